What follows belongs to an exercise in optimizing a design on an open flow for small area, a short achievable clock period and few clock cycles per item; a production flow would make more cautious choices. Only simulation tests tie the RTL to the original design; equivalence was not proved. Order is by start time. A run may have started before the one above it ended, and the first run may already hold edits. The series may have gaps, and a smaller design here may also do less where the tests do not look. Power figures rest on the tool's default switching activity, not on a simulated workload.

[flow/design.v]
`default_nettype none
package diablo_alu_pkg;
  localparam int ALU_OP_W = 4;
  typedef enum logic [ALU_OP_W-1:0] {
    ALU_ADD  = 4'd0,
    ALU_SUB  = 4'd1,
    ALU_AND  = 4'd2,
    ALU_OR   = 4'd3,
    ALU_XOR  = 4'd4,
    ALU_SLL  = 4'd5,
    ALU_SRL  = 4'd6,
    ALU_SRA  = 4'd7,
    ALU_SLT  = 4'd8,
    ALU_SLTU = 4'd9,
    ALU_MUL  = 4'd10,
    ALU_DIV  = 4'd11,
    ALU_DIVU = 4'd12,
    ALU_REM  = 4'd13,
    ALU_REMU = 4'd14
  } alu_op_e;
  typedef enum logic [1:0] {
    ST_IDLE = 2'd0,
    ST_BUSY = 2'd1,
    ST_DONE = 2'd2
  } alu_state_e;
  function automatic logic op_is_iter(input alu_op_e op);
    case (op)
      diablo_alu_pkg::ALU_MUL, diablo_alu_pkg::ALU_DIVU, diablo_alu_pkg::ALU_REMU: op_is_iter = 1'b1;
      diablo_alu_pkg::ALU_DIV, diablo_alu_pkg::ALU_REM: op_is_iter = 1'b1;
      default:                     op_is_iter = 1'b0;
    endcase
  endfunction
endpackage
`default_nettype wire
`default_nettype none
module alu_muldiv_iter
#(
  parameter int XLEN = 64
) (
  input  logic            clk,
  input  logic            rst_n,
  input  logic            i_start,
  input  diablo_alu_pkg::alu_op_e i_op,
  input  logic [XLEN-1:0] i_a,
  input  logic [XLEN-1:0] i_b,
  output logic            o_done,
  output logic [XLEN-1:0] o_result
);
  localparam int            CW     = $clog2(XLEN);
  localparam logic [CW-1:0] C_LAST = CW'(XLEN - 1);
  logic            r_busy;
  logic [CW-1:0]   r_cnt;
  logic            r_is_mul;
  logic            r_want_rem;
  logic [XLEN-1:0] r_acc;
  logic [XLEN-1:0] r_y;
  logic [XLEN-1:0] r_z;
  logic [XLEN-1:0] w_acc_nxt;
  logic [XLEN-1:0] w_y_nxt;
  logic [XLEN-1:0] w_z_nxt;
  logic [XLEN:0]   w_rem_shift;
  logic            w_ge;
  logic [XLEN-1:0] w_op_a;
  logic [XLEN-1:0] w_op_b;
  logic [XLEN-1:0] w_quo;
  logic [XLEN-1:0] w_rem;
  always_comb begin
    w_rem_shift = {r_acc, r_y[XLEN-1]};
    w_ge        = (w_rem_shift >= {1'b0, r_z});
    if (r_is_mul) begin
      w_acc_nxt = r_z[0] ? (r_acc + r_y) : r_acc;
      w_y_nxt   = r_y << 1;
      w_z_nxt   = r_z >> 1;
    end else begin
      w_acc_nxt = w_ge ? (w_rem_shift[XLEN-1:0] - r_z) : w_rem_shift[XLEN-1:0];
      w_y_nxt   = {r_y[XLEN-2:0], w_ge};
      w_z_nxt   = r_z;
    end
  end
  logic w_signed;
  logic w_neg_a;
  logic w_neg_b;
  logic r_neg_q;
  logic r_neg_r;
  always_comb begin
    w_signed = (i_op == diablo_alu_pkg::ALU_DIV) || (i_op == diablo_alu_pkg::ALU_REM);
    w_neg_a  = w_signed && i_a[XLEN-1];
    w_neg_b  = w_signed && i_b[XLEN-1];
    w_op_a   = w_neg_a ? (-i_a) : i_a;
    w_op_b   = w_neg_b ? (-i_b) : i_b;
    w_quo    = r_neg_q ? (-w_y_nxt) : w_y_nxt;
    w_rem    = r_neg_r ? (-w_acc_nxt) : w_acc_nxt;
  end
  always_ff @(posedge clk or negedge rst_n) begin
    if (!rst_n) begin
      r_neg_q <= 1'b0;
      r_neg_r <= 1'b0;
    end else if (i_start) begin
      r_neg_q <= w_signed && (w_neg_a ^ w_neg_b) && (i_b != '0);
      r_neg_r <= w_neg_a;
    end
  end
  always_ff @(posedge clk or negedge rst_n) begin
    if (!rst_n) begin
      r_busy     <= 1'b0;
      r_cnt      <= '0;
      r_is_mul   <= 1'b0;
      r_want_rem <= 1'b0;
      r_acc      <= '0;
      r_y        <= '0;
      r_z        <= '0;
    end else if (i_start) begin
      r_busy     <= 1'b1;
      r_cnt      <= '0;
      r_is_mul   <= (i_op == diablo_alu_pkg::ALU_MUL);
      r_want_rem <= (i_op == diablo_alu_pkg::ALU_REM) || (i_op == diablo_alu_pkg::ALU_REMU);
      r_acc      <= '0;
      r_y        <= w_op_a;
      r_z        <= w_op_b;
    end else if (r_busy) begin
      r_acc <= w_acc_nxt;
      r_y   <= w_y_nxt;
      r_z   <= w_z_nxt;
      if (r_cnt == C_LAST) begin
        r_busy <= 1'b0;
        r_cnt  <= '0;
      end else begin
        r_cnt <= r_cnt + 1'b1;
      end
    end
  end
  assign o_done   = r_busy && (r_cnt == C_LAST);
  assign o_result = r_is_mul ? w_acc_nxt : (r_want_rem ? w_rem : w_quo);
endmodule
`default_nettype wire
`default_nettype none
module alu_seq
#(
  parameter int XLEN = 64
) (
  input  logic            clk,
  input  logic            rst_n,
  input  logic            in_valid,
  output logic            in_ready,
  input  logic [diablo_alu_pkg::ALU_OP_W-1:0] in_op,
  input  logic [XLEN-1:0] in_a,
  input  logic [XLEN-1:0] in_b,
  output logic            out_valid,
  input  logic            out_ready,
  output logic [XLEN-1:0] out_result,
  output logic            out_err
);
  localparam int SHW = $clog2(XLEN);
  diablo_alu_pkg::alu_state_e      r_state;
  diablo_alu_pkg::alu_state_e      w_state_nxt;
  logic            r_alive;
  logic [XLEN-1:0] r_result;
  logic            r_err;
  logic            w_accept;
  logic            w_iter;
  logic            w_md_done;
  logic [XLEN-1:0] w_md_result;
  logic [XLEN-1:0] w_alu_result;
  logic            w_alu_err;
  logic [SHW-1:0]  w_shamt;
  diablo_alu_pkg::alu_op_e         w_op;
  assign in_ready   = r_alive && ((r_state == diablo_alu_pkg::ST_IDLE) || ((r_state == diablo_alu_pkg::ST_DONE) && out_ready));
  assign w_accept   = in_valid && in_ready;
  assign w_op       = diablo_alu_pkg::alu_op_e'(in_op);
  assign w_iter     = diablo_alu_pkg::op_is_iter(w_op);
  assign w_shamt    = in_b[SHW-1:0];
  assign out_valid  = (r_state == diablo_alu_pkg::ST_DONE);
  assign out_result = r_result;
  assign out_err    = r_err;
  always_comb begin
    w_alu_result = '0;
    w_alu_err    = 1'b0;
    case (w_op)
      diablo_alu_pkg::ALU_ADD:  w_alu_result = in_a + in_b;
      diablo_alu_pkg::ALU_SUB:  w_alu_result = in_a - in_b;
      diablo_alu_pkg::ALU_AND:  w_alu_result = in_a & in_b;
      diablo_alu_pkg::ALU_OR:   w_alu_result = in_a | in_b;
      diablo_alu_pkg::ALU_XOR:  w_alu_result = in_a ^ in_b;
      diablo_alu_pkg::ALU_SLL:  w_alu_result = in_a << w_shamt;
      diablo_alu_pkg::ALU_SRL:  w_alu_result = in_a >> w_shamt;
      diablo_alu_pkg::ALU_SRA:  w_alu_result = $signed(in_a) >>> w_shamt;
      diablo_alu_pkg::ALU_SLT:  w_alu_result = {{(XLEN-1){1'b0}}, ($signed(in_a) < $signed(in_b))};
      diablo_alu_pkg::ALU_SLTU: w_alu_result = {{(XLEN-1){1'b0}}, (in_a < in_b)};
      default:  w_alu_err    = 1'b1;
    endcase
  end
  always_comb begin
    w_state_nxt = r_state;
    case (r_state)
      diablo_alu_pkg::ST_IDLE: begin
        if (w_accept) w_state_nxt = w_iter ? diablo_alu_pkg::ST_BUSY : diablo_alu_pkg::ST_DONE;
      end
      diablo_alu_pkg::ST_BUSY: begin
        if (w_md_done) w_state_nxt = diablo_alu_pkg::ST_DONE;
      end
      diablo_alu_pkg::ST_DONE: begin
        if (w_accept)       w_state_nxt = w_iter ? diablo_alu_pkg::ST_BUSY : diablo_alu_pkg::ST_DONE;
        else if (out_ready) w_state_nxt = diablo_alu_pkg::ST_IDLE;
      end
      default: w_state_nxt = diablo_alu_pkg::ST_IDLE;
    endcase
  end
  always_ff @(posedge clk or negedge rst_n) begin
    if (!rst_n) begin
      r_state <= diablo_alu_pkg::ST_IDLE;
      r_alive <= 1'b0;
    end else begin
      r_state <= w_state_nxt;
      r_alive <= 1'b1;
    end
  end
  always_ff @(posedge clk or negedge rst_n) begin
    if (!rst_n) begin
      r_result <= '0;
      r_err    <= 1'b0;
    end else if (w_accept && !w_iter) begin
      r_result <= w_alu_result;
      r_err    <= w_alu_err;
    end else if ((r_state == diablo_alu_pkg::ST_BUSY) && w_md_done) begin
      r_result <= w_md_result;
      r_err    <= 1'b0;
    end
  end
  alu_muldiv_iter #(
    .XLEN (XLEN)
  ) u_muldiv (
    .clk      (clk),
    .rst_n    (rst_n),
    .i_start  (w_accept && w_iter),
    .i_op     (w_op),
    .i_a      (in_a),
    .i_b      (in_b),
    .o_done   (w_md_done),
    .o_result (w_md_result)
  );
endmodule
`default_nettype wire
[flow/run.sh]
#!/bin/bash
# synth_recipe.tcl (not shown) runs the flow's synth.tcl, then flattens the netlist and writes it again
# the make line also repeats each setting of config.mk as NAME=value (left out here)
make -C /OpenROAD-flow-scripts/flow DESIGN_CONFIG=/design/flow/config.mk WORK_HOME=/design/flow/orfs CLKGATE_MAP_FILE= SYNTH_SCRIPT=/design/flow/synth_recipe.tcl finish
[flow/config.mk]
export PLATFORM = sky130hd
export DESIGN_NAME = alu_seq
export DESIGN_NICKNAME = alu_seq
export VERILOG_FILES = /design/flow/design.v
export SDC_FILE = /design/flow/constraint.sdc
export NUM_CORES = 4
export LEC_CHECK = 0
export CAP_MARGIN = 20
export CORE_MARGIN = 2
export CORE_UTILIZATION = 40
export SLEW_MARGIN = 20
[flow/constraint.sdc]
create_clock -name core_clock -period 10.0 [get_ports {clk}]
set_input_delay 2.0000 -clock core_clock [delete_from_list [all_inputs] [get_ports {clk}]]
set_output_delay 2.0000 -clock core_clock [all_outputs]
set_load 0.01 [all_outputs]
==> results.txt, run 1 <==
- Most used DFF post-synth: dfrtp_1
- Combinational share of power: 75.6%
- Via/cell ratio: 7.04
- Total power divided by cell area: 328 nW/um2
- Detailed-route DRC error count: 0
- Worst min-delay path class: flip-flop to flip-flop
- Most frequent cell on the critical path: a21oi_1
- Total of buffers placed on input and output ports: 202
- Buffer cell driving the clock tree root: clkbuf_16
- Number of synthesized flops with an enable pin: 0
- Type of destination of the critical path: flip-flop
- TritonCTS buffer count: 38
- Iteration-0 DRC count of the detailed router: 9,390
- Startpoint of the lowest-slack register-to-register path: u_muldiv.r_z[47]$_DFFE_PN0P_
- Synthesized area: 47,100 um2
- Total placed instance area: 50,400 um2
- Final #Nets: 7,141
- Worst min-delay path startpoint: u_muldiv.r_z[1]$_DFFE_PN0P_
- Buffers inserted by post-CTS timing repair: 0
- Peak ir drop on the vdd network: 0.185 mV
- Outcome: timing/DRC/antenna clean
- Synth warnings: 2
- Critical path peak fanout: 7
- End of the worst register-to-register path: r_result[38]$_DFFE_PN0P_
- Remaining global-route overflow: 0
- Number of ports placed on the die boundary: 203
- Core Region: 117,000 um2
- Number of hold violations in the final report: 0
- Total of fill cells in the finished design: 12,300
- Proportion of synthesized flip-flops having asynchronous set or reset: 100%
- Final-report max-slew violation count: 0
- Number of global-route vias before repair: 53,100
- Leakage power summed over all cells: 20.9 nW
- Cell internal power dissipation: 6.79 mW
- Instance count of the mapped netlist: 6,772
- Height of the die: 347 um
- Syn Area/Cell: 6.96 um2
- Setup slack on the worst flop-to-flop path: 2.26 ns
- Crit. path cell count: 20
- Clk Latency, worst-skew pair: 0.64 ns
- Clk_skew: 0.0421 ns
- Combined global-route utilization of all metal layers: 48.4%
- Total clock sinks: 271
- Buffer levels on the longest clock path: 3
- Depth of the most critical reg-to-reg path: 19
- Share of post-route cells with drive strength above 1: 6.42%
- Die Area: 121,000 um2
- Post-synthesis sequential element count: 271
- Hold Path Stages: 2
- Setup TNS Final: 0 ns
- First-pass DRT Iterations: 7
- Area growth from synthesis to final layout: 9.86%
- Part of the total power dissipated in sequential elements: 15.9%
- Switch Pwr: 10.2 mW
- Clk pwr share: 8.5%
- Setup repair after global routing missed its margin: false
- Critical Path, Cell by Cell: clkdlybuf4s50_1 -> inv_1 -> ha_1 -> inv_1 -> fa_1 -> nor2b_1 -> o221ai_1 -> a21oi_1 -> o211ai_1 -> a21oi_1 -> o31ai_1 -> a21oi_1 -> o41ai_1 -> o31ai_1 -> a2111oi_0 -> o21ai_0 -> nand3_1 -> mux2i_1 -> nor2_1 -> o32a_1
- Final wirelength: 303,000 um
- Arrival time of the worst setup path: 8.41 ns
- Antenna-violating nets left: 0
- Non-Filler Cell Area, Final: 51,800 um2
- Achievable frequency: 0.127 GHz
- Worst Path Required: 10.50 ns
- Standard-cell rows: 125
- Number of nets in the synthesized netlist: 7,237
- Global-route wire length before repair: 417,000 um
- Overall die width: 347 um
- Clock-pin transition on the worst setup and hold timing paths: 0.06 ns
- Antenna violations before repair: 54
- Critical setup path kind: input pin to flip-flop
- Worst path top cell family by delay: compound AO/OA/AOI/OAI gates
- Pin count of the biggest net entering global routing: 137
- Detailed placer's ending HPWL: 240,000 um
- Share of the yosys chip area belonging to registers: 14.4%
- Transition time of the tightest slew-check pin: 1.36 ns
- H-tree depth: 2
- Longest individual stage delay on the worst path: 0.68 ns
- Clock tree from TritonCTS: built
- Element type at the critical path start: input pin
- Cts-stage hold buffer count: 0
- Relative slew slack: 8.53%
- Standard cell with the maximum stage delay on the critical path: clkdlybuf4s50_1
- Wire length per cell after detailed routing: 36.8 um
- Cell variety after synth: 114
- Switching power as a share of total power: 60.0%
- Initial cell density of the core: 40.4%
- Worst hold path endpoint: u_muldiv.r_z[1]$_DFFE_PN0P_
- Final GP Congestion: 1.13
- Routed vias: 58,000
- Number of instances resized during post-cts repair: 0
- Max-capacitance violation count: 0
- Final period demand of the worst path: 7.90 ns
- Number of buffers and inverters on the critical path: 3
- Share of the clock period used by the worst path: 79.0%
- Final setup violation count: 0
## per-layer routing
layer | up-vias | GRT usage [%] | part of all wire, %
met5 | - | 0 | 0.098
met3 | 944 | 17.6 | 14
met2 | 4219 | 67.9 | 40
met1 | 28000 | 61.2 | 38
met4 | 46 | 33.6 | 8.4
li1 | 24800 | - | -
## cells in the mapped netlist (all sizes together) (31+ instances only)
cell,instances,area [um2]
mux2i,288,2880
o21bai,71,544
o22ai,85,532
nor2,854,3210
mux4,41,923
mux2,31,349
clkbuf,379,1420
nand2,629,2360
o41ai,33,297
and3,51,319
xor2,75,657
nor4,51,377
a31oi,99,619
nand4,104,684
a21o,76,571
xnor2,227,1990
nand3,139,708
o221ai,47,418
o211ai,81,613
o21ai,631,3170
a211oi,116,891
o21a,50,375
dfrtp,271,6780
nor3,132,671
ha,325,4070
a21oi,656,3320
inv,305,1140
a221oi,65,576
or3,73,467
a22oi,42,315
o31ai,70,526
buf,113,524
nor2b,42,263
nand2b,55,344
and2,38,238
## worst reg2reg max path: cells and delay by family (launching register included)
| kind | cells | cell delay (ns) |
|---|---|---|
| AND/OR/NAND/NOR | 6 | 2.89 |
| AO/OA/AOI/OAI | 7 | 2.63 |
| buffers and inverters | 4 | 0.99 |
| adder cells (fa/ha/maj) | 1 | 0.54 |
| flip-flops | 1 | 0.38 |
| XOR/XNOR | 1 | 0.10 |
## area by class of cell
| type | count | area (um2) | area share (%) |
|---|---|---|---|
| Antenna cell | 21 | 52.6 | 0.102 |
| Sequential cell | 271 | 6790 | 13.1 |
| Multi-Input combinational cell | 5702 | 37400 | 72.2 |
| Clock buffer | 45 | 1030 | 1.99 |
| Inverter | 307 | 1160 | 2.24 |
| Timing Repair Buffer | 356 | 3220 | 6.22 |
| Clock inverter | 21 | 225 | 0.435 |
| Tap cell | 1524 | 1910 | 3.68 |
## flip-flops by register name, indices dropped and copies added (netlist names), 2 cells and up
signal	flops
u_muldiv.r_y	64
r_result	64
r_state	2
u_muldiv.r_acc	64
u_muldiv.r_z	64
u_muldiv.r_cnt	6
## how the worst max path moves through the flow
| stage | start | end | slack, ns |
|---|---|---|---|
| after global routing | in_a[0] | r_result[60]$_DFFE_PN0P_ | 1.89 |
| after global placement | in_a[0] | r_result[60]$_DFFE_PN0P_ | 1.96 |
| final | in_a[0] | r_result[60]$_DFFE_PN0P_ | 2.10 |
| after CTS | in_a[0] | r_result[60]$_DFFE_PN0P_ | 2.42 |
| after floorplan | in_b[2] | r_result[58]$_DFFE_PN0P_ | 1.98 |
| after detailed placement | in_a[0] | r_result[60]$_DFFE_PN0P_ | 1.80 |
## per-stage QoR
step	setup WS, ns	std cells	power, mW	util, %	hold WS, ns
global route	1.89	8228	17.8	44.4	0.509
global placement	1.96	8157	14.8	43.3	0.463
detailed placement	1.80	8160	14.9	43.3	0.471
floorplan	1.98	6772	10.5	-	0.442
CTS	2.42	8226	16.4	44.4	0.484
finish	2.10	8247	17.0	44.4	0.483
## cells in the final DEF (no fill, tap or decap), types with 50 or more instances in the layout
master           synthesis  layout
nand4_1                100     100
dfrtp_1                271     266
buf_4                    5     150
nand3_1                138     137
o22ai_1                 85      85
or3_1                   71      71
inv_1                  302     299
xor2_1                  75      75
nor3_1                 130     127
nor2_1                 853     848
a31oi_1                 99      98
a21oi_1                651     650
o211ai_1                80      80
o31ai_1                 70      70
clkdlybuf4s50_1          0     195
mux2i_1                288     288
o21a_1                  50      50
and3_1                  51      51
a21o_1                  76      76
ha_1                   325     325
a221oi_1                64      64
nand2b_1                55      55
nand2_1                629     622
xnor2_1                227     227
a211oi_1               112     110
o21ai_0                607     603
o21bai_1                70      70
## power by group through the flow
stage / Sequential [mW] / Combinational, mW / Clock (mW)
floorplan: 2.14 / 8.31 / 0
global placement: 2.60 / 12.2 / 0
detailed placement: 2.61 / 12.2 / 0
CTS: 2.60 / 12.3 / 1.46
global route: 2.70 / 13.6 / 1.50
finish: 2.70 / 12.8 / 1.45
## logic make-up (layout without fill, tap and decap cells)
group | Yosys count | in the layout | synth area share [%]
compound gates | 2440 | 2440 | 33.5
buf+inv | 799 | 729 | 6.58
fa+ha+maj | 329 | 329 | 8.80
flops | 271 | 271 | 14.4
other cells | 1 | 22 | 0.00796
mux | 360 | 360 | 8.82
simple gates | 2270 | 2270 | 22.3
xor+xnor | 302 | 302 | 5.61
Testbench counts, summed over its fixed seeds: cycles 81,128, items 2,400.
==> run 2: changes to the inputs <==
==> flow/design.v (replaced) <==
`default_nettype none
package diablo_alu_pkg;
  localparam int ALU_OP_W = 4;
  typedef enum logic [ALU_OP_W-1:0] {
    ALU_ADD  = 4'd0,
    ALU_SUB  = 4'd1,
    ALU_AND  = 4'd2,
    ALU_OR   = 4'd3,
    ALU_XOR  = 4'd4,
    ALU_SLL  = 4'd5,
    ALU_SRL  = 4'd6,
    ALU_SRA  = 4'd7,
    ALU_SLT  = 4'd8,
    ALU_SLTU = 4'd9,
    ALU_MUL  = 4'd10,
    ALU_DIV  = 4'd11,
    ALU_DIVU = 4'd12,
    ALU_REM  = 4'd13,
    ALU_REMU = 4'd14
  } alu_op_e;
  typedef enum logic [1:0] {
    ST_IDLE = 2'd0,
    ST_BUSY = 2'd1,
    ST_DONE = 2'd2
  } alu_state_e;
  function automatic logic op_is_iter(input alu_op_e op);
    case (op)
      diablo_alu_pkg::ALU_MUL, diablo_alu_pkg::ALU_DIVU, diablo_alu_pkg::ALU_REMU: op_is_iter = 1'b1;
      diablo_alu_pkg::ALU_DIV, diablo_alu_pkg::ALU_REM: op_is_iter = 1'b1;
      default:                     op_is_iter = 1'b0;
    endcase
  endfunction
endpackage
`default_nettype wire
`default_nettype none
module alu_muldiv_iter
#(
  parameter int XLEN = 64
) (
  input  logic            clk,
  input  logic            rst_n,
  input  logic            i_start,      
  input  logic [diablo_alu_pkg::ALU_OP_W-1:0] i_op,
  input  logic            i_neg_a,      
  input  logic            i_neg_b,      
  input  logic            i_advance,    
  input  logic [XLEN-1:0] i_x,          
  input  logic [XLEN-1:0] i_d,          
  output logic            o_busy,
  output logic            o_nega,
  output logic            o_negb,
  output logic            o_prep,
  output logic            o_iter,
  output logic            o_fin,
  output logic            o_is_mul,
  output logic            o_quo,        
  output logic            o_neg,        
  output logic            o_swap,       
  output logic            o_b_zero,     
  output logic [$clog2(XLEN)-1:0] o_k   
);
  localparam int CW = $clog2(XLEN) + 1;
  function automatic logic [CW-1:0] clz(input logic [XLEN-1:0] v);
    logic [XLEN-1:0] t;
    t   = v;
    clz = '0;
    clz[CW-1] = (v == '0);
    for (int l = CW - 2; l >= 0; l--) begin
      if ((t & ~({XLEN{1'b1}} >> (1 << l))) == '0) begin
        clz[l] = 1'b1;
        t      = t << (1 << l);
      end
    end
    if (clz[CW-1]) clz[CW-2:0] = '0;
  endfunction
  logic          r_nega;
  logic          r_negb;
  logic          r_prep;
  logic          r_iter;
  logic          r_fin;
  logic [CW-1:0] r_cnt;
  logic          r_is_mul;
  logic          r_quo;
  logic          r_neg;
  logic          w_is_mul;
  logic          w_is_rem;
  assign w_is_mul = (i_op == diablo_alu_pkg::ALU_MUL);
  assign w_is_rem = (i_op == diablo_alu_pkg::ALU_REM) || (i_op == diablo_alu_pkg::ALU_REMU);
  logic [CW-1:0] w_lza;
  logic [CW-1:0] w_lzb;
  logic [CW-1:0] w_lzmax;
  logic [CW-1:0] w_mul_steps;
  logic [CW:0]   w_k;           
  assign w_lza       = clz(i_x);
  assign w_lzb       = clz(i_d);
  assign o_swap      = w_lzb > w_lza;
  assign w_lzmax     = o_swap ? w_lzb : w_lza;
  assign w_mul_steps = (CW'(XLEN + 1) - w_lzmax) >> 1;
  assign w_k         = {1'b0, w_lzb} - {1'b0, w_lza};
  assign o_b_zero    = w_lzb[CW-1];
  assign o_k         = w_k[CW-2:0];
  always_ff @(posedge clk or negedge rst_n) begin
    if (!rst_n) begin
      r_nega   <= 1'b0;
      r_negb   <= 1'b0;
      r_prep   <= 1'b0;
      r_iter   <= 1'b0;
      r_fin    <= 1'b0;
      r_cnt    <= '0;
      r_is_mul <= 1'b0;
      r_quo    <= 1'b0;
      r_neg    <= 1'b0;
    end else if (i_start) begin
      r_nega   <= i_neg_a;
      r_negb   <= i_neg_b;
      r_prep   <= 1'b1;
      r_iter   <= 1'b0;
      r_fin    <= 1'b0;
      r_is_mul <= w_is_mul;
      r_quo    <= !w_is_mul && !w_is_rem;
      r_neg    <= w_is_rem ? i_neg_a : (i_neg_a ^ i_neg_b);
    end else if (r_nega) begin
      r_nega <= 1'b0;
    end else if (r_negb) begin
      r_negb <= 1'b0;
    end else if (r_prep) begin
      r_prep <= 1'b0;
      if (r_is_mul) begin
        r_cnt  <= w_mul_steps;
        r_iter <= (w_mul_steps != '0);
        r_fin  <= (w_mul_steps == '0);
      end else begin
        r_cnt  <= w_k[CW-1:0] + 1'b1;
        r_iter <= !o_b_zero && !w_k[CW];
        r_fin  <= o_b_zero || w_k[CW];
        if (o_b_zero && r_quo) r_neg <= 1'b0;
      end
    end else if (r_iter) begin
      r_cnt <= r_cnt - 1'b1;
      if (r_cnt == CW'(1)) begin
        r_iter <= 1'b0;
        r_fin  <= 1'b1;
      end
    end else if (r_fin && i_advance) begin
      r_fin <= 1'b0;
    end
  end
  assign o_busy   = r_nega || r_negb || r_prep || r_iter || r_fin;
  assign o_nega   = r_nega;
  assign o_negb   = r_negb && !r_nega;
  assign o_prep   = r_prep && !r_nega && !r_negb;
  assign o_iter   = r_iter;
  assign o_fin    = r_fin;
  assign o_is_mul = r_is_mul;
  assign o_quo    = r_quo;
  assign o_neg    = r_neg;
endmodule
`default_nettype wire
`default_nettype none
module alu_seq
#(
  parameter int XLEN = 64
) (
  input  logic            clk,
  input  logic            rst_n,
  input  logic            in_valid,
  output logic            in_ready,
  input  logic [diablo_alu_pkg::ALU_OP_W-1:0] in_op,
  input  logic [XLEN-1:0] in_a,
  input  logic [XLEN-1:0] in_b,
  output logic            out_valid,
  input  logic            out_ready,
  output logic [XLEN-1:0] out_result,
  output logic            out_err
);
  localparam int SHW = $clog2(XLEN);
  logic            r_xv;         
  logic [diablo_alu_pkg::ALU_OP_W-1:0] r_op;
  logic [XLEN-1:0] r_x;          
  logic [XLEN-1:0] r_d;          
  logic [XLEN-1:0] r_y;          
  logic            r_ov;
  logic [XLEN-1:0] r_result;
  logic            r_err;
  logic            w_r_free;
  logic            w_md_busy;
  logic            w_md_fin;
  logic            w_x_last;
  logic            w_accept;
  logic            w_iter;
  logic            w_signed;
  diablo_alu_pkg::alu_op_e w_op;
  diablo_alu_pkg::alu_op_e w_xop;
  assign w_op     = diablo_alu_pkg::alu_op_e'(in_op);
  assign w_xop    = diablo_alu_pkg::alu_op_e'(r_op);
  assign w_iter   = diablo_alu_pkg::op_is_iter(w_op);
  assign w_signed = (w_op == diablo_alu_pkg::ALU_MUL) || (w_op == diablo_alu_pkg::ALU_DIV) ||
                    (w_op == diablo_alu_pkg::ALU_REM);
  assign w_r_free   = !r_ov || out_ready;
  assign w_x_last   = (!r_xv && !w_md_busy) || r_xv || w_md_fin;
  assign in_ready   = w_x_last && w_r_free;
  assign w_accept   = in_valid && in_ready;
  assign out_valid  = r_ov;
  assign out_result = r_result;
  assign out_err    = r_err;
  logic           w_nega;
  logic           w_negb;
  logic           w_prep;
  logic           w_itr;
  logic           w_is_mul;
  logic           w_quo;
  logic           w_neg;
  logic           w_swap;
  logic           w_b_zero;
  logic [SHW-1:0] w_k;
  alu_muldiv_iter #(
    .XLEN (XLEN)
  ) u_muldiv (
    .clk       (clk),
    .rst_n     (rst_n),
    .i_start   (w_accept && w_iter),
    .i_op      (in_op),
    .i_neg_a   (w_signed && in_a[XLEN-1]),
    .i_neg_b   (w_signed && in_b[XLEN-1]),
    .i_advance (w_r_free),
    .i_x       (r_x),
    .i_d       (r_d),
    .o_busy    (w_md_busy),
    .o_nega    (w_nega),
    .o_negb    (w_negb),
    .o_prep    (w_prep),
    .o_iter    (w_itr),
    .o_fin     (w_md_fin),
    .o_is_mul  (w_is_mul),
    .o_quo     (w_quo),
    .o_neg     (w_neg),
    .o_swap    (w_swap),
    .o_b_zero  (w_b_zero),
    .o_k       (w_k)
  );
  logic            w_alu_sub;
  logic            w_en1, w_inv1, w_en2, w_inv2, w_en3, w_en4, w_inv4, w_cin;
  logic [XLEN-1:0] w_t1, w_t2, w_t3;
  logic [XLEN-1:0] w_cs_s, w_cs_c;
  logic [XLEN:0]   w_sum;
  logic            w_ge;
  assign w_alu_sub = (w_xop == diablo_alu_pkg::ALU_SUB) || (w_xop == diablo_alu_pkg::ALU_SLT) ||
                     (w_xop == diablo_alu_pkg::ALU_SLTU);
  always_comb begin
    w_en1  = 1'b1;
    w_inv1 = 1'b0;
    w_en2  = 1'b1;
    w_inv2 = 1'b0;
    w_en3  = 1'b0;
    w_en4  = 1'b0;
    w_inv4 = 1'b0;
    w_cin  = 1'b0;
    if (w_nega) begin
      w_inv1 = 1'b1;
      w_en2  = 1'b0;
      w_cin  = 1'b1;
    end else if (w_negb) begin
      w_en1  = 1'b0;
      w_inv2 = 1'b1;
      w_cin  = 1'b1;
    end else if (w_prep) begin
      w_en1  = 1'b0;
      w_en2  = 1'b0;
    end else if (w_itr) begin
      if (w_is_mul) begin
        w_en2 = r_y[0];
        w_en3 = r_y[1];
      end else begin
        w_inv2 = 1'b1;
        w_cin  = 1'b1;
      end
    end else if (w_md_fin) begin
      w_en1  = !w_quo;
      w_inv1 = w_neg && !w_quo;
      w_en2  = 1'b0;
      w_en4  = w_quo;
      w_inv4 = w_neg;
      w_cin  = w_neg;
    end else begin
      w_inv2 = w_alu_sub;
      w_cin  = w_alu_sub;
    end
  end
  assign w_t1   = (r_x & {XLEN{w_en1}}) ^ {XLEN{w_inv1}};
  assign w_t2   = (r_d & {XLEN{w_en2}}) ^ {XLEN{w_inv2}};
  assign w_t3   = ({r_d[XLEN-2:0], 1'b0} & {XLEN{w_en3}}) | ((r_y ^ {XLEN{w_inv4}}) & {XLEN{w_en4}});
  assign w_cs_s = w_t1 ^ w_t2 ^ w_t3;
  assign w_cs_c = (w_t1 & w_t2) | (w_t1 & w_t3) | (w_t2 & w_t3);
  assign w_sum  = {1'b0, w_cs_s} + {w_cs_c, 1'b0} + {{XLEN{1'b0}}, w_cin};
  assign w_ge   = w_sum[XLEN];
  logic [XLEN-1:0] w_sh_src, w_sh_src_rev, w_sh_in, w_sh_out, w_sh_out_rev, w_sh_res;
  logic [SHW-1:0]  w_sh_amt;
  logic            w_sh_left;
  logic            w_sh_fill;
  always_comb begin
    w_sh_src  = r_x;
    w_sh_amt  = r_d[SHW-1:0];
    w_sh_left = (w_xop == diablo_alu_pkg::ALU_SLL);
    w_sh_fill = (w_xop == diablo_alu_pkg::ALU_SRA) && r_x[XLEN-1];
    if (w_md_busy) begin
      w_sh_src  = r_d;
      w_sh_fill = 1'b0;
      if (w_itr) begin
        w_sh_left = w_is_mul;
        w_sh_amt  = w_is_mul ? SHW'(2) : SHW'(1);
      end else begin
        w_sh_left = 1'b1;
        w_sh_amt  = w_k;
      end
    end
  end
  for (genvar i = 0; i < XLEN; i++) begin : g_rev
    assign w_sh_src_rev[i] = w_sh_src[XLEN-1-i];
    assign w_sh_out_rev[i] = w_sh_out[XLEN-1-i];
  end
  assign w_sh_in  = w_sh_left ? w_sh_src_rev : w_sh_src;
  assign w_sh_out = XLEN'({{XLEN{w_sh_fill}}, w_sh_in} >> w_sh_amt);
  assign w_sh_res = w_sh_left ? w_sh_out_rev : w_sh_out;
  logic [XLEN-1:0] w_alu_result;
  logic            w_lt;
  assign w_lt = (r_x[XLEN-1] ^ r_d[XLEN-1]) ? r_x[XLEN-1] : w_sum[XLEN-1];
  always_comb begin
    case (w_xop)
      diablo_alu_pkg::ALU_ADD,
      diablo_alu_pkg::ALU_SUB:  w_alu_result = w_sum[XLEN-1:0];
      diablo_alu_pkg::ALU_AND:  w_alu_result = r_x & r_d;
      diablo_alu_pkg::ALU_OR:   w_alu_result = r_x | r_d;
      diablo_alu_pkg::ALU_XOR:  w_alu_result = r_x ^ r_d;
      diablo_alu_pkg::ALU_SLL,
      diablo_alu_pkg::ALU_SRL,
      diablo_alu_pkg::ALU_SRA:  w_alu_result = w_sh_res;
      diablo_alu_pkg::ALU_SLT:  w_alu_result = {{(XLEN-1){1'b0}}, w_lt};
      diablo_alu_pkg::ALU_SLTU: w_alu_result = {{(XLEN-1){1'b0}}, !w_ge};
      default:                  w_alu_result = w_md_fin ? w_sum[XLEN-1:0] : '0;
    endcase
  end
  always_ff @(posedge clk or negedge rst_n) begin
    if (!rst_n) begin
      r_xv <= 1'b0;
      r_ov <= 1'b0;
    end else begin
      if (w_accept) r_xv <= !w_iter;
      else if (r_xv && w_r_free) r_xv <= 1'b0;
      if ((r_xv || w_md_fin) && w_r_free) r_ov <= 1'b1;
      else if (out_ready) r_ov <= 1'b0;
    end
  end
  always_ff @(posedge clk) begin
    if (w_accept) r_op <= in_op;
    if ((r_xv || w_md_fin) && w_r_free) begin
      r_result <= w_alu_result;
      r_err    <= r_xv && (r_op == 4'hF);
    end
  end
  always_ff @(posedge clk) begin
    if (w_accept) begin
      r_x <= in_a;
      r_d <= in_b;
      r_y <= in_a;
    end else if (w_nega) begin
      r_x <= w_sum[XLEN-1:0];
      r_y <= w_sum[XLEN-1:0];
    end else if (w_negb) begin
      r_d <= w_sum[XLEN-1:0];
    end else if (w_prep) begin
      if (w_is_mul) begin
        r_x <= w_sum[XLEN-1:0];                
        if (w_swap) begin
          r_y <= r_d;
          r_d <= r_x;
        end
      end else begin
        r_y <= {XLEN{w_b_zero}};
        r_d <= w_sh_res;
      end
    end else if (w_itr) begin
      r_d <= w_sh_res;
      if (w_is_mul) begin
        r_x <= w_sum[XLEN-1:0];
        r_y <= {2'b00, r_y[XLEN-1:2]};
      end else begin
        if (w_ge) r_x <= w_sum[XLEN-1:0];
        r_y <= {r_y[XLEN-2:0], w_ge};
      end
    end
  end
endmodule
`default_nettype wire
==> results.txt, run 2 <==
- Arrival time of the worst setup path: 10.54 ns
- Final setup violation count: 5
- Total length of routed met3 wires: 40,300 um
- Share of the clock period used by the worst path: 101%
- Buffer levels on the longest clock path: 3
- Outcome: failed layout checks
- Area growth from synthesis to final layout: 16.2%
- Post-route setup slack: -0.0760 ns
- Number of hold violations in the final report: 0
- Final GP Congestion: 1.18
- Clk Latency, worst-skew pair: 0.67 ns
- Overall die width: 311 um
- TritonCTS buffer count: 40
- Cell with the most instances after synthesis: nand2_1
- Clk_skew: 0.0358 ns
- Standard-cell rows: 112
- Leading post-synthesis cells by cell area: edfxtp_1, ha_1, nand2_1
- Core Region: 93,300 um2
- Synth warnings: 2
- Buffer cell driving the clock tree root: clkbuf_16
- Share of post-route cells with drive strength above 1: 11.8%
- Proportion of synthesized flip-flops having asynchronous set or reset: 6.12%
- Syn Area/Cell: 7.79 um2
- Total of fill cells in the finished design: 9,581
- Worst hold path endpoint: r_ov$_DFFE_PN0P_
- Wl on met1: 92,600 um
- Depth of the most critical reg-to-reg path: 26
- Cell variety after synth: 107
- Clock tree from TritonCTS: built
- Post-synthesis sequential element count: 278
- Critical setup path kind: flip-flop to flip-flop
- Number of placed cells counting well taps: 6,202
- Element type at the critical path start: flip-flop
- Detailed-route DRC error count: 0
- Combined global-route utilization of all metal layers: 51.7%
- Height of the die: 311 um
- Initial cell density of the core: 40.4%
- Number of ports placed on the die boundary: 203
- Fin cells: 6,288
- H-tree depth: 2
- Number of synthesized flops with an enable pin: 261
- Cts-stage hold buffer count: 0
- Type of destination of the critical path: flip-flop
- Critical path peak fanout: 12
- Pin count of the biggest net entering global routing: 130
- Most used DFF post-synth: edfxtp_1
- Achievable frequency: 0.0992 GHz
- Setup repair after global routing missed its margin: false
- Final core utilization: 46.9%
- Number of instances resized during post-cts repair: 0
- Worst min-delay path startpoint: r_ov$_DFFE_PN0P_
- Global-route wire length before repair: 353,000 um
- Routed vias: 46,300
- Remaining global-route overflow: 0
- Buffers inserted by post-CTS timing repair: 0
- End of the worst register-to-register path: r_result[57]$_DFFE_PP_
- Dominant cell type by area after synthesis: edfxtp_1
- Relative slew slack: 15.4%
- Final period demand of the worst path: 10.08 ns
- Clock-pin transition on the worst setup and hold timing paths: 0.06 ns
- Commonest cells in the netlist: nand2_1, nor2_1, clkbuf_1, inv_1, o21ai_0
- Antenna violations before repair: 25
- Setup slack on the worst flop-to-flop path: -0.08 ns
- Antenna-violating nets left: 0
- Startpoint of the lowest-slack register-to-register path: r_d[62]$_DFFE_PP_
- Worst min-delay path class: flip-flop to flip-flop
- Top Metal Used: met5
- Fail Reasons: setup timing
- Final-report max-slew violation count: 0
- Instance count of the mapped netlist: 4,841
- Max-capacitance violation count: 0
- Final wirelength: 259,000 um
- Detailed placer's ending HPWL: 198,000 um
- Most common cell after layout, fill and taps aside: nand2_1
- Most frequent cells in the layout: nand2_1, buf_4, nor2_1, inv_1, o21ai_0
- Via/cell ratio: 7.37
- Wire length per cell after detailed routing: 41.2 um
- Total clock sinks: 278
- Hold Path Stages: 2
- Synthesized area: 37,700 um2
- First-pass DRT Iterations: 10
- Wire length on met2: 102,000 um
- Number of nets in the synthesized netlist: 5,247
- Die Area: 96,700 um2
- Setup Slack @ Placement: 1.05 ns
- Iteration-0 DRC count of the detailed router: 8,114
- Number of global-route vias before repair: 42,700
- Transition time of the tightest slew-check pin: 1.26 ns
- Portion of synthesized cell area occupied by the leading cell type: 20.8%
- Final #Nets: 5,396
- Worst Path Required: 10.47 ns
- Share of the yosys chip area belonging to registers: 21.9%
- Total of buffers placed on input and output ports: 202
-- run 2: cell families after synthesis --
family	count (synthesis)	synth area share, %
AO/OA/AOI/OAI	1628	30.6
XOR/XNOR	263	6.11
adder cells (fa/ha/maj)	270	10.3
buffers and inverters	739	7.95
flip-flops	278	21.9
multiplexers	211	6.06
AND/OR/NAND/NOR	1452	17.0
-- run 2: layout make-up --
type | instances | area [um2] | share of cell area, %
flip-flops and latches | 278 | 8270 | 18.9
repair buffers | 557 | 4850 | 11.1
diodes | 17 | 42.5 | 0.0972
inverters | 289 | 1090 | 2.49
clock inverters | 19 | 191 | 0.437
clock buffers | 50 | 1040 | 2.37
multi-input cells | 3824 | 26700 | 61.1
well taps | 1254 | 1570 | 3.58
-- run 2: worst max-delay path: stages, from the launching register on --
cell      delay (ns)
edfxtp_1        0.41
nor2_1          0.83
nand3_1         0.57
nor2_1          0.31
buf_4           0.22
o32ai_1         0.18
o21ai_1         0.92
o21a_1          0.59
nand2_1         0.11
o211ai_1        0.11
a221oi_1        0.14
o21ai_0         0.26
buf_4           0.21
ha_1            0.18
inv_1           0.06
fa_1            0.48
xor2_1          0.50
o211ai_4        0.26
nand2_2         0.17
buf_4           0.22
o211ai_1        0.50
a32oi_1         0.83
o211ai_1        0.27
a32o_1          0.32
nor3_1          0.64
buf_4           0.27
a221o_1         0.28
-- run 2: metal layers --
layer  vias up  track usage [%]
met4        18             37.1
met2      4358             72.0
met3      1120             22.6
met1     22400             63.1
met5         -            0.840
li1      18400                -
-- run 2: per-stage QoR --
step	cell area (um2)	TNS, ns	hold slack, ns
2_1_floorplan	37700	0	0.473
3_3_place_gp	42500	0	0.507
3_5_place_dp	42500	0	0.504
4_1_cts	43700	0	0.535
5_1_grt	43700	0	0.549
6_report	43800	-0.197	0.533
-- run 2: how the worst max path moves through the flow --
stage,slack [ns],endpoint,cells past startpoint,from
after floorplan,0.46,r_x[0]$_DFFE_PP_,24,u_muldiv.r_iter$_DFFE_PN0P_
after global placement,0.50,r_d[8]$_DFFE_PP_,26,r_d[43]$_DFFE_PP_
after detailed placement,1.05,r_result[57]$_DFFE_PP_,26,r_x[43]$_DFFE_PP_
after CTS,0.99,r_result[57]$_DFFE_PP_,26,r_x[43]$_DFFE_PP_
after global routing,0.25,r_d[0]$_DFFE_PP_,28,r_d[62]$_DFFE_PP_
final,-0.08,r_result[57]$_DFFE_PP_,26,r_d[62]$_DFFE_PP_
Testbench counts for the RTL of run 2, summed over its fixed seeds: cycles 20,486, items 2,400.
Power of run 2 is not shown: default switching activity piles up to over one toggle a cycle in this logic, so the estimate is an artifact.
==> run 3: changes to the inputs <==
--- a/flow/design.v
+++ b/flow/design.v
@@ -50,7 +50,8 @@
   output logic            o_nega,
   output logic            o_negb,
-  output logic            o_prep,
+  output logic            o_lz,
+  output logic            o_align,
   output logic            o_iter,
-  output logic            o_fin,
+  output logic            o_fin,        
   output logic            o_is_mul,
   output logic            o_quo,        
@@ -62,19 +63,28 @@
   localparam int CW = $clog2(XLEN) + 1;
   function automatic logic [CW-1:0] clz(input logic [XLEN-1:0] v);
-    logic [XLEN-1:0] t;
-    t   = v;
-    clz = '0;
-    clz[CW-1] = (v == '0);
-    for (int l = CW - 2; l >= 0; l--) begin
-      if ((t & ~({XLEN{1'b1}} >> (1 << l))) == '0) begin
-        clz[l] = 1'b1;
-        t      = t << (1 << l);
+    logic [XLEN-1:0]        z;
+    logic [XLEN*(CW-1)-1:0] c;
+    logic [XLEN-1:0]        nz;
+    logic [XLEN*(CW-1)-1:0] nc;
+    z  = ~v;
+    c  = '0;
+    nz = '0;
+    nc = '0;
+    for (int l = 1; l < CW; l++) begin
+      for (int i = 0; i < (XLEN >> l); i++) begin
+        nz[i] = z[2*i+1] && z[2*i];
+        nc[i*(CW-1) +: (CW-1)] = z[2*i+1] ? (c[(2*i)*(CW-1) +: (CW-1)] | (CW-1)'(1 << (l - 1)))
+                                          : c[(2*i+1)*(CW-1) +: (CW-1)];
       end
+      z = nz;
+      c = nc;
     end
-    if (clz[CW-1]) clz[CW-2:0] = '0;
+    clz = z[0] ? CW'(XLEN) : {1'b0, c[CW-2:0]};
   endfunction
   logic          r_nega;
   logic          r_negb;
-  logic          r_prep;
+  logic          r_lz;
+  logic          r_align;
+  logic [CW-2:0] r_k;
   logic          r_iter;
   logic          r_fin;
@@ -99,10 +109,12 @@
   assign w_k         = {1'b0, w_lzb} - {1'b0, w_lza};
   assign o_b_zero    = w_lzb[CW-1];
-  assign o_k         = w_k[CW-2:0];
+  assign o_k         = r_k;
   always_ff @(posedge clk or negedge rst_n) begin
     if (!rst_n) begin
       r_nega   <= 1'b0;
       r_negb   <= 1'b0;
-      r_prep   <= 1'b0;
+      r_lz     <= 1'b0;
+      r_align  <= 1'b0;
+      r_k      <= '0;
       r_iter   <= 1'b0;
       r_fin    <= 1'b0;
@@ -114,5 +126,6 @@
       r_nega   <= i_neg_a;
       r_negb   <= i_neg_b;
-      r_prep   <= 1'b1;
+      r_lz     <= 1'b1;
+      r_align  <= 1'b0;
       r_iter   <= 1'b0;
       r_fin    <= 1'b0;
@@ -124,6 +137,6 @@
     end else if (r_negb) begin
       r_negb <= 1'b0;
-    end else if (r_prep) begin
-      r_prep <= 1'b0;
+    end else if (r_lz) begin
+      r_lz <= 1'b0;
       if (r_is_mul) begin
         r_cnt  <= w_mul_steps;
@@ -131,14 +144,18 @@
         r_fin  <= (w_mul_steps == '0);
       end else begin
-        r_cnt  <= w_k[CW-1:0] + 1'b1;
-        r_iter <= !o_b_zero && !w_k[CW];
-        r_fin  <= o_b_zero || w_k[CW];
+        r_cnt   <= w_k[CW-1:0] + 1'b1;
+        r_k     <= w_k[CW-2:0];
+        r_align <= !o_b_zero && !w_k[CW];
+        r_fin   <= o_b_zero || w_k[CW];
         if (o_b_zero && r_quo) r_neg <= 1'b0;
       end
+    end else if (r_align) begin
+      r_align <= 1'b0;
+      r_iter  <= 1'b1;
     end else if (r_iter) begin
       r_cnt <= r_cnt - 1'b1;
       if (r_cnt == CW'(1)) begin
         r_iter <= 1'b0;
-        r_fin  <= 1'b1;
+        r_fin  <= !(w_mul_direct && i_advance);
       end
     end else if (r_fin && i_advance) begin
@@ -146,10 +163,13 @@
     end
   end
-  assign o_busy   = r_nega || r_negb || r_prep || r_iter || r_fin;
+  logic w_mul_direct;
+  assign w_mul_direct = r_is_mul && !r_neg;
+  assign o_busy   = r_nega || r_negb || r_lz || r_align || r_iter || r_fin;
   assign o_nega   = r_nega;
   assign o_negb   = r_negb && !r_nega;
-  assign o_prep   = r_prep && !r_nega && !r_negb;
+  assign o_lz     = r_lz && !r_nega && !r_negb;
+  assign o_align  = r_align;
   assign o_iter   = r_iter;
-  assign o_fin    = r_fin;
+  assign o_fin    = r_fin || (r_iter && w_mul_direct && (r_cnt == CW'(1)));
   assign o_is_mul = r_is_mul;
   assign o_quo    = r_quo;
@@ -206,5 +226,6 @@
   logic           w_nega;
   logic           w_negb;
-  logic           w_prep;
+  logic           w_lz;
+  logic           w_align;
   logic           w_itr;
   logic           w_is_mul;
@@ -229,5 +250,6 @@
     .o_nega    (w_nega),
     .o_negb    (w_negb),
-    .o_prep    (w_prep),
+    .o_lz      (w_lz),
+    .o_align   (w_align),
     .o_iter    (w_itr),
     .o_fin     (w_md_fin),
@@ -264,5 +286,5 @@
       w_inv2 = 1'b1;
       w_cin  = 1'b1;
-    end else if (w_prep) begin
+    end else if (w_lz) begin
       w_en1  = 1'b0;
       w_en2  = 1'b0;
@@ -368,5 +390,5 @@
     end else if (w_negb) begin
       r_d <= w_sum[XLEN-1:0];
-    end else if (w_prep) begin
+    end else if (w_lz) begin
       if (w_is_mul) begin
         r_x <= w_sum[XLEN-1:0];                
@@ -377,6 +399,7 @@
       end else begin
         r_y <= {XLEN{w_b_zero}};
-        r_d <= w_sh_res;
       end
+    end else if (w_align) begin
+      r_d <= w_sh_res;
     end else if (w_itr) begin
       r_d <= w_sh_res;
==> results.txt, run 3 <==
- Outcome: timing/DRC/antenna clean
- Area growth from synthesis to final layout: 12.2%
- Final wirelength: 199,000 um
- Detailed placer's ending HPWL: 150,000 um
- Type of destination of the critical path: flip-flop
- Number of synthesized flops with an enable pin: 261
- Most used DFF post-synth: edfxtp_1
- Arrival time of the worst setup path: 8.73 ns
- Clock tree from TritonCTS: built
- Instance count of the mapped netlist: 4,586
- Number of hold violations in the final report: 0
- Most frequent cells in the layout: nand2_1, a21oi_1, o21ai_0, nor2_1, edfxtp_1
- Overall die width: 304 um
- Number of ports placed on the die boundary: 203
- Detailed-route DRC error count: 0
- Synthesized area: 36,100 um2
- Global-route wire length before repair: 277,000 um
- Wire length per cell after detailed routing: 34.5 um
- Share of post-route cells with drive strength above 1: 7.25%
- Final #Nets: 4,957
- Final GP Congestion: 1.08
- Clock-pin transition on the worst setup and hold timing paths: 0.06 ns
- Die Area: 92,600 um2
- Initial cell density of the core: 40.2%
- Final setup violation count: 0
- Setup TNS Final: 0 ns
- Leading post-synthesis cells by cell area: edfxtp_1, ha_1, mux2i_1
- Dominant cell type by area after synthesis: edfxtp_1
- Final core utilization: 45.1%
- Post-synthesis sequential element count: 285
- Total of buffers placed on input and output ports: 202
- Element type at the critical path start: flip-flop
- Clk Latency, worst-skew pair: 0.65 ns
- Commonest cells in the netlist: nand2_1, a21oi_1, o21ai_0, nor2_1, clkbuf_1
- Number of instances resized during post-cts repair: 0
- Fin cells: 5,758
- Achievable frequency: 0.119 GHz
- First-pass DRT Iterations: 9
- Pin count of the biggest net entering global routing: 82
- Critical path peak fanout: 51
- Worst Path Required: 10.30 ns
- Routed vias: 39,500
- Transition time of the tightest slew-check pin: 1.34 ns
- Cts-stage hold buffer count: 0
- Cell with the most instances after synthesis: nand2_1
- Buffer levels on the longest clock path: 3
- Antenna violations before repair: 10
- Number of global-route vias before repair: 36,700
- Longest individual stage delay on the worst path: 1.03 ns
- Relative slew slack: 10.4%
- Portion of synthesized cell area occupied by the leading cell type: 21.7%
- H-tree depth: 2
- Proportion of synthesized flip-flops having asynchronous set or reset: 8.42%
- Iteration-0 DRC count of the detailed router: 6,019
- Max-capacitance violation count: 0
- Remaining global-route overflow: 0
- Setup repair after global routing missed its margin: false
- Synth warnings: 2
- Critical setup path kind: flip-flop to flip-flop
- Number of nets in the synthesized netlist: 4,991
- Total clock sinks: 285
- Standard cell with the maximum stage delay on the critical path: dfrtp_2
- Number of placed cells counting well taps: 5,686
- Cell variety after synth: 95
- Antenna-violating nets left: 0
- Via/cell ratio: 6.85
- Buffer cell driving the clock tree root: clkbuf_16
- Final-report max-slew violation count: 0
- Share of the clock period used by the worst path: 84.3%
- Height of the die: 304 um
- Critical Path, Cell by Cell: clkinv_1 -> nand2_2 -> nand2_1 -> xor2_1 -> fa_1 -> ha_1 -> fa_1 -> a21o_1 -> a221oi_2 -> o211ai_1 -> a21o_1 -> o21ai_1 -> a2111oi_0 -> o211ai_1 -> nand3b_1 -> a311oi_2 -> mux2i_1 -> a21oi_4 -> buf_12
- Final period demand of the worst path: 8.43 ns
- Hold_ws: 0.517 ns
- Combined global-route utilization of all metal layers: 41.2%
- Clk_skew: 0.0315 ns
- Buffers inserted by post-CTS timing repair: 0
- TritonCTS buffer count: 39
- Core Region: 89,700 um2
- Standard-cell rows: 110
- Syn Area/Cell: 7.87 um2
- Most common cell after layout, fill and taps aside: nand2_1
- Share of the yosys chip area belonging to registers: 23.4%
- Worst min-delay path class: flip-flop to flip-flop
-- run 3: changes by cell type after synthesis, sizes merged, moves of 86 or more --
cell    change
a31oi      -97
o21ai      +93
a221oi     -98
a21oi     +167
inv        -98
nand2      -86
xnor2      -97
xor2       +99
mux2i     +106
-- run 3: path summary, 6_finish.rpt --
check / startpoint / slack, ns / end / cells after the start
max in group asynchronous: rst_n / 7.88 / u_muldiv.r_is_mul$_DFFE_PN0P_ / 2
min in group asynchronous: rst_n / 1.78 / u_muldiv.r_negb$_DFFE_PN0N_ / 2
setup reg to reg: u_muldiv.r_nega$_DFF_PN0_ / 1.57 / r_x[27]$_DFFE_PP_ / 19
setup / recovery: u_muldiv.r_nega$_DFF_PN0_ / 1.57 / r_x[27]$_DFFE_PP_ / 19
hold / removal: u_muldiv.r_k[4]$_DFFE_PN0P_ / 0.52 / u_muldiv.r_k[4]$_DFFE_PN0P_ / 1
hold reg to reg: u_muldiv.r_k[4]$_DFFE_PN0P_ / 0.52 / u_muldiv.r_k[4]$_DFFE_PN0P_ / 1
-- run 3: critical path, delay by kind of cell (launching register included) --
| kind | cells | cell delay [ns] |
|---|---|---|
| buf+inv | 2 | 1.19 |
| fa+ha+maj | 3 | 1.14 |
| xor+xnor | 1 | 0.21 |
| mux | 1 | 0.19 |
| compound gates | 9 | 3.04 |
| simple gates | 3 | 1.17 |
| flops | 1 | 1.03 |
-- run 3: cell type report --
type                            instances  area [um2]
Clock buffer                           45         998
Sequential cell                       285        8440
Multi-Input combinational cell       3692       25500
Inverter                              191         722
Fill cell                            9109       49300
Timing Repair Buffer                  343        3110
Tap cell                             1176        1470
Antenna cell                            2        5.00
Clock inverter                         24         274
-- run 3: cell families (layout without fill, tap and decap cells) --
group / Yosys count / count (layout) / synth area share [%]
compound gates: 1609 / 1609 / 29.0
simple gates: 1263 / 1263 / 15.2
buf+inv: 609 / 603 / 6.87
mux: 286 / 286 / 8.49
flops: 285 / 285 / 23.4
fa+ha+maj: 269 / 269 / 10.7
xor+xnor: 265 / 265 / 6.43
other cells: 0 / 2 / 0
-- run 3: stage by stage --
stage / setup slack, ns / area [um2]
global route: 1.13 / 40500
detailed placement: 1.65 / 39200
floorplan: 0.487 / 36100
global placement: 1.79 / 39200
finish: 1.57 / 40500
CTS: 1.64 / 40400
-- run 3: layer usage --
layer | up-vias | GRT usage [%] | routed length, um
li1 | 16900 | - | -
met1 | 19300 | 56.0 | 80200
met2 | 2771 | 59.2 | 81100
met3 | 501 | 13.4 | 27200
met4 | 6 | 18.9 | 10500
met5 | - | 0 | 40
Testbench counts for the RTL of run 3, summed over its fixed seeds: cycles 20,725, items 2,400.
Power of run 3 is left out for the same reason.
==> run 4: changes to the inputs <==
--- a/flow/config.mk
+++ b/flow/config.mk
@@ -9,3 +9,4 @@
 export CORE_MARGIN = 2
 export CORE_UTILIZATION = 40
+export SETUP_SLACK_MARGIN = 3
 export SLEW_MARGIN = 20
==> results.txt, run 4 <==
- Number of nets in the synthesized netlist: 4,991
- Buffer levels on the longest clock path: 3
- Number of global-route vias before repair: 36,500
- Initial cell density of the core: 40.2%
- Detailed placer's ending HPWL: 139,000 um
- Worst path top cell family by delay: compound AO/OA/AOI/OAI gates
- Antenna-violating nets left: 0
- Final #Nets: 4,951
- Commonest cells in the netlist: nand2_1, a21oi_1, o21ai_0, nor2_1, clkbuf_1
- Arrival time of the worst setup path: 7.18 ns
- Iteration-0 DRC count of the detailed router: 6,670
- Proportion of synthesized flip-flops having asynchronous set or reset: 8.42%
- Cell variety after synth: 95
- Leading post-synthesis cells by cell area: edfxtp_1, ha_1, mux2i_1
- Clock tree from TritonCTS: built
- Total clock sinks: 285
- Routed vias: 39,500
- Total of buffers placed on input and output ports: 202
- Setup TNS Final: 0 ns
- Final wirelength: 188,000 um
- Longest individual stage delay on the worst path: 0.57 ns
- Overall die width: 304 um
- Combined global-route utilization of all metal layers: 38.7%
- Share of the clock period used by the worst path: 68.9%
- Critical setup path kind: flip-flop to flip-flop
- Transition time of the tightest slew-check pin: 1.20 ns
- Worst Path Required: 10.29 ns
- Final GP Congestion: 1.06
- Post-synthesis sequential element count: 285
- Type of destination of the critical path: flip-flop
- Share of post-route cells with drive strength above 1: 7.74%
- Share of the yosys chip area belonging to registers: 23.4%
- Dominant cell type by area after synthesis: edfxtp_1
- Detailed-route DRC error count: 0
- Final setup violation count: 0
- Portion of synthesized cell area occupied by the leading cell type: 21.7%
- Most common cell after layout, fill and taps aside: nand2_1
- Relative slew slack: 19.2%
- Clk Latency, worst-skew pair: 0.63 ns
- Final period demand of the worst path: 6.89 ns
- First-pass DRT Iterations: 9
- Clock-pin transition on the worst setup and hold timing paths: 0.06 ns
- Clk_skew: 0.0385 ns
- Buffer cell driving the clock tree root: clkbuf_16
- Achievable frequency: 0.145 GHz
- TritonCTS buffer count: 40
- Setup repair after global routing missed its margin: false
- Number of buffers and inverters on the critical path: 5
- Critical path peak fanout: 52
- Antenna violations before repair: 8
- Hold Path Stages: 1
- Cell with the most instances after synthesis: nand2_1
- Crit. path cell count: 21
- Final-report max-slew violation count: 0
- Die Area: 92,600 um2
- Element type at the critical path start: flip-flop
- Wire length per cell after detailed routing: 32.7 um
- Global-route wire length before repair: 264,000 um
- Standard cell with the maximum stage delay on the critical path: dfrtp_1
- Number of ports placed on the die boundary: 203
- Area growth from synthesis to final layout: 12.6%
- Number of hold violations in the final report: 0
- Instance count of the mapped netlist: 4,586
- Number of synthesized flops with an enable pin: 261
- Remaining global-route overflow: 0
- Hold_ws: 0.520 ns
- Worst min-delay path class: flip-flop to flip-flop
- Standard-cell rows: 110
- Pin count of the biggest net entering global routing: 138
- Synthesized area: 36,100 um2
- Height of the die: 304 um
- Syn Area/Cell: 7.87 um2
- Via/cell ratio: 6.86
- Most frequent cells in the layout: nand2_1, a21oi_1, o21ai_0, nor2_1, edfxtp_1
- Outcome: timing/DRC/antenna clean
- Core Region: 89,700 um2
- Depth of the most critical reg-to-reg path: 21
- H-tree depth: 2
- Critical Path, Cell by Cell: buf_4 -> nand2_2 -> clkinvlp_4 -> and3_4 -> a22oi_1 -> fa_1 -> inv_1 -> ha_1 -> a21o_1 -> a221oi_2 -> o211ai_1 -> a21o_1 -> o21ai_2 -> a2111oi_2 -> o211ai_1 -> buf_4 -> nand3b_1 -> a311oi_4 -> mux2i_1 -> a21oi_4 -> clkbuf_16
- Max-capacitance violation count: 0
- Synth warnings: 2
- Most used DFF post-synth: edfxtp_1
## run 4: cell counts after synthesis
No cell type changed its count.
## run 4: through the flow
| stage | setup WS [ns] | instance area, um2 | utilization [%] | cells |
|---|---|---|---|---|
| finish | 3.11 | 40600 | 45.3 | 5754 |
| global route | 3.00 | 40600 | 45.3 | 5752 |
| CTS | 3.06 | 40500 | 45.1 | 5742 |
| detailed placement | 1.98 | 39000 | 43.5 | 5664 |
| global placement | 2.07 | 39000 | 43.5 | 5664 |
| floorplan | 3.01 | 36100 | - | 4586 |
## run 4: final timing paths
path | startpoint | to | slack (ns)
hold reg to reg | u_muldiv.r_k[5]$_DFFE_PN0P_ | u_muldiv.r_k[5]$_DFFE_PN0P_ | 0.52
hold / removal | u_muldiv.r_k[5]$_DFFE_PN0P_ | u_muldiv.r_k[5]$_DFFE_PN0P_ | 0.52
setup / recovery | u_muldiv.r_iter$_DFFE_PN0P_ | r_x[27]$_DFFE_PP_ | 3.11
max in group asynchronous | rst_n | u_muldiv.r_is_mul$_DFFE_PN0P_ | 7.95
min in group asynchronous | rst_n | u_muldiv.r_k[2]$_DFFE_PN0P_ | 1.74
setup reg to reg | u_muldiv.r_iter$_DFFE_PN0P_ | r_x[27]$_DFFE_PP_ | 3.11
## run 4: cell type report
class	count	area [um2]
clock buffers	48	1080
fillers	8982	49100
diodes	2	5.00
flip-flops and latches	285	8450
clock inverters	24	265
well taps	1176	1470
inverters	191	731
multi-input cells	3694	25600
repair buffers	334	3070
## run 4: logic make-up after synthesis
kind of cell,synth area share (%)
adders and majority gates,10.7
DFF,23.4
and+or+nand+nor,15.2
xor gates and xnor gates,6.43
muxes,8.49
buffers and inverters,6.87
AOI/OAI and AO/OA,29.0
## run 4: worst reg2reg max path, stage by stage, from the launching register on
cell and delay, ns:
dfrtp_1 0.57, buf_4 0.40, nand2_2 0.29, clkinvlp_4 0.33, and3_4 0.44, a22oi_1 0.19
fa_1 0.55, inv_1 0.04, ha_1 0.33, a21o_1 0.21, a221oi_2 0.38, o211ai_1 0.27
a21o_1 0.27, o21ai_2 0.24, a2111oi_2 0.13, o211ai_1 0.30, buf_4 0.18, nand3b_1 0.19
a311oi_4 0.49, mux2i_1 0.18, a21oi_4 0.19, clkbuf_16 0.35
## run 4: routing by layer
metal,GRT usage (%),wire (um),vias up
li1,-,-,16900
met1,51.4,72100,19000
met5,0.982,152,-
met2,54.5,75300,3037
met4,21.5,12800,6
met3,13.5,27900,599
## run 4: timing repair
item	CTS	global route
resized for setup	13	16
setup buffers	5	9
hold buffers	0	0
pin swaps	4	2
cloned	1	1
setup endpoints to repair	186	226
Power of run 4 is left out for the same reason.
==> run 5: changes to the inputs <==
--- a/flow/design.v
+++ b/flow/design.v
@@ -40,4 +40,5 @@
   input  logic            clk,
   input  logic            rst_n,
+  input  logic            i_accept,     
   input  logic            i_start,      
   input  logic [diablo_alu_pkg::ALU_OP_W-1:0] i_op,
@@ -54,4 +55,6 @@
   output logic            o_iter,
   output logic            o_fin,        
+  output logic            o_done,       
+  output logic            o_done_q,     
   output logic            o_is_mul,
   output logic            o_quo,        
@@ -59,4 +62,12 @@
   output logic            o_swap,       
   output logic            o_b_zero,     
+  output logic            o_en1,
+  output logic            o_inv1,
+  output logic            o_en2,
+  output logic            o_inv2,
+  output logic            o_mul,
+  output logic            o_en4,
+  output logic            o_inv4,
+  output logic            o_cin,
   output logic [$clog2(XLEN)-1:0] o_k   
 );
@@ -93,4 +104,5 @@
   logic          r_quo;
   logic          r_neg;
+  logic          r_alu_sub;
   logic          w_is_mul;
   logic          w_is_rem;
@@ -110,66 +122,171 @@
   assign o_b_zero    = w_lzb[CW-1];
   assign o_k         = r_k;
-  always_ff @(posedge clk or negedge rst_n) begin
-    if (!rst_n) begin
-      r_nega   <= 1'b0;
-      r_negb   <= 1'b0;
-      r_lz     <= 1'b0;
-      r_align  <= 1'b0;
-      r_k      <= '0;
-      r_iter   <= 1'b0;
-      r_fin    <= 1'b0;
-      r_cnt    <= '0;
-      r_is_mul <= 1'b0;
-      r_quo    <= 1'b0;
-      r_neg    <= 1'b0;
-    end else if (i_start) begin
-      r_nega   <= i_neg_a;
-      r_negb   <= i_neg_b;
-      r_lz     <= 1'b1;
-      r_align  <= 1'b0;
-      r_iter   <= 1'b0;
-      r_fin    <= 1'b0;
-      r_is_mul <= w_is_mul;
-      r_quo    <= !w_is_mul && !w_is_rem;
-      r_neg    <= w_is_rem ? i_neg_a : (i_neg_a ^ i_neg_b);
+  logic          n_nega, n_negb, n_lz, n_align, n_iter, n_fin;
+  logic [CW-2:0] n_k;
+  logic [CW-1:0] n_cnt;
+  logic          n_is_mul, n_quo, n_neg, n_alu_sub;
+  always_comb begin
+    n_nega    = r_nega;
+    n_negb    = r_negb;
+    n_lz      = r_lz;
+    n_align   = r_align;
+    n_k       = r_k;
+    n_iter    = r_iter;
+    n_fin     = r_fin;
+    n_cnt     = r_cnt;
+    n_is_mul  = r_is_mul;
+    n_quo     = r_quo;
+    n_neg     = r_neg;
+    n_alu_sub = r_alu_sub;
+    if (i_start) begin
+      n_nega   = i_neg_a;
+      n_negb   = i_neg_b;
+      n_lz     = 1'b1;
+      n_align  = 1'b0;
+      n_iter   = 1'b0;
+      n_fin    = 1'b0;
+      n_is_mul = w_is_mul;
+      n_quo    = !w_is_mul && !w_is_rem;
+      n_neg    = w_is_rem ? i_neg_a : (i_neg_a ^ i_neg_b);
     end else if (r_nega) begin
-      r_nega <= 1'b0;
+      n_nega = 1'b0;
     end else if (r_negb) begin
-      r_negb <= 1'b0;
-    end else if (r_lz) begin
-      r_lz <= 1'b0;
+      n_negb = 1'b0;
+    end else if (o_lz) begin
+      n_lz = 1'b0;
       if (r_is_mul) begin
-        r_cnt  <= w_mul_steps;
-        r_iter <= (w_mul_steps != '0);
-        r_fin  <= (w_mul_steps == '0);
+        n_cnt  = w_mul_steps;
+        n_iter = (w_mul_steps != '0);
+        n_fin  = (w_mul_steps == '0);
       end else begin
-        r_cnt   <= w_k[CW-1:0] + 1'b1;
-        r_k     <= w_k[CW-2:0];
-        r_align <= !o_b_zero && !w_k[CW];
-        r_fin   <= o_b_zero || w_k[CW];
-        if (o_b_zero && r_quo) r_neg <= 1'b0;
+        n_cnt   = w_k[CW-1:0] + 1'b1;
+        n_k     = w_k[CW-2:0];
+        n_align = !o_b_zero && !w_k[CW];
+        n_fin   = (o_b_zero || w_k[CW]) && !w_lz_direct;
+        if (o_b_zero && r_quo) n_neg = 1'b0;
       end
     end else if (r_align) begin
-      r_align <= 1'b0;
-      r_iter  <= 1'b1;
+      n_align = 1'b0;
+      n_iter  = 1'b1;
     end else if (r_iter) begin
-      r_cnt <= r_cnt - 1'b1;
+      n_cnt = r_cnt - 1'b1;
       if (r_cnt == CW'(1)) begin
-        r_iter <= 1'b0;
-        r_fin  <= !(w_mul_direct && i_advance);
+        n_iter = 1'b0;
+        n_fin  = !((w_mul_direct || w_quo_direct) && i_advance);
       end
     end else if (r_fin && i_advance) begin
-      r_fin <= 1'b0;
+      n_fin = 1'b0;
+    end
+    if (i_accept) begin
+      n_alu_sub = (i_op == diablo_alu_pkg::ALU_SUB) || (i_op == diablo_alu_pkg::ALU_SLT) ||
+                  (i_op == diablo_alu_pkg::ALU_SLTU);
+    end
+  end
+  logic n_en1, n_inv1, n_en2, n_inv2, n_mul, n_en4, n_inv4, n_cin;
+  always_comb begin
+    n_en1  = 1'b1;
+    n_inv1 = 1'b0;
+    n_en2  = 1'b1;
+    n_inv2 = n_alu_sub;
+    n_mul  = 1'b0;
+    n_en4  = 1'b0;
+    n_inv4 = 1'b0;
+    n_cin  = n_alu_sub;
+    if (n_nega) begin
+      n_inv1 = 1'b1;
+      n_en2  = 1'b0;
+      n_inv2 = 1'b0;
+      n_cin  = 1'b1;
+    end else if (n_negb) begin
+      n_en1  = 1'b0;
+      n_inv2 = 1'b1;
+      n_cin  = 1'b1;
+    end else if (n_lz) begin
+      n_en1  = 1'b0;
+      n_en2  = 1'b0;
+      n_inv2 = 1'b0;
+      n_cin  = 1'b0;
+    end else if (n_iter) begin
+      if (n_is_mul) begin
+        n_en2  = 1'b0;
+        n_inv2 = 1'b0;
+        n_mul  = 1'b1;
+        n_cin  = 1'b0;
+      end else begin
+        n_inv2 = 1'b1;
+        n_cin  = 1'b1;
+      end
+    end else if (n_fin) begin
+      n_en1  = !n_quo;
+      n_inv1 = n_neg && !n_quo;
+      n_en2  = 1'b0;
+      n_inv2 = 1'b0;
+      n_en4  = n_quo;
+      n_inv4 = n_neg;
+      n_cin  = n_neg;
+    end
+  end
+  always_ff @(posedge clk or negedge rst_n) begin
+    if (!rst_n) begin
+      r_nega    <= 1'b0;
+      r_negb    <= 1'b0;
+      r_lz      <= 1'b0;
+      r_align   <= 1'b0;
+      r_k       <= '0;
+      r_iter    <= 1'b0;
+      r_fin     <= 1'b0;
+      r_cnt     <= '0;
+      r_is_mul  <= 1'b0;
+      r_quo     <= 1'b0;
+      r_neg     <= 1'b0;
+      r_alu_sub <= 1'b0;
+      o_en1     <= 1'b1;
+      o_inv1    <= 1'b0;
+      o_en2     <= 1'b1;
+      o_inv2    <= 1'b0;
+      o_mul     <= 1'b0;
+      o_en4     <= 1'b0;
+      o_inv4    <= 1'b0;
+      o_cin     <= 1'b0;
+    end else begin
+      r_nega    <= n_nega;
+      r_negb    <= n_negb;
+      r_lz      <= n_lz;
+      r_align   <= n_align;
+      r_k       <= n_k;
+      r_iter    <= n_iter;
+      r_fin     <= n_fin;
+      r_cnt     <= n_cnt;
+      r_is_mul  <= n_is_mul;
+      r_quo     <= n_quo;
+      r_neg     <= n_neg;
+      r_alu_sub <= n_alu_sub;
+      o_en1     <= n_en1;
+      o_inv1    <= n_inv1;
+      o_en2     <= n_en2;
+      o_inv2    <= n_inv2;
+      o_mul     <= n_mul;
+      o_en4     <= n_en4;
+      o_inv4    <= n_inv4;
+      o_cin     <= n_cin;
     end
   end
   logic w_mul_direct;
+  logic w_quo_direct;
+  logic w_lz_direct;
+  logic w_last_direct;
   assign w_mul_direct = r_is_mul && !r_neg;
+  assign w_quo_direct = r_quo && !r_neg;
+  assign w_lz_direct  = !r_is_mul && (o_b_zero || w_k[CW]) && (r_quo || !r_neg);
+  assign w_last_direct = r_iter && w_quo_direct && (r_cnt == CW'(1));
   assign o_busy   = r_nega || r_negb || r_lz || r_align || r_iter || r_fin;
   assign o_nega   = r_nega;
   assign o_negb   = r_negb && !r_nega;
-  assign o_lz     = r_lz && !r_nega && !r_negb;
+  assign o_lz     = r_lz && !r_nega && !r_negb && i_advance;
   assign o_align  = r_align;
   assign o_iter   = r_iter;
   assign o_fin    = r_fin || (r_iter && w_mul_direct && (r_cnt == CW'(1)));
+  assign o_done   = o_fin || (o_lz && w_lz_direct) || w_last_direct;
+  assign o_done_q = o_fin || w_last_direct;
   assign o_is_mul = r_is_mul;
   assign o_quo    = r_quo;
@@ -199,5 +316,4 @@
   logic [XLEN-1:0] r_x;          
   logic [XLEN-1:0] r_d;          
-  logic [XLEN-1:0] r_y;          
   logic            r_ov;
   logic [XLEN-1:0] r_result;
@@ -206,4 +322,6 @@
   logic            w_md_busy;
   logic            w_md_fin;
+  logic            w_md_done;
+  logic            w_md_done_q;
   logic            w_x_last;
   logic            w_accept;
@@ -218,5 +336,5 @@
                     (w_op == diablo_alu_pkg::ALU_REM);
   assign w_r_free   = !r_ov || out_ready;
-  assign w_x_last   = (!r_xv && !w_md_busy) || r_xv || w_md_fin;
+  assign w_x_last   = (!r_xv && !w_md_busy) || r_xv || w_md_done_q;
   assign in_ready   = w_x_last && w_r_free;
   assign w_accept   = in_valid && in_ready;
@@ -240,4 +358,5 @@
     .clk       (clk),
     .rst_n     (rst_n),
+    .i_accept  (w_accept),
     .i_start   (w_accept && w_iter),
     .i_op      (in_op),
@@ -254,4 +373,6 @@
     .o_iter    (w_itr),
     .o_fin     (w_md_fin),
+    .o_done    (w_md_done),
+    .o_done_q  (w_md_done_q),
     .o_is_mul  (w_is_mul),
     .o_quo     (w_quo),
@@ -259,62 +380,27 @@
     .o_swap    (w_swap),
     .o_b_zero  (w_b_zero),
+    .o_en1     (w_en1),
+    .o_inv1    (w_inv1),
+    .o_en2     (w_en2),
+    .o_inv2    (w_inv2),
+    .o_mul     (w_mul),
+    .o_en4     (w_en4),
+    .o_inv4    (w_inv4),
+    .o_cin     (w_cin),
     .o_k       (w_k)
   );
-  logic            w_alu_sub;
-  logic            w_en1, w_inv1, w_en2, w_inv2, w_en3, w_en4, w_inv4, w_cin;
+  logic            w_en1, w_inv1, w_en2, w_inv2, w_mul, w_en4, w_inv4, w_cin;
   logic [XLEN-1:0] w_t1, w_t2, w_t3;
   logic [XLEN-1:0] w_cs_s, w_cs_c;
   logic [XLEN:0]   w_sum;
   logic            w_ge;
-  assign w_alu_sub = (w_xop == diablo_alu_pkg::ALU_SUB) || (w_xop == diablo_alu_pkg::ALU_SLT) ||
-                     (w_xop == diablo_alu_pkg::ALU_SLTU);
-  always_comb begin
-    w_en1  = 1'b1;
-    w_inv1 = 1'b0;
-    w_en2  = 1'b1;
-    w_inv2 = 1'b0;
-    w_en3  = 1'b0;
-    w_en4  = 1'b0;
-    w_inv4 = 1'b0;
-    w_cin  = 1'b0;
-    if (w_nega) begin
-      w_inv1 = 1'b1;
-      w_en2  = 1'b0;
-      w_cin  = 1'b1;
-    end else if (w_negb) begin
-      w_en1  = 1'b0;
-      w_inv2 = 1'b1;
-      w_cin  = 1'b1;
-    end else if (w_lz) begin
-      w_en1  = 1'b0;
-      w_en2  = 1'b0;
-    end else if (w_itr) begin
-      if (w_is_mul) begin
-        w_en2 = r_y[0];
-        w_en3 = r_y[1];
-      end else begin
-        w_inv2 = 1'b1;
-        w_cin  = 1'b1;
-      end
-    end else if (w_md_fin) begin
-      w_en1  = !w_quo;
-      w_inv1 = w_neg && !w_quo;
-      w_en2  = 1'b0;
-      w_en4  = w_quo;
-      w_inv4 = w_neg;
-      w_cin  = w_neg;
-    end else begin
-      w_inv2 = w_alu_sub;
-      w_cin  = w_alu_sub;
-    end
-  end
   assign w_t1   = (r_x & {XLEN{w_en1}}) ^ {XLEN{w_inv1}};
-  assign w_t2   = (r_d & {XLEN{w_en2}}) ^ {XLEN{w_inv2}};
-  assign w_t3   = ({r_d[XLEN-2:0], 1'b0} & {XLEN{w_en3}}) | ((r_y ^ {XLEN{w_inv4}}) & {XLEN{w_en4}});
+  assign w_t2   = (r_d & {XLEN{w_en2 || (w_mul && r_result[0])}}) ^ {XLEN{w_inv2}};
+  assign w_t3   = ({r_d[XLEN-2:0], 1'b0} & {XLEN{w_mul && r_result[1]}}) | ((r_result ^ {XLEN{w_inv4}}) & {XLEN{w_en4}});
   assign w_cs_s = w_t1 ^ w_t2 ^ w_t3;
   assign w_cs_c = (w_t1 & w_t2) | (w_t1 & w_t3) | (w_t2 & w_t3);
   assign w_sum  = {1'b0, w_cs_s} + {w_cs_c, 1'b0} + {{XLEN{1'b0}}, w_cin};
   assign w_ge   = w_sum[XLEN];
-  logic [XLEN-1:0] w_sh_src, w_sh_src_rev, w_sh_in, w_sh_out, w_sh_out_rev, w_sh_res;
+  logic [XLEN-1:0] w_sh_src, w_sh_src_rev, w_sh_in, w_sh_out, w_sh_out_rev;
   logic [SHW-1:0]  w_sh_amt;
   logic            w_sh_left;
@@ -343,5 +429,4 @@
   assign w_sh_in  = w_sh_left ? w_sh_src_rev : w_sh_src;
   assign w_sh_out = XLEN'({{XLEN{w_sh_fill}}, w_sh_in} >> w_sh_amt);
-  assign w_sh_res = w_sh_left ? w_sh_out_rev : w_sh_out;
   logic [XLEN-1:0] w_alu_result;
   logic            w_lt;
@@ -351,10 +436,10 @@
       diablo_alu_pkg::ALU_ADD,
       diablo_alu_pkg::ALU_SUB:  w_alu_result = w_sum[XLEN-1:0];
-      diablo_alu_pkg::ALU_AND:  w_alu_result = r_x & r_d;
-      diablo_alu_pkg::ALU_OR:   w_alu_result = r_x | r_d;
-      diablo_alu_pkg::ALU_XOR:  w_alu_result = r_x ^ r_d;
-      diablo_alu_pkg::ALU_SLL,
+      diablo_alu_pkg::ALU_AND:  w_alu_result = w_cs_c;
+      diablo_alu_pkg::ALU_OR:   w_alu_result = w_cs_s | w_cs_c;
+      diablo_alu_pkg::ALU_XOR:  w_alu_result = w_cs_s;
+      diablo_alu_pkg::ALU_SLL:  w_alu_result = w_sh_out_rev;
       diablo_alu_pkg::ALU_SRL,
-      diablo_alu_pkg::ALU_SRA:  w_alu_result = w_sh_res;
+      diablo_alu_pkg::ALU_SRA:  w_alu_result = w_sh_out;
       diablo_alu_pkg::ALU_SLT:  w_alu_result = {{(XLEN-1){1'b0}}, w_lt};
       diablo_alu_pkg::ALU_SLTU: w_alu_result = {{(XLEN-1){1'b0}}, !w_ge};
@@ -369,5 +454,5 @@
       if (w_accept) r_xv <= !w_iter;
       else if (r_xv && w_r_free) r_xv <= 1'b0;
-      if ((r_xv || w_md_fin) && w_r_free) r_ov <= 1'b1;
+      if ((r_xv || w_md_done) && w_r_free) r_ov <= 1'b1;
       else if (out_ready) r_ov <= 1'b0;
     end
@@ -378,4 +463,12 @@
       r_result <= w_alu_result;
       r_err    <= r_xv && (r_op == 4'hF);
+    end else if (w_lz) begin
+      r_err <= 1'b0;
+      if (w_is_mul)   r_result <= w_swap ? r_d : r_x;    
+      else if (w_quo) r_result <= {XLEN{w_b_zero}};      
+      else            r_result <= r_x;                   
+    end else if (w_itr) begin
+      if (w_is_mul) r_result <= {2'b00, r_result[XLEN-1:2]};
+      else          r_result <= {r_result[XLEN-2:0], w_ge};
     end
   end
@@ -384,8 +477,6 @@
       r_x <= in_a;
       r_d <= in_b;
-      r_y <= in_a;
     end else if (w_nega) begin
       r_x <= w_sum[XLEN-1:0];
-      r_y <= w_sum[XLEN-1:0];
     end else if (w_negb) begin
       r_d <= w_sum[XLEN-1:0];
@@ -393,22 +484,11 @@
       if (w_is_mul) begin
         r_x <= w_sum[XLEN-1:0];                
-        if (w_swap) begin
-          r_y <= r_d;
-          r_d <= r_x;
-        end
-      end else begin
-        r_y <= {XLEN{w_b_zero}};
+        if (w_swap) r_d <= r_x;                
       end
     end else if (w_align) begin
-      r_d <= w_sh_res;
+      r_d <= w_sh_out_rev;
     end else if (w_itr) begin
-      r_d <= w_sh_res;
-      if (w_is_mul) begin
-        r_x <= w_sum[XLEN-1:0];
-        r_y <= {2'b00, r_y[XLEN-1:2]};
-      end else begin
-        if (w_ge) r_x <= w_sum[XLEN-1:0];
-        r_y <= {r_y[XLEN-2:0], w_ge};
-      end
+      r_d <= w_is_mul ? w_sh_out_rev : w_sh_out;
+      if (w_is_mul || w_ge) r_x <= w_sum[XLEN-1:0];
     end
   end
--- a/flow/config.mk
+++ b/flow/config.mk
@@ -9,4 +9,4 @@
 export CORE_MARGIN = 2
 export CORE_UTILIZATION = 40
-export SETUP_SLACK_MARGIN = 3
+export SETUP_SLACK_MARGIN = 5
 export SLEW_MARGIN = 20
==> results.txt, run 5 <==
- Wire length per cell after detailed routing: 37.7 um
- Setup repair after global routing missed its margin: true
- Main combinational cell family by area after synthesis: compound AO/OA/AOI/OAI gates
- Final GP Congestion: 1.07
- Number of ports placed on the die boundary: 203
- Iteration-0 DRC count of the detailed router: 7,909
- Height of the die: 296 um
- Cell with the most instances after synthesis: nand2_1
- Leading post-synthesis cells by cell area: edfxtp_1, nand2_1, xnor2_1
- Standard cell with the maximum stage delay on the critical path: edfxtp_1
- Arrival time of the worst setup path: 6.00 ns
- Standard-cell rows: 107
- Non-Filler Cell Area, Final: 43,300 um2
- Final setup violation count: 0
- Routed vias: 43,700
- Final #Nets: 5,068
- Clock-pin transition on the worst setup and hold timing paths: 0.07 ns
- Commonest cells in the netlist: nand2_1, a21oi_1, clkbuf_1, o21ai_0, nor2_1
- Share of the clock period used by the worst path: 56.7%
- Most frequent cells in the layout: nand2_1, a21oi_1, buf_4, o21ai_0, nor2_1
- Pin count of the biggest net entering global routing: 79
- Via/cell ratio: 7.33
- Initial cell density of the core: 40.2%
- Setup TNS Final: 0 ns
- Global-route wire length before repair: 308,000 um
- Buffer levels on the longest clock path: 3
- Share of the synthesized area in compound gates (AO/OA/AOI/OAI): 31.9%
- Share of the synthesized netlist area taken by xor and xnor gates: 6.83%
- Worst path top cell family by delay: compound AO/OA/AOI/OAI gates
- Die Area: 87,900 um2
- Critical path peak fanout: 14
- Outcome: timing/DRC/antenna clean
- Final period demand of the worst path: 5.67 ns
- Total of buffers placed on input and output ports: 202
- Final wirelength: 225,000 um
- Critical setup path kind: flip-flop to flip-flop
- Number of buffers and inverters on the critical path: 4
- Portion of synthesized cell area occupied by the leading cell type: 17.3%
- Number of hold violations in the final report: 0
- Leading registers by flop count: r_d x64, r_result x64, r_x x64
- Element type at the critical path start: flip-flop
- Total clock sinks: 230
- Syn Area/Cell: 7.36 um2
- H-tree depth: 1
- Transition time of the tightest slew-check pin: 1.22 ns
- Share of post-route cells with drive strength above 1: 19.4%
- Buffer cell driving the clock tree root: clkbuf_16
- Combined global-route utilization of all metal layers: 49.2%
- Achievable frequency: 0.176 GHz
- Simple-gate share of the synthesized area: 20.2%
- Proportion of synthesized flip-flops having asynchronous set or reset: 14.3%
- Type of destination of the critical path: flip-flop
- Critical Path, Cell by Cell: nand2_1 -> xnor2_1 -> fa_1 -> inv_1 -> fa_2 -> nor2b_2 -> o211ai_1 -> a21boi_2 -> a31o_4 -> o2111ai_4 -> a2111oi_4 -> nor2_4 -> o211ai_1 -> xnor2_1 -> nor2_2 -> o31ai_4 -> buf_12 -> buf_12 -> buf_16
- Cell variety after synth: 102
- Synthesized area: 34,200 um2
- Worst Path Required: 10.33 ns
- Remaining global-route overflow: 0
- Most common cell after layout, fill and taps aside: nand2_1
- Post-synthesis sequential element count: 230
- Dominant cell type by area after synthesis: edfxtp_1
- TritonCTS buffer count: 31
- Synth warnings: 2
- Relative slew slack: 17.9%
- Core Region: 85,000 um2
- Antenna violations before repair: 18
- Detailed-route DRC error count: 0
- Number of global-route vias before repair: 39,900
- Final-report max-slew violation count: 0
- Worst min-delay path class: flip-flop to flip-flop
- Antenna-violating nets left: 0
- Most used DFF post-synth: edfxtp_1
- Overall die width: 296 um
- Clk Latency, worst-skew pair: 0.64 ns
- Share of the yosys chip area belonging to registers: 19.7%
- First-pass DRT Iterations: 7
- Post-synthesis share of cell area spent on full adders, half adders and majority gates: 6.64%
- Max-capacitance violation count: 0
- Number of synthesized flops with an enable pin: 197
- Area growth from synthesis to final layout: 26.6%
- Total placed instance area: 36,900 um2
- Number of nets in the synthesized netlist: 4,927
- Mux share of post-synthesis cell area: 7.94%
- Clk_skew: 0.0174 ns
- Longest individual stage delay on the worst path: 0.82 ns
- Clock tree from TritonCTS: built
- Detailed placer's ending HPWL: 151,000 um
- Instance count of the mapped netlist: 4,649
[run 5: changes by cell type after synthesis, sizes merged, moves of 86 or more]
| cell | change |
|---|---|
| xnor2 | +155 |
| ha | -127 |
| nand2 | +213 |
| xor2 | -153 |
| clkbuf | +86 |
| nand3 | +88 |
| inv | -122 |
[run 5: kinds of logic after synthesis]
logic type               count (synthesis)
AND/OR/NAND/NOR                       1567
adder cells (fa/ha/maj)                142
AO/OA/AOI/OAI                         1609
multiplexers                           254
XOR/XNOR                               267
flip-flops                             230
buffers and inverters                  580
[run 5: cell type report]
cell class | count | area, um2
tap | 1144 | 1430
fill | 8313 | 41700
timing repair inverter | 1 | 8.76
clock buffer | 32 | 779
multi-input combinational | 3845 | 27600
antenna | 8 | 20.0
inverter | 68 | 297
sequential | 230 | 6770
clock inverter | 25 | 399
timing repair buffer | 613 | 5980
[run 5: worst paths after layout]
kind / to / from / slack [ns] / cells after the start
max reg2reg: r_x[34]$_DFFE_PP_ / r_x[1]$_DFFE_PP_ / 4.33 / 19
max in group asynchronous: u_muldiv.o_inv2$_DFF_PN0_ / rst_n / 7.93 / 1
min in group asynchronous: u_muldiv.r_cnt[5]$_DFFE_PN0P_ / rst_n / 1.47 / 1
min: u_muldiv.r_k[4]$_DFFE_PN0P_ / u_muldiv.r_k[4]$_DFFE_PN0P_ / 0.51 / 1
max: r_x[34]$_DFFE_PP_ / r_x[1]$_DFFE_PP_ / 4.33 / 19
min reg2reg: u_muldiv.r_k[4]$_DFFE_PN0P_ / u_muldiv.r_k[4]$_DFFE_PN0P_ / 0.51 / 1
[run 5: stage by stage]
| stage | setup WS (ns) | hold WS, ns | util [%] | instances |
|---|---|---|---|---|
| 6_report | 4.33 | 0.512 | 51.0 | 5966 |
| 5_1_grt | 4.37 | 0.532 | 50.9 | 5959 |
| 4_1_cts | 4.47 | 0.516 | 49.0 | 5881 |
| 3_5_place_dp | 2.79 | 0.503 | 43.4 | 5601 |
| 3_3_place_gp | 2.87 | 0.492 | 43.4 | 5601 |
| 2_1_floorplan | 3.89 | 0.458 | - | 4649 |
[run 5: routing by layer]
layer	GRT usage [%]	wire, um
met1	61.6	80700
met2	67.1	86900
met3	24.6	39200
met4	28.9	17900
met5	0	301
[run 5: repair_timing]
action	in CTS	in global routing
resized for setup	280	200
pin swaps	75	69
setup endpoints to repair	325	268
cloned	19	3
hold buffers	0	0
endpoints found under the hold margin	0	0
setup buffers	204	71
Testbench counts for the RTL of run 5, summed over its fixed seeds: cycles 20,553, items 2,400.
Power of run 5 is left out for the same reason.
==> run 6: changes to the inputs <==
--- a/flow/design.v
+++ b/flow/design.v
@@ -67,4 +67,6 @@
   output logic            o_inv2,
   output logic            o_mul,
+  output logic            o_mul_nxt,    
+  output logic            o_dbl,        
   output logic            o_en4,
   output logic            o_inv4,
@@ -105,4 +107,5 @@
   logic          r_neg;
   logic          r_alu_sub;
+  logic          r_single;      
   logic          w_is_mul;
   logic          w_is_rem;
@@ -114,9 +117,9 @@
   logic [CW-1:0] w_mul_steps;
   logic [CW:0]   w_k;           
-  assign w_lza       = clz(i_x);
-  assign w_lzb       = clz(i_d);
+  assign w_lza       = clz(i_x ^ {XLEN{r_is_mul && i_x[XLEN-1]}});
+  assign w_lzb       = clz(i_d ^ {XLEN{r_is_mul && i_d[XLEN-1]}});
   assign o_swap      = w_lzb > w_lza;
   assign w_lzmax     = o_swap ? w_lzb : w_lza;
-  assign w_mul_steps = (CW'(XLEN + 1) - w_lzmax) >> 1;
+  assign w_mul_steps = (CW'(XLEN + 4) - w_lzmax) >> 2;
   assign w_k         = {1'b0, w_lzb} - {1'b0, w_lza};
   assign o_b_zero    = w_lzb[CW-1];
@@ -125,5 +128,5 @@
   logic [CW-2:0] n_k;
   logic [CW-1:0] n_cnt;
-  logic          n_is_mul, n_quo, n_neg, n_alu_sub;
+  logic          n_is_mul, n_quo, n_neg, n_alu_sub, n_single;
   always_comb begin
     n_nega    = r_nega;
@@ -139,4 +142,5 @@
     n_neg     = r_neg;
     n_alu_sub = r_alu_sub;
+    n_single  = r_single;
     if (i_start) begin
       n_nega   = i_neg_a;
@@ -160,5 +164,6 @@
         n_fin  = (w_mul_steps == '0);
       end else begin
-        n_cnt   = w_k[CW-1:0] + 1'b1;
+        n_cnt    = (w_k[CW-1:0] + CW'(2)) >> 1;
+        n_single = !w_k[0];
         n_k     = w_k[CW-2:0];
         n_align = !o_b_zero && !w_k[CW];
@@ -170,5 +175,6 @@
       n_iter  = 1'b1;
     end else if (r_iter) begin
-      n_cnt = r_cnt - 1'b1;
+      n_cnt    = r_cnt - 1'b1;
+      n_single = 1'b0;
       if (r_cnt == CW'(1)) begin
         n_iter = 1'b0;
@@ -183,5 +189,5 @@
     end
   end
-  logic n_en1, n_inv1, n_en2, n_inv2, n_mul, n_en4, n_inv4, n_cin;
+  logic n_en1, n_inv1, n_en2, n_inv2, n_mul, n_dbl, n_en4, n_inv4, n_cin;
   always_comb begin
     n_en1  = 1'b1;
@@ -190,4 +196,5 @@
     n_inv2 = n_alu_sub;
     n_mul  = 1'b0;
+    n_dbl  = 1'b0;
     n_en4  = 1'b0;
     n_inv4 = 1'b0;
@@ -216,4 +223,5 @@
         n_inv2 = 1'b1;
         n_cin  = 1'b1;
+        n_dbl  = !n_single;
       end
     end else if (n_fin) begin
@@ -227,4 +235,5 @@
     end
   end
+  assign o_mul_nxt = n_mul;
   always_ff @(posedge clk or negedge rst_n) begin
     if (!rst_n) begin
@@ -241,4 +250,6 @@
       r_neg     <= 1'b0;
       r_alu_sub <= 1'b0;
+      r_single  <= 1'b0;
+      o_dbl     <= 1'b0;
       o_en1     <= 1'b1;
       o_inv1    <= 1'b0;
@@ -262,4 +273,6 @@
       r_neg     <= n_neg;
       r_alu_sub <= n_alu_sub;
+      r_single  <= n_single;
+      o_dbl     <= n_dbl;
       o_en1     <= n_en1;
       o_inv1    <= n_inv1;
@@ -319,4 +332,5 @@
   logic [XLEN-1:0] r_result;
   logic            r_err;
+  logic [5:0]      r_booth;      
   logic            w_r_free;
   logic            w_md_busy;
@@ -333,6 +347,5 @@
   assign w_xop    = diablo_alu_pkg::alu_op_e'(r_op);
   assign w_iter   = diablo_alu_pkg::op_is_iter(w_op);
-  assign w_signed = (w_op == diablo_alu_pkg::ALU_MUL) || (w_op == diablo_alu_pkg::ALU_DIV) ||
-                    (w_op == diablo_alu_pkg::ALU_REM);
+  assign w_signed = (w_op == diablo_alu_pkg::ALU_DIV) || (w_op == diablo_alu_pkg::ALU_REM);
   assign w_r_free   = !r_ov || out_ready;
   assign w_x_last   = (!r_xv && !w_md_busy) || r_xv || w_md_done_q;
@@ -385,4 +398,6 @@
     .o_inv2    (w_inv2),
     .o_mul     (w_mul),
+    .o_mul_nxt (w_mul_nxt),
+    .o_dbl     (w_dbl),
     .o_en4     (w_en4),
     .o_inv4    (w_inv4),
@@ -392,14 +407,38 @@
   logic            w_en1, w_inv1, w_en2, w_inv2, w_mul, w_en4, w_inv4, w_cin;
   logic [XLEN-1:0] w_t1, w_t2, w_t3;
-  logic [XLEN-1:0] w_cs_s, w_cs_c;
-  logic [XLEN:0]   w_sum;
+  logic [XLEN+1:0] w_t1e, w_t2e, w_t3e;
+  logic [XLEN+1:0] w_cs_s, w_cs_c;
+  logic [XLEN+1:0] w_sum;        
   logic            w_ge;
+  logic            w_dbl;        
+  logic            w_mul_nxt;    
   assign w_t1   = (r_x & {XLEN{w_en1}}) ^ {XLEN{w_inv1}};
-  assign w_t2   = (r_d & {XLEN{w_en2 || (w_mul && r_result[0])}}) ^ {XLEN{w_inv2}};
-  assign w_t3   = ({r_d[XLEN-2:0], 1'b0} & {XLEN{w_mul && r_result[1]}}) | ((r_result ^ {XLEN{w_inv4}}) & {XLEN{w_en4}});
-  assign w_cs_s = w_t1 ^ w_t2 ^ w_t3;
-  assign w_cs_c = (w_t1 & w_t2) | (w_t1 & w_t3) | (w_t2 & w_t3);
-  assign w_sum  = {1'b0, w_cs_s} + {w_cs_c, 1'b0} + {{XLEN{1'b0}}, w_cin};
-  assign w_ge   = w_sum[XLEN];
+  function automatic logic [2:0] booth(input logic [2:0] b);
+    booth = {b[1] ^ b[0], (b[2] && !b[1] && !b[0]) || (!b[2] && b[1] && b[0]), b[2]};
+  endfunction
+  logic [4:0] w_bnext;
+  assign w_bnext = w_lz ? {(w_swap ? r_d[3:0] : r_x[3:0]), 1'b0} : {r_result[7:4], r_result[3]};
+  always_ff @(posedge clk or negedge rst_n) begin
+    if (!rst_n) r_booth <= '0;
+    else        r_booth <= {booth(w_bnext[4:2]), booth(w_bnext[2:0])} & {6{w_mul_nxt}};
+  end
+  logic w_b0_one, w_b0_two, w_b0_neg, w_b1_one, w_b1_two, w_b1_neg;
+  assign {w_b1_one, w_b1_two, w_b1_neg, w_b0_one, w_b0_two, w_b0_neg} = r_booth;
+  assign w_t2   = ((r_d & {XLEN{w_en2 || w_b0_one}}) | ({r_d[XLEN-2:0], 1'b0} & {XLEN{w_b0_two}})) ^
+                  {XLEN{w_inv2 || w_b0_neg}};
+  assign w_t3   = ((({r_d[XLEN-3:0], 2'b00} & {XLEN{w_b1_one}}) | ({r_d[XLEN-4:0], 3'b000} & {XLEN{w_b1_two}})) ^
+                   {XLEN{w_b1_neg}}) | ((r_result ^ {XLEN{w_inv4}}) & {XLEN{w_en4}}) |
+                  ~({1'b0, r_d[XLEN-1:1]} | {XLEN{!w_dbl}});
+  assign w_t1e  = {2'b00, w_t1};
+  assign w_t2e  = {{2{w_inv2}}, w_t2};
+  assign w_t3e  = {{2{w_dbl}}, w_t3};
+  assign w_cs_s = w_t1e ^ w_t2e ^ w_t3e;
+  assign w_cs_c = (w_t1e & w_t2e) | (w_t1e & w_t3e) | (w_t2e & w_t3e);
+  assign w_sum  = w_cs_s + {w_cs_c[XLEN:0], w_b1_neg || w_dbl} + {{(XLEN+1){1'b0}}, w_cin || w_b0_neg};
+  assign w_ge   = !w_sum[XLEN+1];
+  logic [XLEN:0] w_dh;
+  logic [XLEN:0] w_dl;
+  assign w_dh = {1'b0, r_x} + {1'b0, ~r_d} + {{XLEN{1'b0}}, 1'b1};
+  assign w_dl = {1'b0, r_x} + {2'b01, ~r_d[XLEN-1:1]} + {{XLEN{1'b0}}, 1'b1};
   logic [XLEN-1:0] w_sh_src, w_sh_src_rev, w_sh_in, w_sh_out, w_sh_out_rev;
   logic [SHW-1:0]  w_sh_amt;
@@ -416,5 +455,5 @@
       if (w_itr) begin
         w_sh_left = w_is_mul;
-        w_sh_amt  = w_is_mul ? SHW'(2) : SHW'(1);
+        w_sh_amt  = w_is_mul ? SHW'(4) : w_dbl ? SHW'(2) : SHW'(1);
       end else begin
         w_sh_left = 1'b1;
@@ -436,7 +475,7 @@
       diablo_alu_pkg::ALU_ADD,
       diablo_alu_pkg::ALU_SUB:  w_alu_result = w_sum[XLEN-1:0];
-      diablo_alu_pkg::ALU_AND:  w_alu_result = w_cs_c;
-      diablo_alu_pkg::ALU_OR:   w_alu_result = w_cs_s | w_cs_c;
-      diablo_alu_pkg::ALU_XOR:  w_alu_result = w_cs_s;
+      diablo_alu_pkg::ALU_AND:  w_alu_result = w_cs_c[XLEN-1:0];
+      diablo_alu_pkg::ALU_OR:   w_alu_result = w_cs_s[XLEN-1:0] | w_cs_c[XLEN-1:0];
+      diablo_alu_pkg::ALU_XOR:  w_alu_result = w_cs_s[XLEN-1:0];
       diablo_alu_pkg::ALU_SLL:  w_alu_result = w_sh_out_rev;
       diablo_alu_pkg::ALU_SRL,
@@ -469,5 +508,6 @@
       else            r_result <= r_x;                   
     end else if (w_itr) begin
-      if (w_is_mul) r_result <= {2'b00, r_result[XLEN-1:2]};
+      if (w_is_mul) r_result <= {4'b0000, r_result[XLEN-1:4]};
+      else if (w_dbl) r_result <= {r_result[XLEN-3:0], w_ge || w_dh[XLEN], w_ge || (!w_dh[XLEN] && w_dl[XLEN])};
       else          r_result <= {r_result[XLEN-2:0], w_ge};
     end
@@ -491,4 +531,6 @@
       r_d <= w_is_mul ? w_sh_out_rev : w_sh_out;
       if (w_is_mul || w_ge) r_x <= w_sum[XLEN-1:0];
+      else if (w_dbl && w_dh[XLEN]) r_x <= w_dh[XLEN-1:0];
+      else if (w_dbl && w_dl[XLEN]) r_x <= w_dl[XLEN-1:0];
     end
   end
--- a/flow/config.mk
+++ b/flow/config.mk
@@ -9,4 +9,4 @@
 export CORE_MARGIN = 2
 export CORE_UTILIZATION = 40
-export SETUP_SLACK_MARGIN = 5
+export SETUP_SLACK_MARGIN = 4
 export SLEW_MARGIN = 20
==> results.txt, run 6 <==
- Element type at the critical path start: flip-flop
- Worst Path Required: 10.49 ns
- Critical path peak fanout: 29
- Most common cell after layout, fill and taps aside: nand2_1
- Share of the clock period used by the worst path: 62.4%
- Setup slack on the worst flop-to-flop path: 3.76 ns
- Leading registers by flop count: r_d x64, r_result x64, r_x x64
- Cts-stage hold buffer count: 0
- Critical setup path kind: flip-flop to flip-flop
- Layer with the highest usage after global routing: met2
- Achievable frequency: 0.160 GHz
- Final #Nets: 6,644
- Met3 track demand over resource in global routing: 26.8%
- Setup repair after global routing missed its margin: true
- Number of global-route vias before repair: 52,300
- Longest individual stage delay on the worst path: 0.68 ns
- Clock tree from TritonCTS: built
- Global routing usage on met1: 65.7%
- Worst path top cell family by delay: compound AO/OA/AOI/OAI gates
- Max-capacitance violation count: 0
- Global-route wire length before repair: 436,000 um
- Instance count of the mapped netlist: 6,256
- TritonCTS buffer count: 37
- Share of post-route cells with drive strength above 1: 12.4%
- Worst min-delay path class: flip-flop to flip-flop
- Die Area: 115,000 um2
- Final setup violation count: 0
- Wire length per cell after detailed routing: 41.9 um
- Portion of synthesized cell area occupied by the leading cell type: 13.2%
- Number of buffers and inverters on the critical path: 4
- Antenna-violating nets left: 0
- Cell with the most instances after synthesis: nand2_1
- Number of ports placed on the die boundary: 203
- Relative slew slack: 8.15%
- Cell variety after synth: 108
- Total of buffers placed on input and output ports: 202
- Final GP Congestion: 1.15
- Number of hold violations in the final report: 0
- Overall die width: 339 um
- Final wirelength: 327,000 um
- Initial cell density of the core: 40.5%
- Clk Latency, worst-skew pair: 0.67 ns
- Transition time of the tightest slew-check pin: 1.38 ns
- Detailed-route DRC error count: 0
- Total clock sinks: 237
- Iteration-0 DRC count of the detailed router: 11,200
- Clock-pin transition on the worst setup and hold timing paths: 0.06 ns
- Standard cell with the maximum stage delay on the critical path: o21ai_0
- Synth warnings: 2
- Buffer levels on the longest clock path: 3
- Final-report max-slew violation count: 0
- Core Region: 111,000 um2
- Critical Path, Cell by Cell: buf_12 -> buf_8 -> and2_4 -> buf_4 -> a211oi_1 -> o21ai_0 -> o31ai_2 -> a32oi_4 -> ha_2 -> inv_2 -> fa_2 -> a21o_1 -> a21oi_2 -> o21ai_1 -> a21oi_2 -> nor2b_2 -> o22ai_4 -> a21oi_1 -> nor2_2 -> nand2_1 -> a21oi_1
- Outcome: timing/DRC/antenna clean
- Final period demand of the worst path: 6.24 ns
- Share of the yosys chip area belonging to registers: 15.4%
- Number of nets in the synthesized netlist: 6,663
- Most used DFF post-synth: edfxtp_1
- Worst min-delay path startpoint: u_muldiv.r_k[0]$_DFFE_PN0P_
- Type of destination of the critical path: flip-flop
- Detailed placer's ending HPWL: 235,000 um
- Buffer cell driving the clock tree root: clkbuf_16
- Remaining global-route overflow: 0
- H-tree depth: 2
- Proportion of synthesized flip-flops having asynchronous set or reset: 16.9%
- Pin count of the biggest net entering global routing: 150
- Startpoint of the lowest-slack register-to-register path: u_muldiv.r_is_mul$_DFF_PN0_
- Start point of the critical path: u_muldiv.r_is_mul$_DFF_PN0_
- Via/cell ratio: 7.67
- Synthesized area: 44,900 um2
- Commonest cells in the netlist: nand2_1, a21oi_1, clkbuf_1, o21ai_0, nor2_1
- Setup TNS Final: 0 ns
- Leading post-synthesis cells by cell area: edfxtp_1, a21oi_1, nand2_1
- Clk_skew: 0.0468 ns
- Routed vias: 59,900
- Most frequent cells in the layout: nand2_1, a21oi_1, o21ai_0, nor2_1, buf_4
- Standard-cell rows: 122
- Dominant cell type by area after synthesis: edfxtp_1
- Post-synthesis sequential element count: 237
- First-pass DRT Iterations: 11
- Height of the die: 339 um
- Syn Area/Cell: 7.18 um2
- Area growth from synthesis to final layout: 17.8%
- Antenna violations before repair: 35
- Combined global-route utilization of all metal layers: 53.3%
- Arrival time of the worst setup path: 6.73 ns
- Met2 usage in global routing: 70.3%
- Number of synthesized flops with an enable pin: 197
-- run 6: kinds of logic (layout without fill, tap and decap cells) --
| family | count (synthesis) | count (layout) | synth area share [%] |
|---|---|---|---|
| other cells | 0 | 52 | 0 |
| compound gates | 2597 | 2597 | 38.5 |
| buf+inv | 766 | 766 | 6.83 |
| flops | 237 | 237 | 15.4 |
| simple gates | 1796 | 1803 | 18.2 |
| fa+ha+maj | 271 | 271 | 8.70 |
| mux | 207 | 207 | 4.92 |
| xor+xnor | 382 | 382 | 7.45 |
-- run 6: area by class of cell --
| class | count | area (um2) |
|---|---|---|
| Inverter | 147 | 561 |
| Fill cell | 11200 | 58100 |
| Multi-Input combinational cell | 5260 | 36800 |
| Clock inverter | 22 | 216 |
| Antenna cell | 52 | 130 |
| Timing Repair Buffer | 554 | 5420 |
| Clock buffer | 43 | 970 |
| Tap cell | 1488 | 1860 |
| Sequential cell | 237 | 6960 |
-- run 6: repair_timing --
| item | 4_1_cts | 5_1_grt |
|---|---|---|
| endpoints found under the setup margin | 339 | 292 |
| endpoints found under the hold margin | 0 | 0 |
| resized for setup | 120 | 183 |
| cloned | 7 | 6 |
| pin swaps | 25 | 42 |
| setup buffers | 88 | 60 |
-- run 6: final timing paths --
| kind | depth (start not counted) | end |
|---|---|---|
| max | 21 | r_result[13]$_DFFE_PP_ |
| min | 2 | u_muldiv.r_k[0]$_DFFE_PN0P_ |
| max reg2reg | 21 | r_result[13]$_DFFE_PP_ |
| min reg2reg | 2 | u_muldiv.r_k[0]$_DFFE_PN0P_ |
| max in group asynchronous | 2 | r_booth[3]$_DFF_PN0_ |
| min in group asynchronous | 2 | u_muldiv.r_alu_sub$_DFF_PN0_ |
-- run 6: per-layer routing --
| layer | vias up | part of all wire, % |
|---|---|---|
| li1 | 23800 | - |
| met1 | 28600 | 37 |
| met2 | 5753 | 37 |
| met3 | 1665 | 16 |
| met4 | 31 | 9.8 |
| met5 | - | 0.34 |
-- run 6: metrics by stage --
stage / cell area (um2) / setup WS (ns) / util (%) / cells / hold WS [ns]
2_1_floorplan: 45300 / 3.59 / - / 6256 / 0.442
3_3_place_gp: 48300 / 1.95 / 43.6 / 7524 / 0.483
3_5_place_dp: 48400 / 1.93 / 43.6 / 7524 / 0.488
4_1_cts: 51100 / 3.91 / 46.1 / 7684 / 0.504
5_1_grt: 52800 / 3.93 / 47.6 / 7760 / 0.525
6_report: 52900 / 3.76 / 47.7 / 7803 / 0.503
-- run 6: worst reg2reg max path, cell delays in order, from the launching register on --
cell	delay [ns]
dfrtp_4	0.50
buf_12	0.16
buf_8	0.24
and2_4	0.36
buf_4	0.20
a211oi_1	0.05
o21ai_0	0.68
o31ai_2	0.31
a32oi_4	0.43
ha_2	0.27
inv_2	0.04
fa_2	0.35
a21o_1	0.20
a21oi_2	0.15
o21ai_1	0.11
a21oi_2	0.19
nor2b_2	0.09
o22ai_4	0.32
a21oi_1	0.16
nor2_2	0.56
nand2_1	0.41
a21oi_1	0.31
Testbench counts for the RTL of run 6, summed over its fixed seeds: cycles 12,262, items 2,400.
Power of run 6 is left out for the same reason.

-- re-timing with driven ports --
In the flow no input, the clock included, has a driving cell. The finished layouts below were timed again as built, in two steps.
Step 1 (the two cells are an assumption about what drives the block):
set clk [get_ports {clk}]
set_driving_cell -lib_cell sky130_fd_sc_hd__clkbuf_16 $clk
set_driving_cell -lib_cell sky130_fd_sc_hd__buf_2 [delete_from_list [all_inputs] $clk]
Step 2 moves the port delays by t, midway between the first and last clock arrival at a register: inputs arrive t later, outputs are due t later. That takes back most of the time a late clock gives input paths.
Three values: ideal ports, drivers, drivers and shift; two values: the first two.
run	t, ns	setup WS [ns]	latest minus earliest clock arrival (ns)	worst register clock-pin slew, ns	pins driven straight from the clock port
run 1	0.685	2.095 / 2.144 / 1.459	0.042 / 0.042	0.07 / 0.07	1
run 2	0.728	-0.076 / -0.076 / -0.076	0.035 / 0.036	0.08 / 0.08	1
run 3	0.700	1.571 / 1.571 / 1.571	0.031 / 0.032	0.07 / 0.07	1
run 4	0.677	3.106 / 3.106 / 3.106	0.039 / 0.038	0.08 / 0.08	1
run 5	0.702	4.326 / 4.326 / 4.268	0.018 / 0.018	0.07 / 0.07	1
run 6	0.728	3.756 / 3.756 / 3.172	0.047 / 0.047	0.08 / 0.08	1
The setup slack of run 1, which loses most, moves by +0.049 ns with the drivers and by -0.636 ns with both steps.
